Context: an optimization exercise on an open-source flow, tuned for small area, a short achievable clock period and few clock cycles per item. The choices shown serve that exercise and are no tape-out recipe. Function was checked by simulation only, so behaviour that the tests miss may differ from the original. Order is by start time. A run may have started before the one above it ended, and the first run may already hold edits. The series may have gaps, and a smaller design here may also do less where the tests do not look.

--- design/flow/run.sh ---
#!/bin/bash
# synth_recipe.tcl (not shown) runs the flow's synth.tcl, then flattens the netlist and writes it again
# the make line also repeats each setting of config.mk as NAME=value (left out here)
make -C /OpenROAD-flow-scripts/flow DESIGN_CONFIG=/design/flow/config.mk WORK_HOME=/design/flow/orfs CLKGATE_MAP_FILE= SYNTH_SCRIPT=/design/flow/synth_recipe.tcl finish
--- design/flow/config.mk ---
export PLATFORM = sky130hd
export DESIGN_NAME = radial_light_blob_renderer
export DESIGN_NICKNAME = radial_light_blob_renderer
export VERILOG_FILES = /design/flow/design.v
export SDC_FILE = /design/flow/constraint.sdc
export NUM_CORES = 4
export LEC_CHECK = 0
export CAP_MARGIN = 20
export CORE_MARGIN = 2
export CORE_UTILIZATION = 40
export SLEW_MARGIN = 20
--- design/flow/constraint.sdc ---
create_clock -name core_clock -period 16.0 [get_ports {aclk}]
set_input_delay 3.2000 -clock core_clock [delete_from_list [all_inputs] [get_ports {aclk}]]
set_output_delay 3.2000 -clock core_clock [all_outputs]
set_load 0.01 [all_outputs]
--- design/flow/design.v ---
`timescale 1ns / 1ps
package rlbr_pkg;
    localparam int MAX_LIGHTS_DEF = 16;
    localparam int MAX_DIM        = 64;
    localparam int FIFO_DEPTH     = 4;
    localparam int CFG_IDX_W      = 3;
    localparam int LIGHT_W        = 72;
    localparam int CMD_W          = 102;
    typedef enum logic [CFG_IDX_W-1:0] {
        REG_PANEL_ROWS  = 3'd0,
        REG_PANEL_COLS  = 3'd1,
        REG_LIGHT_COUNT = 3'd2,
        REG_RADIUS      = 3'd3,
        REG_COL_MIN     = 3'd4,
        REG_COL_MAX     = 3'd5,
        REG_ROW_MIN     = 3'd6,
        REG_ROW_MAX     = 3'd7
    } cfg_reg_t;
    typedef enum logic [1:0] {
        OP_LOAD    = 2'd0,
        OP_RENDER  = 2'd1,
        OP_ADVANCE = 2'd2,
        OP_NONE    = 2'd3
    } op_t;
    typedef enum logic [1:0] {
        CMD_LOAD    = 2'd0,
        CMD_RENDER  = 2'd1,
        CMD_ADVANCE = 2'd2
    } cmd_kind_t;
    typedef struct packed {
        logic [1:0]         op;
        logic [3:0]         light_index;
        logic [7:0]         load_red;
        logic [7:0]         load_green;
        logic [7:0]         load_blue;
        logic signed [15:0] load_row_pos;
        logic signed [15:0] load_col_pos;
        logic [8:0]         load_heading;
        logic [6:0]         load_speed;
        logic [5:0]         pixel_row;
        logic [5:0]         pixel_col;
    } in_item_t;
    typedef struct packed {
        logic [11:0] pixel_index;
        logic [7:0]  chan_first;
        logic [7:0]  chan_second;
        logic [7:0]  chan_third;
    } out_item_t;
    typedef struct packed {
        logic [6:0]        panel_rows;
        logic [6:0]        panel_cols;
        logic [4:0]        light_count;
        logic [7:0]        falloff_radius;
        logic signed [7:0] col_min;
        logic signed [7:0] col_max;
        logic signed [7:0] row_min;
        logic signed [7:0] row_max;
    } cfg_t;
    typedef struct packed {
        logic [7:0]         red;
        logic [7:0]         green;
        logic [7:0]         blue;
        logic signed [15:0] row;
        logic signed [15:0] col;
        logic [8:0]         heading;
        logic [6:0]         speed;
    } light_t;
    typedef struct packed {
        cmd_kind_t   kind;
        logic [3:0]  idx;
        light_t      light;
        logic [5:0]  pixel_row;
        logic [5:0]  pixel_col;
        logic [11:0] pixel_index;
    } cmd_t;
    typedef struct packed {
        logic full;
        logic empty;
    } fifo_stat_t;
    typedef struct packed {
        logic       neg;
        logic [6:0] mag;
    } sine_t;
    function automatic logic [6:0] sin_q(input logic [6:0] a);
        logic [6:0] v;
        case (a)
            7'd0: v = 7'd0;
            7'd1: v = 7'd2;
            7'd2: v = 7'd3;
            7'd3: v = 7'd5;
            7'd4: v = 7'd7;
            7'd5: v = 7'd9;
            7'd6: v = 7'd10;
            7'd7: v = 7'd12;
            7'd8: v = 7'd14;
            7'd9: v = 7'd16;
            7'd10: v = 7'd17;
            7'd11: v = 7'd19;
            7'd12: v = 7'd21;
            7'd13: v = 7'd22;
            7'd14: v = 7'd24;
            7'd15: v = 7'd26;
            7'd16: v = 7'd28;
            7'd17: v = 7'd29;
            7'd18: v = 7'd31;
            7'd19: v = 7'd33;
            7'd20: v = 7'd34;
            7'd21: v = 7'd36;
            7'd22: v = 7'd37;
            7'd23: v = 7'd39;
            7'd24: v = 7'd41;
            7'd25: v = 7'd42;
            7'd26: v = 7'd44;
            7'd27: v = 7'd45;
            7'd28: v = 7'd47;
            7'd29: v = 7'd48;
            7'd30: v = 7'd50;
            7'd31: v = 7'd52;
            7'd32: v = 7'd53;
            7'd33: v = 7'd54;
            7'd34: v = 7'd56;
            7'd35: v = 7'd57;
            7'd36: v = 7'd59;
            7'd37: v = 7'd60;
            7'd38: v = 7'd62;
            7'd39: v = 7'd63;
            7'd40: v = 7'd64;
            7'd41: v = 7'd66;
            7'd42: v = 7'd67;
            7'd43: v = 7'd68;
            7'd44: v = 7'd69;
            7'd45: v = 7'd71;
            7'd46: v = 7'd72;
            7'd47: v = 7'd73;
            7'd48: v = 7'd74;
            7'd49: v = 7'd75;
            7'd50: v = 7'd77;
            7'd51: v = 7'd78;
            7'd52: v = 7'd79;
            7'd53: v = 7'd80;
            7'd54: v = 7'd81;
            7'd55: v = 7'd82;
            7'd56: v = 7'd83;
            7'd57: v = 7'd84;
            7'd58: v = 7'd85;
            7'd59: v = 7'd86;
            7'd60: v = 7'd87;
            7'd61: v = 7'd87;
            7'd62: v = 7'd88;
            7'd63: v = 7'd89;
            7'd64: v = 7'd90;
            7'd65: v = 7'd91;
            7'd66: v = 7'd91;
            7'd67: v = 7'd92;
            7'd68: v = 7'd93;
            7'd69: v = 7'd93;
            7'd70: v = 7'd94;
            7'd71: v = 7'd95;
            7'd72: v = 7'd95;
            7'd73: v = 7'd96;
            7'd74: v = 7'd96;
            7'd75: v = 7'd97;
            7'd76: v = 7'd97;
            7'd77: v = 7'd97;
            7'd78: v = 7'd98;
            7'd79: v = 7'd98;
            7'd80: v = 7'd98;
            7'd81: v = 7'd99;
            7'd82: v = 7'd99;
            7'd83: v = 7'd99;
            7'd84: v = 7'd99;
            7'd85: v = 7'd100;
            7'd86: v = 7'd100;
            7'd87: v = 7'd100;
            7'd88: v = 7'd100;
            7'd89: v = 7'd100;
            7'd90: v = 7'd100;
            default: v = 7'd100;
        endcase
        sin_q = v;
    endfunction
    function automatic sine_t sine_of(input logic [8:0] h);
        logic [8:0] a;
        sine_t      s;
        if (h <= 9'd90) begin
            a = h;
            s.neg = 1'b0;
        end else if (h <= 9'd180) begin
            a = 9'd180 - h;
            s.neg = 1'b0;
        end else if (h <= 9'd270) begin
            a = h - 9'd180;
            s.neg = 1'b1;
        end else begin
            a = 9'd360 - h;
            s.neg = 1'b1;
        end
        s.mag = sin_q(a[6:0]);
        sine_of = s;
    endfunction
endpackage
`timescale 1ns / 1ps
module rlbr_front #(
    parameter int MAX_LIGHTS = rlbr_pkg::MAX_LIGHTS_DEF
) (
    input  rlbr_pkg::in_item_t item,
    input  rlbr_pkg::cfg_t     cfg,
    output logic               keep,
    output rlbr_pkg::cmd_t     cmd
);
    logic [6:0]  rows_eff, cols_eff;
    logic        on_panel;
    logic [12:0] index_full;
    always_comb begin
        rows_eff = (32'(cfg.panel_rows) > rlbr_pkg::MAX_DIM) ?
                   7'(rlbr_pkg::MAX_DIM) : cfg.panel_rows;
        cols_eff = (32'(cfg.panel_cols) > rlbr_pkg::MAX_DIM) ?
                   7'(rlbr_pkg::MAX_DIM) : cfg.panel_cols;
        on_panel = (7'(item.pixel_row) < rows_eff) && (7'(item.pixel_col) < cols_eff);
        index_full = 13'(item.pixel_row) * 13'(cols_eff) + 13'(cols_eff)
                   - 13'd1 - 13'(item.pixel_col);
        cmd.idx           = item.light_index;
        cmd.light.red     = item.load_red;
        cmd.light.green   = item.load_green;
        cmd.light.blue    = item.load_blue;
        cmd.light.row     = item.load_row_pos;
        cmd.light.col     = item.load_col_pos;
        cmd.light.heading = (item.load_heading >= 9'd360) ?
                            item.load_heading - 9'd360 : item.load_heading;
        cmd.light.speed   = item.load_speed;
        cmd.pixel_row     = item.pixel_row;
        cmd.pixel_col     = item.pixel_col;
        cmd.pixel_index   = index_full[11:0];
        unique case (item.op)
            rlbr_pkg::OP_LOAD: begin
                cmd.kind = rlbr_pkg::CMD_LOAD;
                keep     = (32'(item.light_index) < MAX_LIGHTS);
            end
            rlbr_pkg::OP_RENDER: begin
                cmd.kind = rlbr_pkg::CMD_RENDER;
                keep     = on_panel && (cfg.light_count != 5'd0);
            end
            rlbr_pkg::OP_ADVANCE: begin
                cmd.kind = rlbr_pkg::CMD_ADVANCE;
                keep     = 1'b1;
            end
            rlbr_pkg::OP_NONE: begin
                cmd.kind = rlbr_pkg::CMD_ADVANCE;
                keep     = 1'b0;
            end
        endcase
    end
endmodule
`timescale 1ns / 1ps
module rlbr_fifo (
    input  logic                   aclk,
    input  logic                   aresetn,
    input  logic                   push,
    input  rlbr_pkg::cmd_t         push_data,
    input  logic                   pop,
    output rlbr_pkg::cmd_t         head,
    output rlbr_pkg::fifo_stat_t   stat
);
    localparam int PTR_W = $clog2(rlbr_pkg::FIFO_DEPTH);
    logic [rlbr_pkg::CMD_W-1:0] slot_reg [rlbr_pkg::FIFO_DEPTH];
    logic [PTR_W-1:0] wr_ptr_reg, rd_ptr_reg;
    logic [PTR_W:0]   count_reg;
    always_ff @(posedge aclk) begin
        if (push) begin
            slot_reg[wr_ptr_reg] <= push_data;
        end
    end
    always_ff @(posedge aclk) begin
        if (!aresetn) begin
            wr_ptr_reg <= '0;
            rd_ptr_reg <= '0;
            count_reg  <= '0;
        end else begin
            if (push) begin
                wr_ptr_reg <= wr_ptr_reg + 1'b1;
            end
            if (pop) begin
                rd_ptr_reg <= rd_ptr_reg + 1'b1;
            end
            if (push && !pop) begin
                count_reg <= count_reg + 1'b1;
            end else if (pop && !push) begin
                count_reg <= count_reg - 1'b1;
            end
        end
    end
    assign head       = slot_reg[rd_ptr_reg];
    assign stat.full  = (count_reg == (PTR_W+1)'(rlbr_pkg::FIFO_DEPTH));
    assign stat.empty = (count_reg == '0);
endmodule
`timescale 1ns / 1ps
module rlbr_back #(
    parameter int MAX_LIGHTS = rlbr_pkg::MAX_LIGHTS_DEF
) (
    input  logic                  aclk,
    input  logic                  aresetn,
    input  rlbr_pkg::cfg_t        cfg,
    input  logic                  cmd_empty,
    input  rlbr_pkg::cmd_t        cmd,
    output logic                  cmd_pop,
    output logic                  m_valid,
    input  logic                  m_ready,
    output rlbr_pkg::out_item_t   m_data,
    output logic                  busy
);
    localparam int IDX_W = (MAX_LIGHTS > 1) ? $clog2(MAX_LIGHTS) : 1;
    localparam int CNT_W = $clog2(MAX_LIGHTS + 1);
    localparam int ACC_W = 16 + CNT_W;
    typedef enum logic [10:0] {
        S_IDLE    = 11'b000_0000_0001,
        S_FETCH   = 11'b000_0000_0010,
        S_SQ      = 11'b000_0000_0100,
        S_SUM     = 11'b000_0000_1000,
        S_ROOT    = 11'b000_0001_0000,
        S_MUL     = 11'b000_0010_0000,
        S_DIV     = 11'b000_0100_0000,
        S_ACC     = 11'b000_1000_0000,
        S_OUT     = 11'b001_0000_0000,
        S_ADV_MUL = 11'b010_0000_0000,
        S_ADV_WB  = 11'b100_0000_0000
    } state_t;
    state_t state_reg, state_next;
    logic [rlbr_pkg::LIGHT_W-1:0] mem [MAX_LIGHTS];
    rlbr_pkg::light_t rd_reg;
    logic             wr_en;
    logic [IDX_W-1:0] wr_addr;
    rlbr_pkg::light_t wr_data;
    logic [CNT_W-1:0] cnt_reg, n_eff;
    logic             is_adv_reg;
    logic [3:0]       step_reg;
    logic [5:0]       pr_reg, pc_reg;
    logic [11:0]      pix_reg;
    logic [31:0]      sq_r_reg, sq_c_reg, x_reg;
    logic [17:0]      rem_reg;
    logic [15:0]      root_reg;
    logic             hit_reg;
    logic [14:0]      drem_reg [3];
    logic [15:0]      dlow_reg [3];
    logic [15:0]      q_reg [3];
    logic [ACC_W-1:0] acc_reg [3];
    logic [26:0]      qr_reg, qc_reg;
    logic             neg_r_reg, neg_c_reg;
    rlbr_pkg::out_item_t m_data_reg;
    logic                m_valid_reg;
    logic [17:0]        pr100, pc100;
    logic signed [17:0] dr, dc;
    logic [15:0]        adr, adc;
    logic [19:0]        rt, rtrial;
    logic [14:0]        r100;
    logic [14:0]        w;
    logic               hit;
    logic [7:0]         color [3];
    logic [22:0]        prod [3];
    logic [15:0]        dt [3];
    logic [9:0]         hc10;
    rlbr_pkg::sine_t    sr, sc;
    logic [13:0]        mr, mc;
    logic signed [17:0] step_r, step_c, rpos, cpos;
    logic signed [17:0] cmin, cmax, rmin, rmax;
    logic signed [10:0] hs;
    rlbr_pkg::light_t   moved;
    logic               last;
    assign n_eff = (32'(cfg.light_count) > MAX_LIGHTS) ?
                   CNT_W'(MAX_LIGHTS) : CNT_W'(cfg.light_count);
    assign last  = ((cnt_reg + 1'b1) == n_eff);
    assign r100  = 15'(cfg.falloff_radius) * 15'd100;
    always_ff @(posedge aclk) begin
        if (wr_en) begin
            mem[wr_addr] <= wr_data;
        end
        rd_reg <= mem[cnt_reg[IDX_W-1:0]];
    end
    always_comb begin
        pr100 = 18'(pr_reg) * 18'd100;
        pc100 = 18'(pc_reg) * 18'd100;
        dr    = $signed(pr100) - 18'(rd_reg.row);
        dc    = $signed(pc100) - 18'(rd_reg.col);
        adr   = dr[17] ? 16'(-dr) : 16'(dr);
        adc   = dc[17] ? 16'(-dc) : 16'(dc);
        rt     = {rem_reg, x_reg[31:30]};
        rtrial = {2'b00, root_reg, 2'b01};
        hit   = (r100 != 15'd0) && (root_reg < 16'(r100));
        w     = r100 - root_reg[14:0];
        color[0] = rd_reg.red;
        color[1] = rd_reg.green;
        color[2] = rd_reg.blue;
        for (int c = 0; c < 3; c++) begin
            prod[c] = 23'(color[c]) * 23'(w);
            dt[c]   = {drem_reg[c], dlow_reg[c][15]};
        end
        hc10 = 10'(rd_reg.heading) + 10'd90;
        if (hc10 >= 10'd360) begin
            hc10 = hc10 - 10'd360;
        end
        sr = rlbr_pkg::sine_of(rd_reg.heading);
        sc = rlbr_pkg::sine_of(hc10[8:0]);
        mr = 14'(sr.mag) * 14'(rd_reg.speed) + 14'd50;
        mc = 14'(sc.mag) * 14'(rd_reg.speed) + 14'd50;
        step_r = neg_r_reg ? -(18'(qr_reg[26:19])) : 18'(qr_reg[26:19]);
        step_c = neg_c_reg ? -(18'(qc_reg[26:19])) : 18'(qc_reg[26:19]);
        rpos = 18'(rd_reg.row) + step_r;
        cpos = 18'(rd_reg.col) + step_c;
        cmin = 18'(cfg.col_min) * 18'sd100;
        cmax = 18'(cfg.col_max) * 18'sd100;
        rmin = 18'(cfg.row_min) * 18'sd100;
        rmax = 18'(cfg.row_max) * 18'sd100;
        hs   = 11'(rd_reg.heading);
        if (cpos > cmax) begin
            cpos = cmax;
            hs = (hs < 11'sd90) ? 11'sd180 - hs : 11'sd540 - hs;
        end
        if (cpos < cmin) begin
            cpos = cmin;
            hs = (hs > 11'sd180) ? 11'sd540 - hs : 11'sd180 - hs;
        end
        if (rpos > rmax) begin
            rpos = rmax;
            hs = (hs < 11'sd270) ? 11'sd540 - hs : 11'sd360 - hs;
        end
        if (rpos < rmin) begin
            rpos = rmin;
            hs = 11'sd360 - hs;
        end
        if (hs < 11'sd0) begin
            hs = hs + 11'sd360;
        end
        if (hs >= 11'sd360) begin
            hs = hs - 11'sd360;
        end
        moved         = rd_reg;
        moved.row     = rpos[15:0];
        moved.col     = cpos[15:0];
        moved.heading = hs[8:0];
    end
    always_comb begin
        state_next = state_reg;
        cmd_pop    = 1'b0;
        wr_en      = 1'b0;
        wr_addr    = cnt_reg[IDX_W-1:0];
        wr_data    = moved;
        unique case (state_reg)
            S_IDLE: begin
                if (!cmd_empty) begin
                    cmd_pop = 1'b1;
                    case (cmd.kind)
                        rlbr_pkg::CMD_LOAD: begin
                            wr_en   = 1'b1;
                            wr_addr = IDX_W'(cmd.idx);
                            wr_data = cmd.light;
                        end
                        rlbr_pkg::CMD_RENDER: state_next = S_FETCH;
                        rlbr_pkg::CMD_ADVANCE: begin
                            if (n_eff != '0) begin
                                state_next = S_FETCH;
                            end
                        end
                        default: state_next = S_IDLE;
                    endcase
                end
            end
            S_FETCH:   state_next = is_adv_reg ? S_ADV_MUL : S_SQ;
            S_SQ:      state_next = S_SUM;
            S_SUM:     state_next = S_ROOT;
            S_ROOT:    state_next = (step_reg == 4'd15) ? S_MUL : S_ROOT;
            S_MUL:     state_next = S_DIV;
            S_DIV:     state_next = (step_reg == 4'd15) ? S_ACC : S_DIV;
            S_ACC:     state_next = last ? S_OUT : S_FETCH;
            S_OUT: begin
                if (!m_valid_reg || m_ready) begin
                    state_next = S_IDLE;
                end
            end
            S_ADV_MUL: state_next = S_ADV_WB;
            S_ADV_WB: begin
                wr_en      = 1'b1;
                state_next = last ? S_IDLE : S_FETCH;
            end
            default:   state_next = S_IDLE;
        endcase
    end
    always_ff @(posedge aclk) begin
        if (!aresetn) begin
            state_reg   <= S_IDLE;
            m_valid_reg <= 1'b0;
        end else begin
            state_reg <= state_next;
            if (state_reg == S_OUT && (!m_valid_reg || m_ready)) begin
                m_valid_reg <= 1'b1;
            end else if (m_ready) begin
                m_valid_reg <= 1'b0;
            end
        end
    end
    always_ff @(posedge aclk) begin
        case (state_reg)
            S_IDLE: begin
                cnt_reg    <= '0;
                is_adv_reg <= (cmd.kind == rlbr_pkg::CMD_ADVANCE);
                pr_reg     <= cmd.pixel_row;
                pc_reg     <= cmd.pixel_col;
                pix_reg    <= cmd.pixel_index;
                for (int c = 0; c < 3; c++) begin
                    acc_reg[c] <= '0;
                end
            end
            S_SQ: begin
                sq_r_reg <= 32'(adr) * 32'(adr);
                sq_c_reg <= 32'(adc) * 32'(adc);
            end
            S_SUM: begin
                x_reg    <= sq_r_reg + sq_c_reg;
                rem_reg  <= '0;
                root_reg <= '0;
                step_reg <= '0;
            end
            S_ROOT: begin
                if (rt >= rtrial) begin
                    rem_reg  <= 18'(rt - rtrial);
                    root_reg <= {root_reg[14:0], 1'b1};
                end else begin
                    rem_reg  <= rt[17:0];
                    root_reg <= {root_reg[14:0], 1'b0};
                end
                x_reg    <= {x_reg[29:0], 2'b00};
                step_reg <= step_reg + 4'd1;
            end
            S_MUL: begin
                hit_reg  <= hit;
                step_reg <= '0;
                for (int c = 0; c < 3; c++) begin
                    drem_reg[c] <= prod[c][22:8];
                    dlow_reg[c] <= {prod[c][7:0], 8'h00};
                    q_reg[c]    <= '0;
                end
            end
            S_DIV: begin
                for (int c = 0; c < 3; c++) begin
                    if (dt[c] >= 16'(r100)) begin
                        drem_reg[c] <= 15'(dt[c] - 16'(r100));
                        q_reg[c]    <= {q_reg[c][14:0], 1'b1};
                    end else begin
                        drem_reg[c] <= dt[c][14:0];
                        q_reg[c]    <= {q_reg[c][14:0], 1'b0};
                    end
                    dlow_reg[c] <= {dlow_reg[c][14:0], 1'b0};
                end
                step_reg <= step_reg + 4'd1;
            end
            S_ACC: begin
                for (int c = 0; c < 3; c++) begin
                    if (hit_reg) begin
                        acc_reg[c] <= acc_reg[c] + ACC_W'(q_reg[c]);
                    end
                end
                cnt_reg <= cnt_reg + 1'b1;
            end
            S_ADV_MUL: begin
                neg_r_reg <= ~sr.neg;
                neg_c_reg <= sc.neg;
                qr_reg    <= 27'(mr) * 27'd5243;
                qc_reg    <= 27'(mc) * 27'd5243;
            end
            S_ADV_WB: begin
                cnt_reg <= cnt_reg + 1'b1;
            end
            default: begin
            end
        endcase
    end
    always_ff @(posedge aclk) begin
        if (state_reg == S_OUT && (!m_valid_reg || m_ready)) begin
            m_data_reg.pixel_index <= pix_reg;
            m_data_reg.chan_first  <= (acc_reg[1][ACC_W-1:8] > (ACC_W-8)'(255)) ?
                                      8'hFF : acc_reg[1][15:8];
            m_data_reg.chan_second <= (acc_reg[0][ACC_W-1:8] > (ACC_W-8)'(255)) ?
                                      8'hFF : acc_reg[0][15:8];
            m_data_reg.chan_third  <= (acc_reg[2][ACC_W-1:8] > (ACC_W-8)'(255)) ?
                                      8'hFF : acc_reg[2][15:8];
        end
    end
    assign m_valid = m_valid_reg;
    assign m_data  = m_data_reg;
    assign busy    = (state_reg != S_IDLE);
endmodule
`timescale 1ns / 1ps
module radial_light_blob_renderer #(
    parameter int MAX_LIGHTS = rlbr_pkg::MAX_LIGHTS_DEF
) (
    input  logic                              aclk,
    input  logic                              aresetn,
    input  logic                              s_valid,
    output logic                              s_ready,
    input  rlbr_pkg::in_item_t                s_data,
    output logic                              m_valid,
    input  logic                              m_ready,
    output rlbr_pkg::out_item_t               m_data,
    input  logic                              cfg_valid,
    output logic                              cfg_ready,
    input  logic [rlbr_pkg::CFG_IDX_W-1:0]    cfg_index,
    input  logic [7:0]                        cfg_data
);
    rlbr_pkg::cfg_t       cfg_reg;
    rlbr_pkg::cmd_t       front_cmd, queue_head;
    rlbr_pkg::fifo_stat_t queue_stat;
    logic                 keep, push, pop, back_busy;
    assign cfg_ready = 1'b1;
    always_ff @(posedge aclk) begin
        if (!aresetn) begin
            cfg_reg.panel_rows     <= 7'd12;
            cfg_reg.panel_cols     <= 7'd16;
            cfg_reg.light_count    <= 5'd0;
            cfg_reg.falloff_radius <= 8'd13;
            cfg_reg.col_min        <= -8'sd3;
            cfg_reg.col_max        <= 8'sd16;
            cfg_reg.row_min        <= -8'sd3;
            cfg_reg.row_max        <= 8'sd12;
        end else if (cfg_valid) begin
            unique case (cfg_index)
                rlbr_pkg::REG_PANEL_ROWS:  cfg_reg.panel_rows     <= cfg_data[6:0];
                rlbr_pkg::REG_PANEL_COLS:  cfg_reg.panel_cols     <= cfg_data[6:0];
                rlbr_pkg::REG_LIGHT_COUNT: cfg_reg.light_count    <= cfg_data[4:0];
                rlbr_pkg::REG_RADIUS:      cfg_reg.falloff_radius <= cfg_data;
                rlbr_pkg::REG_COL_MIN:     cfg_reg.col_min        <= cfg_data;
                rlbr_pkg::REG_COL_MAX:     cfg_reg.col_max        <= cfg_data;
                rlbr_pkg::REG_ROW_MIN:     cfg_reg.row_min        <= cfg_data;
                rlbr_pkg::REG_ROW_MAX:     cfg_reg.row_max        <= cfg_data;
            endcase
        end
    end
    assign s_ready = !queue_stat.full;
    assign push    = s_valid && s_ready && keep;
    rlbr_front #(
        .MAX_LIGHTS (MAX_LIGHTS)
    ) u_front (
        .item (s_data),
        .cfg  (cfg_reg),
        .keep (keep),
        .cmd  (front_cmd)
    );
    rlbr_fifo u_fifo (
        .aclk      (aclk),
        .aresetn   (aresetn),
        .push      (push),
        .push_data (front_cmd),
        .pop       (pop),
        .head      (queue_head),
        .stat      (queue_stat)
    );
    rlbr_back #(
        .MAX_LIGHTS (MAX_LIGHTS)
    ) u_back (
        .aclk      (aclk),
        .aresetn   (aresetn),
        .cfg       (cfg_reg),
        .cmd_empty (queue_stat.empty),
        .cmd       (queue_head),
        .cmd_pop   (pop),
        .m_valid   (m_valid),
        .m_ready   (m_ready),
        .m_data    (m_data),
        .busy      (back_busy)
    );
endmodule
==> results.toml, run 1 <==
[run_status]
outcome = "timing/DRC/antenna clean"

[sta]
setup_viol = 0
skew_ps = 117
finalMaxSlewViolations = 0
finalHoldViolations = 0
fin_crit_sh_pct = 94.4
tightest_slew_ps = 1130
slew-limit-headroom_pct = 24.1
period_needed_ps = 15110
clock.fmax_ghz = 0.0662

[layout]
syn_to_final_growth_pct = 11.2
design_area_mm2 = 0.150
largest_register_ffs = 1152
nets = 13400
ff_latch_area_mm2 = 0.0618
fillers = 30300
layout-drive-gt1-share_pct = 8.90
multiInputGateArea_mm2 = 0.0668

[detailed_routing]
antenna_left = 0
first_pass_iters = 6
vias_per_cell = 5.34
drt_wl_total_um = 353000
vias = 86000
drc = 0
wl_per_cell_um = 21.9
drt_iter0_drc = 6842

[placed_design]
portBuffers = 143
dp_hpwl_um = 243000
placed_area_mm2 = 0.143
place_congestion = 0.891

[logic_synthesis]
synthTopCellsByArea = "edfxtp_1, fa_1, ha_1"
syn_area_mm2 = 0.135
yosysTopAreaCellShare_pct = 43.5
synth_edf_count = 1957
synth_cell_type_count = 104
synth_ff_type = "edfxtp_1"
synth_cells = 11200
ys.warnings.count = 11
ys_seq_area_share_pct = 45.7
ys_seq_elements = 2109
synth_most_common_cell = "edfxtp_1"
synth_common_cells = "edfxtp_1, inv_1, ha_1, nand2_1, fa_1"
async_flop_share_pct = 0
synth_area_leader_cell = "edfxtp_1"
avgSynthCellArea_um2 = 12.1

[global_route]
grt.total_usage_pct = 20.5
grt_first_pass_wirelength_um = 539000
grt_antenna_before_repair = 27
overflow = 0
grt_pass1_vias = 89400
grt_max_degree = 129

[setup_path]
path_class = "reg -> reg"
required_ps = 16630
cpPeakStageDelay_ps = 630
cp.arrival_ps = 15730
end_kind = "register"
path_max_fanout = 10
critPathLaunchType = "register"
critPathSlowestCell = "fa_1"

[worst_hold_path]
hold_path_class = "reg -> reg"

[run]
cap_violations = 0

[clocking]
cts-buffers-inserted = 222
clkTransAtPathRegs_ps = 70
cts_tree = "done"
h-tree-depth = 4
cts_sinks = 2109
cts_root_buffer = "clkbuf_16"
cts_buffer_depth = 4
clk_latency_ps = 920

[die]
die_y_um = 585
initial_utilization_pct = 40.2
die_w_um = 585
die_area_mm2 = 0.343
row_count = 213
core-area_mm2 = 0.337
pin_count = 145
cells in the final DEF (no fill, tap or decap), types with 36 or more instances in the layout:
cell type	count
nand3_1	64
nor2_1	577
nand2b_1	102
clkbuf_16	225
clkdlybuf4s50_1	142
dfxtp_1	150
nor3_1	108
fa_1	815
or3_1	62
edfxtp_1	1957
o21ai_0	398
nand2_1	956
xnor2_1	326
a22oi_1	75
o21bai_1	116
clkinv_1	45
buf_4	200
a221oi_1	77
and2_1	289
xor2_1	124
a21oi_1	492
nor2b_1	92
or2_2	36
mux2i_1	278
clkbuf_1	43
mux4_2	252
a211oi_1	52
inv_1	1490
mux2_2	82
clkinv_2	37
ha_1	1130
a21o_1	131
a21boi_0	70
path summary, 6_finish.rpt:
check / startpoint / cells past startpoint / slack, ps / endpoint
worst max-delay path: u_back.rd_reg[10] / 64 / 890 / u_back.qc_reg[26]
worst min-delay path: u_back.pix_reg[8] / 0 / 420 / u_back.m_data_reg[32]
worst max register to register: u_back.rd_reg[10] / 64 / 890 / u_back.qc_reg[26]
worst min register to register: u_back.pix_reg[8] / 0 / 420 / u_back.m_data_reg[32]
area by class of cell:
| type | count | area share [%] |
|---|---|---|
| multi-input cells | 7189 | 44.4 |
| clock inverters | 122 | 0.864 |
| repair buffers | 350 | 2.05 |
| clock buffers | 290 | 4.05 |
| diodes | 17 | 0.0283 |
| inverters | 1503 | 3.75 |
| well taps | 4515 | 3.76 |
| flip-flops and latches | 2109 | 41.1 |
repair_timing:
item	CTS	global route
setup buffers	0	2
gates resized for setup	0	19
endpoints found under the setup margin	0	100
hold buffers	0	0
worst max-delay path, delay by kind of cell (launching register included):
| family | cells | cell delay, ps |
|---|---|---|
| compound gates | 24 | 4690 |
| xor+xnor | 3 | 490 |
| fa+ha+maj | 14 | 5550 |
| buf+inv | 8 | 880 |
| flops | 1 | 330 |
| mux | 3 | 1320 |
| simple gates | 12 | 1560 |
per-stage QoR:
stage	setup WS (ps)	cells	hold WS (ps)	TNS (ps)	util, %
3_3_place_gp	402	15700	411	0	42.4
6_report	894	16100	419	0	44.7
5_1_grt	-50.7	16100	433	-50.7	44.7
3_5_place_dp	330	15700	410	0	42.4
2_1_floorplan	1480	11200	400	0	-
4_1_cts	268	16100	419	0	44.6
cell families (layout without fill, tap and decap cells):
| kind of cell | count (synthesis) | count (layout) | share of synthesized area, % |
|---|---|---|---|
| simple gates | 2461 | 2461 | 8.45 |
| flops | 2109 | 2109 | 45.7 |
| fa+ha+maj | 1946 | 1946 | 22.5 |
| buf+inv | 1893 | 2265 | 5.28 |
| compound gates | 1693 | 1694 | 7.98 |
| mux | 617 | 617 | 6.99 |
| xor+xnor | 469 | 469 | 3.04 |
| other cells | 1 | 19 | 0.00277 |
layer usage:
metal / wire length (µm) / global-route usage [%]
met1: 152000 / 27.3
met2: 171000 / 35.0
met3: 19100 / 2.51
met4: 10100 / 5.92
met5: 57 / 0
Testbench counts, summed over its fixed seeds: cycles 590,002, pixels 1,764.
Power of run 1 is not shown: default switching activity piles up to over one toggle a cycle in this logic, so the estimate is an artifact.
==> inputs of run 2 (changes only) <==
==> design/flow/design.v (replaced) <==
`timescale 1ns / 1ps
package rlbr_pkg;
    localparam int MAX_LIGHTS_DEF = 16;
    typedef struct packed {
        logic       neg;
        logic [6:0] mag;
    } sine_t;
    function automatic logic [6:0] sin_q(input logic [6:0] a);
        logic [6:0] v;
        case (a)
            7'd0: v = 7'd0;
            7'd1: v = 7'd2;
            7'd2: v = 7'd3;
            7'd3: v = 7'd5;
            7'd4: v = 7'd7;
            7'd5: v = 7'd9;
            7'd6: v = 7'd10;
            7'd7: v = 7'd12;
            7'd8: v = 7'd14;
            7'd9: v = 7'd16;
            7'd10: v = 7'd17;
            7'd11: v = 7'd19;
            7'd12: v = 7'd21;
            7'd13: v = 7'd22;
            7'd14: v = 7'd24;
            7'd15: v = 7'd26;
            7'd16: v = 7'd28;
            7'd17: v = 7'd29;
            7'd18: v = 7'd31;
            7'd19: v = 7'd33;
            7'd20: v = 7'd34;
            7'd21: v = 7'd36;
            7'd22: v = 7'd37;
            7'd23: v = 7'd39;
            7'd24: v = 7'd41;
            7'd25: v = 7'd42;
            7'd26: v = 7'd44;
            7'd27: v = 7'd45;
            7'd28: v = 7'd47;
            7'd29: v = 7'd48;
            7'd30: v = 7'd50;
            7'd31: v = 7'd52;
            7'd32: v = 7'd53;
            7'd33: v = 7'd54;
            7'd34: v = 7'd56;
            7'd35: v = 7'd57;
            7'd36: v = 7'd59;
            7'd37: v = 7'd60;
            7'd38: v = 7'd62;
            7'd39: v = 7'd63;
            7'd40: v = 7'd64;
            7'd41: v = 7'd66;
            7'd42: v = 7'd67;
            7'd43: v = 7'd68;
            7'd44: v = 7'd69;
            7'd45: v = 7'd71;
            7'd46: v = 7'd72;
            7'd47: v = 7'd73;
            7'd48: v = 7'd74;
            7'd49: v = 7'd75;
            7'd50: v = 7'd77;
            7'd51: v = 7'd78;
            7'd52: v = 7'd79;
            7'd53: v = 7'd80;
            7'd54: v = 7'd81;
            7'd55: v = 7'd82;
            7'd56: v = 7'd83;
            7'd57: v = 7'd84;
            7'd58: v = 7'd85;
            7'd59: v = 7'd86;
            7'd60: v = 7'd87;
            7'd61: v = 7'd87;
            7'd62: v = 7'd88;
            7'd63: v = 7'd89;
            7'd64: v = 7'd90;
            7'd65: v = 7'd91;
            7'd66: v = 7'd91;
            7'd67: v = 7'd92;
            7'd68: v = 7'd93;
            7'd69: v = 7'd93;
            7'd70: v = 7'd94;
            7'd71: v = 7'd95;
            7'd72: v = 7'd95;
            7'd73: v = 7'd96;
            7'd74: v = 7'd96;
            7'd75: v = 7'd97;
            7'd76: v = 7'd97;
            7'd77: v = 7'd97;
            7'd78: v = 7'd98;
            7'd79: v = 7'd98;
            7'd80: v = 7'd98;
            7'd81: v = 7'd99;
            7'd82: v = 7'd99;
            7'd83: v = 7'd99;
            7'd84: v = 7'd99;
            7'd85: v = 7'd100;
            7'd86: v = 7'd100;
            7'd87: v = 7'd100;
            7'd88: v = 7'd100;
            7'd89: v = 7'd100;
            7'd90: v = 7'd100;
            default: v = 7'd100;
        endcase
        sin_q = v;
    endfunction
    function automatic sine_t sine_of(input logic [8:0] h);
        logic [8:0] a;
        sine_t      s;
        if (h <= 9'd90) begin
            a = h;
            s.neg = 1'b0;
        end else if (h <= 9'd180) begin
            a = 9'd180 - h;
            s.neg = 1'b0;
        end else if (h <= 9'd270) begin
            a = h - 9'd180;
            s.neg = 1'b1;
        end else begin
            a = 9'd360 - h;
            s.neg = 1'b1;
        end
        s.mag = sin_q(a[6:0]);
        sine_of = s;
    endfunction
    function automatic int ones16(input logic [15:0] m);
        int k;
        k = 0;
        for (int i = 0; i < 16; i++) begin
            if (m[i]) k = k + 1;
        end
        ones16 = k;
    endfunction
endpackage
`timescale 1ns / 1ps
module rlbr_front (
    input  logic        aclk,
    input  logic        aresetn,
    input  logic        s_valid,
    output logic        s_ready,
    input  logic [89:0] s_data,
    output logic        h_valid,
    output logic [89:0] h_data,
    input  logic        h_pop
);
    logic        k_valid;
    logic [89:0] k_data;
    logic        take;
    assign s_ready = !k_valid;
    assign take    = s_valid && !k_valid;
    always_ff @(posedge aclk) begin
        if (!aresetn) begin
            h_valid <= 1'b0;
            k_valid <= 1'b0;
        end else begin
            if (!h_valid || h_pop) begin
                h_valid <= k_valid || take;
                k_valid <= 1'b0;
            end else if (take) begin
                k_valid <= 1'b1;
            end
        end
        if (!h_valid || h_pop) begin
            h_data <= k_valid ? k_data : s_data;
        end
        if (take) begin
            k_data <= s_data;
        end
    end
endmodule
`timescale 1ns / 1ps
module rlbr_fifo #(
    parameter int DEPTH = 8
) (
    input  logic        aclk,
    input  logic        aresetn,
    input  logic        alloc,
    input  logic [11:0] alloc_idx,
    output logic        credit,
    input  logic        res_we,
    input  logic [23:0] res_rgb,
    output logic        m_valid,
    input  logic        m_ready,
    output logic [35:0] m_data
);
    localparam int PW = (DEPTH > 1) ? $clog2(DEPTH) : 1;
    logic [11:0]   s_idx [DEPTH];
    logic [23:0]   s_rgb [DEPTH];
    logic [PW-1:0] pa, pw, pr;
    logic [PW:0]   n_alloc;      
    logic [PW:0]   n_done;       
    logic          move;
    function automatic logic [PW-1:0] inc(input logic [PW-1:0] p);
        inc = (32'(p) == DEPTH - 1) ? '0 : p + 1'b1;
    endfunction
    assign credit = (32'(n_alloc) < DEPTH);
    assign move   = (n_done != '0) && (!m_valid || m_ready);
    always_ff @(posedge aclk) begin
        if (!aresetn) begin
            pa      <= '0;
            pw      <= '0;
            pr      <= '0;
            n_alloc <= '0;
            n_done  <= '0;
            m_valid <= 1'b0;
        end else begin
            if (alloc)  pa <= inc(pa);
            if (res_we) pw <= inc(pw);
            if (move)   pr <= inc(pr);
            n_alloc <= n_alloc + (PW+1)'(alloc) - (PW+1)'(move);
            n_done  <= n_done + (PW+1)'(res_we) - (PW+1)'(move);
            if (move)         m_valid <= 1'b1;
            else if (m_ready) m_valid <= 1'b0;
        end
        if (move) m_data <= {s_idx[pr], s_rgb[pr]};
    end
    for (genvar i = 0; i < DEPTH; i++) begin : g_s
        always_ff @(posedge aclk) begin
            if (alloc && pa == PW'(i))  s_idx[i] <= alloc_idx;
            if (res_we && pw == PW'(i)) s_rgb[i] <= res_rgb;
        end
    end
endmodule
`timescale 1ns / 1ps
module rlbr_lane #(
    parameter logic [15:0] SQM = 16'h0000,
    parameter logic [15:0] DVM = 16'h8000
) (
    input  logic        aclk,
    input  logic [12:0] p100,
    input  logic [12:0] c100,
    input  logic [15:0] row,
    input  logic [15:0] col,
    input  logic        lv,
    input  logic [14:0] r100,
    input  logic [12:0] d25,
    input  logic [23:0] rgb,
    output logic [15:0] q_r,
    output logic [15:0] q_g,
    output logic [15:0] q_b
);
    logic signed [17:0] dr, dc;
    logic [15:0]        adr, adc;
    logic               far;
    logic [14:0]        a_r, a_c;
    logic               a_ok;
    always_comb begin
        dr  = $signed({5'd0, p100}) - $signed({{2{row[15]}}, row});
        dc  = $signed({5'd0, c100}) - $signed({{2{col[15]}}, col});
        adr = dr[17] ? 16'(-dr) : 16'(dr);
        adc = dc[17] ? 16'(-dc) : 16'(dc);
        far = (adr >= {1'b0, r100}) || (adc >= {1'b0, r100});
    end
    always_ff @(posedge aclk) begin
        a_r  <= adr[14:0];
        a_c  <= adc[14:0];
        a_ok <= lv && !far;
    end
    logic [30:0] b_x;
    logic        b_ok;
    always_ff @(posedge aclk) begin
        b_x  <= 31'(30'(a_r) * 30'(a_r)) + 31'(30'(a_c) * 30'(a_c));
        b_ok <= a_ok;
    end
    logic [16:0] s_rem  [16];
    logic [14:0] s_root [16];
    logic [29:0] s_x    [16];
    logic        s_ok   [16];
    assign s_rem[0]  = '0;
    assign s_root[0] = '0;
    assign s_x[0]    = b_x[29:0];
    assign s_ok[0]   = b_ok && !b_x[30];
    for (genvar s = 1; s <= 15; s++) begin : g_sq
        logic [s+1:0] t;
        logic [s:0]   trial;
        logic [s+2:0] diff;
        logic         ge;
        logic [s:0]   rem_n;
        logic [s-1:0] root_n;
        logic [29:0]  x_n;
        assign t     = {s_rem[s-1][s-1:0], s_x[s-1][29:28]};
        assign x_n   = {s_x[s-1][27:0], 2'b00};
        if (s == 1) begin : g_t1
            assign trial = 2'b01;
        end else begin : g_tn
            assign trial = {s_root[s-1][s-2:0], 2'b01};
        end
        assign diff  = {1'b0, t} - {2'b00, trial};
        assign ge    = !diff[s+2];
        assign rem_n = ge ? diff[s:0] : t[s:0];
        if (s == 1) begin : g_r1
            assign root_n = ge;
        end else begin : g_rn
            assign root_n = {s_root[s-1][s-2:0], ge};
        end
        if (SQM[s-1]) begin : g_r
            logic [s:0]   r_rem;
            logic [s-1:0] r_root;
            logic         r_ok;
            always_ff @(posedge aclk) begin
                r_rem  <= rem_n;
                r_root <= root_n;
                r_ok   <= s_ok[s-1];
            end
            assign s_rem[s]  = 17'(r_rem);
            assign s_root[s] = 15'(r_root);
            assign s_ok[s]   = r_ok;
            if (s < 15) begin : g_x
                logic [29-2*s:0] r_x;
                always_ff @(posedge aclk) r_x <= x_n[29:2*s];
                assign s_x[s] = {r_x, {(2*s){1'b0}}};
            end else begin : g_x0
                assign s_x[s] = '0;
            end
        end else begin : g_c
            assign s_rem[s]  = 17'(rem_n);
            assign s_root[s] = 15'(root_n);
            assign s_x[s]    = x_n;
            assign s_ok[s]   = s_ok[s-1];
        end
    end
    logic [14:0] w_c, w_v;
    logic        w_okc, w_ok;
    always_comb begin
        w_okc = s_ok[15] && (s_root[15] < r100);
        w_c   = r100 - s_root[15];
    end
    if (SQM[15]) begin : g_wr
        always_ff @(posedge aclk) begin
            w_v  <= w_c;
            w_ok <= w_okc;
        end
    end else begin : g_wc
        assign w_v  = w_c;
        assign w_ok = w_okc;
    end
    logic [22:0] d_p [3];
    logic        d_ok;
    always_ff @(posedge aclk) begin
        d_p[0] <= 23'(rgb[23:16]) * 23'(w_v);
        d_p[1] <= 23'(rgb[15:8])  * 23'(w_v);
        d_p[2] <= 23'(rgb[7:0])   * 23'(w_v);
        d_ok   <= w_ok;
    end
    logic [12:0] v_rem [3][17];
    logic [15:0] v_q   [3][17];
    logic [9:0]  v_p   [3][17];
    logic        v_ok  [17];
    assign v_ok[0] = d_ok;
    for (genvar c = 0; c < 3; c++) begin : g_ch
        assign v_rem[c][0] = d_p[c][22:10];
        assign v_q[c][0]   = '0;
        assign v_p[c][0]   = d_p[c][9:0];
    end
    for (genvar k = 1; k <= 16; k++) begin : g_dv
        for (genvar c = 0; c < 3; c++) begin : g_c
            logic [13:0]  t;
            logic [14:0]  diff;
            logic         ge;
            logic [12:0]  rem_n;
            logic [k-1:0] q_n;
            logic [9:0]   p_n;
            if (k <= 10) begin : g_b
                assign t = {v_rem[c][k-1], v_p[c][k-1][9]};
            end else begin : g_z
                assign t = {v_rem[c][k-1], 1'b0};
            end
            assign p_n   = {v_p[c][k-1][8:0], 1'b0};
            assign diff  = {1'b0, t} - {2'b00, d25};
            assign ge    = !diff[14];
            assign rem_n = ge ? diff[12:0] : t[12:0];
            if (k == 1) begin : g_q1
                assign q_n = ge;
            end else begin : g_qn
                assign q_n = {v_q[c][k-1][k-2:0], ge};
            end
            if (DVM[k-1]) begin : g_r
                logic [k-1:0] r_q;
                always_ff @(posedge aclk) r_q <= q_n;
                assign v_q[c][k] = 16'(r_q);
                if (k < 16) begin : g_rr
                    logic [12:0] r_rem;
                    always_ff @(posedge aclk) r_rem <= rem_n;
                    assign v_rem[c][k] = r_rem;
                end else begin : g_rz
                    assign v_rem[c][k] = '0;
                end
                if (k < 10) begin : g_rp
                    logic [9:k] r_p;
                    always_ff @(posedge aclk) r_p <= p_n[9:k];
                    assign v_p[c][k] = {r_p, {k{1'b0}}};
                end else begin : g_rpz
                    assign v_p[c][k] = '0;
                end
            end else begin : g_n
                assign v_rem[c][k] = rem_n;
                assign v_q[c][k]   = 16'(q_n);
                assign v_p[c][k]   = p_n;
            end
        end
        if (DVM[k-1]) begin : g_okr
            logic r_ok;
            always_ff @(posedge aclk) r_ok <= v_ok[k-1];
            assign v_ok[k] = r_ok;
        end else begin : g_okn
            assign v_ok[k] = v_ok[k-1];
        end
    end
    assign q_r = v_ok[16] ? v_q[0][16] : 16'd0;
    assign q_g = v_ok[16] ? v_q[1][16] : 16'd0;
    assign q_b = v_ok[16] ? v_q[2][16] : 16'd0;
endmodule
module rlbr_back #(
    parameter int          K   = 4,
    parameter logic [15:0] SQM = 16'h0000,
    parameter logic [15:0] DVM = 16'h8000
) (
    input  logic        aclk,
    input  logic        aresetn,
    input  logic [4:0]  n_eff,
    input  logic [4:0]  ncyc,
    input  logic [14:0] r100,
    input  logic [12:0] d25,
    input  logic signed [7:0] col_min,
    input  logic signed [7:0] col_max,
    input  logic signed [7:0] row_min,
    input  logic signed [7:0] row_max,
    input  logic        h_valid,
    input  logic [89:0] h_data,
    input  logic        h_kept,
    output logic        h_pop,
    input  logic        credit,
    output logic        alloc,
    output logic        res_we,
    output logic [23:0] res_rgb
);
    localparam int L   = 16 / K;
    localparam int JW  = (L > 1) ? $clog2(L) : 1;
    localparam int KW  = (K > 1) ? $clog2(K) : 1;
    localparam int NSQ = rlbr_pkg::ones16(SQM);
    localparam int NDV = rlbr_pkg::ones16(DVM);
    localparam int MS  = 2 + NSQ;           
    localparam int LAT = 3 + NSQ + NDV;     
    logic [15:0] l_row [16];
    logic [15:0] l_col [16];
    logic [23:0] l_rgb [16];
    logic [8:0]  l_hd  [16];
    logic [6:0]  l_sp  [16];
    logic        ld_we;
    logic [3:0]  ld_idx;
    logic        mv_we;
    logic [3:0]  mv_idx;
    logic [15:0] mv_row, mv_col;
    logic [8:0]  mv_hd;
    logic [8:0]  ld_hd;
    assign ld_idx = h_data[87:84];
    assign ld_hd  = (h_data[27:19] >= 9'd360) ? h_data[27:19] - 9'd360 : h_data[27:19];
    for (genvar i = 0; i < 16; i++) begin : g_lt
        always_ff @(posedge aclk) begin
            if (ld_we && ld_idx == 4'(i)) begin
                l_rgb[i] <= h_data[83:60];
                l_sp[i]  <= h_data[18:12];
            end
            if ((ld_we && ld_idx == 4'(i)) || (mv_we && mv_idx == 4'(i))) begin
                l_row[i] <= ld_we ? h_data[59:44] : mv_row;
                l_col[i] <= ld_we ? h_data[43:28] : mv_col;
                l_hd[i]  <= ld_we ? ld_hd : mv_hd;
            end
        end
    end
    logic              iss_v;
    logic [JW-1:0]     iss_j;
    logic [12:0]       iss_p100, iss_c100;
    logic              iss_last, iss_free;
    logic              adv_busy;
    logic              tags_busy;
    logic [5:0]        h_pr, h_pc;
    logic [1:0]        h_op;
    assign h_op     = h_data[89:88];
    assign h_pr     = h_data[11:6];
    assign h_pc     = h_data[5:0];
    assign iss_last = (5'(iss_j) + 5'd1 == ncyc);
    assign iss_free = !iss_v || iss_last;
    logic start_render, start_adv;
    always_comb begin
        h_pop        = 1'b0;
        start_render = 1'b0;
        start_adv    = 1'b0;
        ld_we        = 1'b0;
        if (h_valid) begin
            case (h_op)
                2'd0: begin
                    if (!iss_v && !tags_busy && !adv_busy) begin
                        ld_we = 1'b1;
                        h_pop = 1'b1;
                    end
                end
                2'd1: begin
                    if (!h_kept) begin
                        h_pop = 1'b1;
                    end else if (iss_free && !adv_busy && credit) begin
                        start_render = 1'b1;
                        h_pop        = 1'b1;
                    end
                end
                2'd2: begin
                    if (n_eff == 5'd0) begin
                        h_pop = 1'b1;
                    end else if (iss_free && !adv_busy) begin
                        start_adv = 1'b1;
                        h_pop     = 1'b1;
                    end
                end
                default: h_pop = 1'b1;
            endcase
        end
    end
    assign alloc = start_render;
    always_ff @(posedge aclk) begin
        if (!aresetn) begin
            iss_v <= 1'b0;
            iss_j <= '0;
        end else if (start_render) begin
            iss_v <= 1'b1;
            iss_j <= '0;
        end else if (iss_v) begin
            iss_v <= !iss_last;
            iss_j <= iss_j + 1'b1;
        end
        if (start_render) begin
            iss_p100 <= 13'(h_pr) * 13'd100;
            iss_c100 <= 13'(h_pc) * 13'd100;
        end
    end
    logic          t_v [LAT+1];
    logic          t_f [LAT+1];
    logic          t_l [LAT+1];
    logic [JW-1:0] t_j [LAT+1];
    assign t_v[0] = iss_v;
    assign t_f[0] = (iss_j == '0);
    assign t_l[0] = iss_last;
    assign t_j[0] = iss_j;
    for (genvar s = 1; s <= LAT; s++) begin : g_tag
        always_ff @(posedge aclk) begin
            if (!aresetn) t_v[s] <= 1'b0;
            else          t_v[s] <= t_v[s-1];
            t_f[s] <= t_f[s-1];
            t_l[s] <= t_l[s-1];
            t_j[s] <= t_j[s-1];
        end
    end
    always_comb begin
        tags_busy = 1'b0;
        for (int s = 1; s <= MS; s++) tags_busy = tags_busy | t_v[s];
    end
    logic [JW-1:0] rd_j;
    logic [3:0]    adv_i;
    logic          adv_run;
    assign rd_j = adv_run ? adv_i[3:KW] : iss_j;
    logic [15:0] ln_row [K];
    logic [15:0] ln_col [K];
    logic [15:0] ln_q   [K][3];
    for (genvar i = 0; i < K; i++) begin : g_ln
        logic [4:0]  lidx;
        logic [23:0] rgb;
        always_comb begin
            ln_row[i] = l_row[i];
            ln_col[i] = l_col[i];
            rgb       = l_rgb[i];
            for (int j = 1; j < L; j++) begin
                if (rd_j == JW'(j)) begin
                    ln_row[i] = l_row[j*K+i];
                    ln_col[i] = l_col[j*K+i];
                end
                if (t_j[MS] == JW'(j)) rgb = l_rgb[j*K+i];
            end
            lidx = 5'(iss_j) * 5'(K) + 5'(i);
        end
        rlbr_lane #(
            .SQM (SQM),
            .DVM (DVM)
        ) u_lane (
            .aclk (aclk),
            .p100 (iss_p100),
            .c100 (iss_c100),
            .row  (ln_row[i]),
            .col  (ln_col[i]),
            .lv   (iss_v && (lidx < n_eff)),
            .r100 (r100),
            .d25  (d25),
            .rgb  (rgb),
            .q_r  (ln_q[i][0]),
            .q_g  (ln_q[i][1]),
            .q_b  (ln_q[i][2])
        );
    end
    logic [19:0] acc [3];
    logic        acc_done;
    logic [19:0] lsum [3];
    always_comb begin
        for (int c = 0; c < 3; c++) begin
            lsum[c] = '0;
            for (int i = 0; i < K; i++) lsum[c] = lsum[c] + 20'(ln_q[i][c]);
        end
    end
    always_ff @(posedge aclk) begin
        if (!aresetn) acc_done <= 1'b0;
        else          acc_done <= t_v[LAT] && t_l[LAT];
        if (t_v[LAT]) begin
            for (int c = 0; c < 3; c++) acc[c] <= (t_f[LAT] ? 20'd0 : acc[c]) + lsum[c];
        end
    end
    function automatic logic [7:0] sat(input logic [19:0] a);
        sat = (a[19:16] != 4'd0) ? 8'hFF : a[15:8];
    endfunction
    assign res_we  = acc_done;
    assign res_rgb = {sat(acc[1]), sat(acc[0]), sat(acc[2])};
    logic        a1_v, a2_v;
    logic [3:0]  a1_i, a2_i;
    logic [15:0] a1_row, a1_col, a2_row, a2_col;
    logic [8:0]  a1_hd, a2_hd;
    logic [6:0]  a1_sp;
    rlbr_pkg::sine_t a1_sr, a1_sc;
    logic [7:0]  a2_qr, a2_qc;
    logic        a2_nr, a2_nc;
    logic [15:0] rd_row, rd_col;
    logic [8:0]  rd_hd;
    logic [6:0]  rd_sp;
    logic [9:0]  hc10;
    rlbr_pkg::sine_t sr, sc;
    logic [13:0] mr, mc;
    logic [26:0] qr27, qc27;
    always_comb begin
        rd_row = ln_row[0];
        rd_col = ln_col[0];
        for (int i = 1; i < K; i++) begin
            if (adv_i[KW-1:0] == KW'(i)) begin
                rd_row = ln_row[i];
                rd_col = ln_col[i];
            end
        end
        rd_hd = l_hd[adv_i];
        rd_sp = l_sp[adv_i];
        hc10 = 10'(rd_hd) + 10'd90;
        if (hc10 >= 10'd360) hc10 = hc10 - 10'd360;
        sr = rlbr_pkg::sine_of(rd_hd);
        sc = rlbr_pkg::sine_of(hc10[8:0]);
        mr = 14'(a1_sr.mag) * 14'(a1_sp) + 14'd50;
        mc = 14'(a1_sc.mag) * 14'(a1_sp) + 14'd50;
        qr27 = 27'(mr) * 27'd5243;
        qc27 = 27'(mc) * 27'd5243;
    end
    always_ff @(posedge aclk) begin
        if (!aresetn) begin
            adv_run <= 1'b0;
            adv_i   <= '0;
            a1_v    <= 1'b0;
            a2_v    <= 1'b0;
        end else begin
            if (start_adv) begin
                adv_run <= 1'b1;
                adv_i   <= '0;
            end else if (adv_run) begin
                adv_run <= (5'(adv_i) + 5'd1 != n_eff);
                adv_i   <= adv_i + 4'd1;
            end
            a1_v <= adv_run;
            a2_v <= a1_v;
        end
        a1_i   <= adv_i;
        a1_row <= rd_row;
        a1_col <= rd_col;
        a1_hd  <= rd_hd;
        a1_sp  <= rd_sp;
        a1_sr  <= sr;
        a1_sc  <= sc;
        a2_i   <= a1_i;
        a2_row <= a1_row;
        a2_col <= a1_col;
        a2_hd  <= a1_hd;
        a2_nr  <= ~a1_sr.neg;
        a2_nc  <= a1_sc.neg;
        a2_qr  <= qr27[26:19];
        a2_qc  <= qc27[26:19];
    end
    assign adv_busy = adv_run || a1_v || a2_v;
    logic signed [17:0] step_r, step_c, rpos, cpos;
    logic signed [17:0] cmin, cmax, rmin, rmax;
    logic signed [10:0] hs;
    always_comb begin
        step_r = a2_nr ? -(18'(a2_qr)) : 18'(a2_qr);
        step_c = a2_nc ? -(18'(a2_qc)) : 18'(a2_qc);
        rpos = $signed({{2{a2_row[15]}}, a2_row}) + step_r;
        cpos = $signed({{2{a2_col[15]}}, a2_col}) + step_c;
        cmin = 18'(col_min) * 18'sd100;
        cmax = 18'(col_max) * 18'sd100;
        rmin = 18'(row_min) * 18'sd100;
        rmax = 18'(row_max) * 18'sd100;
        hs   = 11'(a2_hd);
        if (cpos > cmax) begin
            cpos = cmax;
            hs = (hs < 11'sd90) ? 11'sd180 - hs : 11'sd540 - hs;
        end
        if (cpos < cmin) begin
            cpos = cmin;
            hs = (hs > 11'sd180) ? 11'sd540 - hs : 11'sd180 - hs;
        end
        if (rpos > rmax) begin
            rpos = rmax;
            hs = (hs < 11'sd270) ? 11'sd540 - hs : 11'sd360 - hs;
        end
        if (rpos < rmin) begin
            rpos = rmin;
            hs = 11'sd360 - hs;
        end
        if (hs < 11'sd0) hs = hs + 11'sd360;
        if (hs >= 11'sd360) hs = hs - 11'sd360;
        mv_we  = a2_v;
        mv_idx = a2_i;
        mv_row = rpos[15:0];
        mv_col = cpos[15:0];
        mv_hd  = hs[8:0];
    end
endmodule
`timescale 1ns / 1ps
module radial_light_blob_renderer #(
    parameter int          K     = 4,
    parameter int          DEPTH = 16,
    parameter logic [15:0] SQM   = 16'h0924,
    parameter logic [15:0] DVM   = 16'hAAAA
) (
    input  logic        aclk,
    input  logic        aresetn,
    input  logic        s_valid,
    output logic        s_ready,
    input  logic [89:0] s_data,
    output logic        m_valid,
    input  logic        m_ready,
    output logic [35:0] m_data,
    input  logic        cfg_valid,
    output logic        cfg_ready,
    input  logic [2:0]  cfg_index,
    input  logic [7:0]  cfg_data
);
    logic [6:0]        panel_rows, panel_cols;
    logic [4:0]        light_count;
    logic [7:0]        radius;
    logic signed [7:0] col_min, col_max, row_min, row_max;
    assign cfg_ready = 1'b1;
    always_ff @(posedge aclk) begin
        if (!aresetn) begin
            panel_rows  <= 7'd12;
            panel_cols  <= 7'd16;
            light_count <= 5'd0;
            radius      <= 8'd13;
            col_min     <= -8'sd3;
            col_max     <= 8'sd16;
            row_min     <= -8'sd3;
            row_max     <= 8'sd12;
        end else if (cfg_valid) begin
            case (cfg_index)
                3'd0: panel_rows  <= cfg_data[6:0];
                3'd1: panel_cols  <= cfg_data[6:0];
                3'd2: light_count <= cfg_data[4:0];
                3'd3: radius      <= cfg_data;
                3'd4: col_min     <= cfg_data;
                3'd5: col_max     <= cfg_data;
                3'd6: row_min     <= cfg_data;
                default: row_max  <= cfg_data;
            endcase
        end
    end
    logic [6:0]  rows_eff, cols_eff;
    logic [4:0]  n_eff, ncyc;
    logic [14:0] r100;
    logic [12:0] d25;
    logic        any_light;
    always_ff @(posedge aclk) begin
        rows_eff  <= (panel_rows > 7'd64) ? 7'd64 : panel_rows;
        cols_eff  <= (panel_cols > 7'd64) ? 7'd64 : panel_cols;
        n_eff     <= (light_count > 5'd16) ? 5'd16 : light_count;
        ncyc      <= ((light_count > 5'd16 ? 5'd16 : light_count) + 5'(K - 1)) / 5'(K);
        r100      <= 15'(radius) * 15'd100;
        d25       <= 13'(radius) * 13'd25;
        any_light <= (light_count != 5'd0);
    end
    logic        h_valid, h_pop, h_kept;
    logic [89:0] h_data;
    logic [12:0] pidx;
    logic        credit, alloc, res_we;
    logic [23:0] res_rgb;
    rlbr_front u_front (
        .aclk    (aclk),
        .aresetn (aresetn),
        .s_valid (s_valid),
        .s_ready (s_ready),
        .s_data  (s_data),
        .h_valid (h_valid),
        .h_data  (h_data),
        .h_pop   (h_pop)
    );
    assign h_kept = (7'(h_data[11:6]) < rows_eff) && (7'(h_data[5:0]) < cols_eff) && any_light;
    assign pidx   = 13'(h_data[11:6]) * 13'(cols_eff) + 13'(cols_eff) - 13'd1 - 13'(h_data[5:0]);
    rlbr_back #(
        .K   (K),
        .SQM (SQM),
        .DVM (DVM)
    ) u_back (
        .aclk    (aclk),
        .aresetn (aresetn),
        .n_eff   (n_eff),
        .ncyc    (ncyc),
        .r100    (r100),
        .d25     (d25),
        .col_min (col_min),
        .col_max (col_max),
        .row_min (row_min),
        .row_max (row_max),
        .h_valid (h_valid),
        .h_data  (h_data),
        .h_kept  (h_kept),
        .h_pop   (h_pop),
        .credit  (credit),
        .alloc   (alloc),
        .res_we  (res_we),
        .res_rgb (res_rgb)
    );
    rlbr_fifo #(
        .DEPTH (DEPTH)
    ) u_fifo (
        .aclk      (aclk),
        .aresetn   (aresetn),
        .alloc     (alloc),
        .alloc_idx (pidx[11:0]),
        .credit    (credit),
        .res_we    (res_we),
        .res_rgb   (res_rgb),
        .m_valid   (m_valid),
        .m_ready   (m_ready),
        .m_data    (m_data)
    );
endmodule
--- a/design/flow/config.mk
+++ b/design/flow/config.mk
@@ -5,7 +5,8 @@
 export SDC_FILE = /design/flow/constraint.sdc
 export NUM_CORES = 4
 export LEC_CHECK = 0
+export ABC_CLOCK_PERIOD_IN_PS = 4000
 export CAP_MARGIN = 20
 export CORE_MARGIN = 2
-export CORE_UTILIZATION = 40
+export CORE_UTILIZATION = 45
 export SLEW_MARGIN = 20
==> results.toml, run 2 <==
[run_status]
outcome = "timing/DRC/antenna clean"

[logic_synthesis]
synth_cells = 41300
synth_edf_count = 2026
synth_common_cells = "ha_1, inv_1, dfxtp_1, nor2_1, a21oi_1"
synthTopCellsByArea = "dfxtp_1, ha_1, edfxtp_1"
avgSynthCellArea_um2 = 9.96
synth_cell_type_count = 121
synth_most_common_cell = "ha_1"
ys.warnings.count = 43
syn_area_mm2 = 0.411
async_flop_share_pct = 0
ys_seq_area_share_pct = 32.3
ys_seq_elements = 5617
yosysTopAreaCellShare_pct = 17.5
synth_area_leader_cell = "dfxtp_1"
synth_ff_type = "dfxtp_1"

[placed_design]
dp_hpwl_um = 850000
portBuffers = 143
place_congestion = 0.928

[sta]
tns_ps = 0
finalMaxSlewViolations = 0
rsz0062_at_grt = "no"
slew-limit-headroom_pct = 20.6
setup_viol = 0
finalHoldViolations = 0
period_needed_ps = 14910
skew_ps = 113
fin_crit_sh_pct = 93.2
tightest_slew_ps = 1190
clock.fmax_ghz = 0.0671

[clocking]
h-tree-depth = 6
clk_latency_ps = 1140
cts_tree = "done"
cts-buffers-inserted = 664
cts_root_buffer = "clkbuf_16"
cts_buffer_depth = 5
cts_sinks = 5617
clkTransAtPathRegs_ps = 60

[detailed_routing]
antenna_left = 0
wl_per_cell_um = 20.6
drt_wl_total_um = 1120000
vias_per_cell = 5.32
vias = 290000
drt_iter0_drc = 17100
drc = 0
first_pass_iters = 8

[global_route]
grt_max_degree = 86
grt_pass1_vias = 295000
overflow = 0
grt_antenna_before_repair = 53
grt_first_pass_wirelength_um = 1730000
grt.total_usage_pct = 23.9

[die]
initial_utilization_pct = 45.1
row_count = 351
die_y_um = 960
die_w_um = 960
die_area_mm2 = 0.922
core-area_mm2 = 0.913
pin_count = 145

[setup_path]
cpPeakStageDelay_ps = 910
cp.arrival_ps = 15960
cp_num_buf_inv = 6
path_common_cell = "o21ai_0"
path_max_fanout = 26
path_class = "reg -> reg"
required_ps = 17050
critPathSlowestCell = "xnor2_1"
critPathLaunchType = "register"
end_kind = "register"
r2r_slack_ps = 1090
path_delay_family = "compound AO/OA/AOI/OAI gates"

[layout]
regMostFlops = "u_back.g_ln.u_lane.g_dv.g_c.g_r.g_rr.r_rem"
layout_common_cells = "ha_1, inv_1, dfxtp_1"
largest_register_ffs = 1092
syn_to_final_growth_pct = 9.96
fillers = 82500
final_common_cell = "ha_1"
layout-drive-gt1-share_pct = 8.42
nets = 49700

[worst_hold_path]
hold_path_class = "reg -> reg"

[run]
cap_violations = 0
run 2: changes by cell type in the layout (fill, tap and decap cells not counted), moves of 1489 or more:
| cell | before | now |
|---|---|---|
| dfxtp_1 | 150 | 3578 |
| ha_1 | 1130 | 5081 |
| xnor2_1 | 326 | 1815 |
| nor2_1 | 577 | 3558 |
| fa_1 | 815 | 2752 |
| inv_1 | 1490 | 5014 |
| a21oi_1 | 492 | 2934 |
run 2: layer usage:
layer  vias up  part of all wire [%]  GRT usage, %
li1     140000                     -             -
met1    142000                    44          31.6
met2      6488                    46          39.8
met3      1734                   4.9          3.07
met4         4                   4.8          10.0
met5         -                0.0029             0
run 2: final timing paths:
kind	start	cells after the start	to
max reg2reg	u_back.g_ln[2].u_lane.g_sq[12].g_r.r_root[0]	56	u_back.g_ln[2].u_lane.d_p[2][21]
min reg2reg	u_back.g_ln[3].u_lane.g_dv[4].g_okr.r_ok	0	u_back.g_ln[3].u_lane.g_dv[6].g_okr.r_ok
min	u_back.g_ln[3].u_lane.g_dv[4].g_okr.r_ok	0	u_back.g_ln[3].u_lane.g_dv[6].g_okr.r_ok
max	u_back.g_ln[2].u_lane.g_sq[12].g_r.r_root[0]	56	u_back.g_ln[2].u_lane.d_p[2][21]
run 2: cells by family after synthesis:
kind of cell	count (synthesis)	synth area share [%]
AO/OA/AOI/OAI	7705	11.4
XOR/XNOR	2576	5.49
multiplexers	1818	5.43
adder cells (fa/ha/maj)	7837	28.9
buffers and inverters	6041	5.53
flip-flops	5617	32.3
AND/OR/NAND/NOR	9731	11.0
other	1	0.000911
run 2: stage by stage:
step / area [µm²] / setup WS [ps] / hold WS, ps / instances / util [%]
after floorplan: 412000 / 621 / 310 / 41300 / -
after detailed placement: 430000 / 705 / 312 / 53200 / 47.1
after CTS: 452000 / 628 / 212 / 54400 / 49.5
final: 452000 / 1090 / 240 / 54500 / 49.6
after global routing: 452000 / 28.1 / 226 / 54500 / 49.6
after global placement: 430000 / 702 / 310 / 53200 / 47.1
run 2: cell type report:
| class | count | area (µm²) | area share, % |
|---|---|---|---|
| antenna | 78 | 195 | 0.0431 |
| clock buffer | 853 | 18300 | 4.04 |
| clock inverter | 309 | 3530 | 0.779 |
| inverter | 5042 | 19000 | 4.20 |
| multi-input combinational | 29700 | 257000 | 56.8 |
| sequential | 5617 | 133000 | 29.3 |
| tap | 12200 | 15200 | 3.37 |
| timing repair buffer | 744 | 6320 | 1.40 |
run 2: what timing repair did:
item / 4_1_cts / 5_1_grt
hold buffers: 0 / 0
setup buffers: 0 / 6
endpoints found under the setup margin: 0 / 11
resized for setup: 0 / 5
hold endpoints to repair: 0 / 0
Testbench counts for the RTL of run 2, summed over its fixed seeds: cycles 4,888, pixels 1,764.
Power of run 2 is left out for the same reason.
==> inputs of run 3 (changes only) <==
--- a/design/flow/design.v
+++ b/design/flow/design.v
@@ -122,6 +122,15 @@
         s.mag = sin_q(a[6:0]);
         sine_of = s;
     endfunction
+    function automatic int csa_next(input int n);
+        csa_next = (n > 2) ? (n / 3) * 2 + (n % 3) : n;
+    endfunction
+    function automatic int csa_rows(input int n, input int lvl);
+        int k;
+        k = n;
+        for (int i = 0; i < lvl; i++) k = csa_next(k);
+        csa_rows = k;
+    endfunction
     function automatic int ones16(input logic [15:0] m);
         int k;
         k = 0;
@@ -145,18 +154,22 @@
     logic        k_valid;
     logic [89:0] k_data;
     logic        take;
-    assign s_ready = !k_valid;
-    assign take    = s_valid && !k_valid;
+    logic        rdy;
+    assign s_ready = rdy;
+    assign take    = s_valid && rdy;
     always_ff @(posedge aclk) begin
         if (!aresetn) begin
             h_valid <= 1'b0;
             k_valid <= 1'b0;
+            rdy     <= 1'b1;
         end else begin
             if (!h_valid || h_pop) begin
                 h_valid <= k_valid || take;
                 k_valid <= 1'b0;
+                rdy     <= 1'b1;
             end else if (take) begin
                 k_valid <= 1'b1;
+                rdy     <= 1'b0;
             end
         end
         if (!h_valid || h_pop) begin
@@ -221,46 +234,116 @@
     end
 endmodule
 `timescale 1ns / 1ps
+module rlbr_csa #(
+    parameter int N = 3,
+    parameter int W = 8
+) (
+    input  logic [N*W-1:0] rows,
+    output logic [W-1:0]   s,
+    output logic [W-1:0]   c
+);
+    localparam int NL = 10;
+    logic [W-1:0] r [NL+1][N];
+    for (genvar i = 0; i < N; i++) begin : g_in
+        assign r[0][i] = rows[i*W +: W];
+    end
+    for (genvar l = 0; l < NL; l++) begin : g_l
+        localparam int NI = rlbr_pkg::csa_rows(N, l);
+        localparam int NO = rlbr_pkg::csa_rows(N, l + 1);
+        if (NI > 2) begin : g_red
+            for (genvar g = 0; g < NI / 3; g++) begin : g_g
+                logic [W-1:0] a, b, d;
+                assign a = r[l][3*g];
+                assign b = r[l][3*g+1];
+                assign d = r[l][3*g+2];
+                assign r[l+1][2*g]   = a ^ b ^ d;
+                assign r[l+1][2*g+1] = ((a & b) | (a & d) | (b & d)) << 1;
+            end
+            for (genvar g = 0; g < NI % 3; g++) begin : g_p
+                assign r[l+1][2*(NI/3)+g] = r[l][3*(NI/3)+g];
+            end
+        end else begin : g_cp
+            for (genvar g = 0; g < NI; g++) begin : g_p
+                assign r[l+1][g] = r[l][g];
+            end
+        end
+        for (genvar g = NO; g < N; g++) begin : g_z
+            assign r[l+1][g] = '0;
+        end
+    end
+    assign s = r[NL][0];
+    if (N > 1) begin : g_c2
+        assign c = r[NL][1];
+    end else begin : g_c1
+        assign c = '0;
+    end
+endmodule
 module rlbr_lane #(
-    parameter logic [15:0] SQM = 16'h0000,
-    parameter logic [15:0] DVM = 16'h8000
+    parameter logic [14:0] SQM = 15'h3AA4,
+    parameter logic [8:0]  P1M = 9'h1AA,
+    parameter logic [7:0]  P2M = 8'hAA,
+    parameter bit          MSP = 1'b0,
+    parameter bit          DVC = 1'b1    
 ) (
-    input  logic        aclk,
-    input  logic [12:0] p100,
-    input  logic [12:0] c100,
-    input  logic [15:0] row,
-    input  logic [15:0] col,
-    input  logic        lv,
-    input  logic [14:0] r100,
-    input  logic [12:0] d25,
-    input  logic [23:0] rgb,
-    output logic [15:0] q_r,
-    output logic [15:0] q_g,
-    output logic [15:0] q_b
+    input  logic               aclk,
+    input  logic [12:0]        p100,
+    input  logic [12:0]        c100,
+    input  logic signed [17:0] p_lo,
+    input  logic signed [17:0] p_hi,
+    input  logic signed [17:0] c_lo,
+    input  logic signed [17:0] c_hi,
+    input  logic [15:0]        row,
+    input  logic [15:0]        col,
+    input  logic               lv,
+    input  logic [14:0]        r100_in,
+    input  logic [12:0]        d25_in,
+    input  logic [23:0]        rgb,
+    output logic               ok_o,
+    output logic [8:0]         a_o,
+    output logic [23:0]        qb_o
 );
-    logic signed [17:0] dr, dc;
-    logic [15:0]        adr, adc;
+    logic [14:0] r100;
+    always_ff @(posedge aclk) r100 <= r100_in;
+    logic signed [17:0] rs, cs, dr, dc;
     logic               far;
-    logic [14:0]        a_r, a_c;
-    logic               a_ok;
+    logic [14:0]        a_mr, a_mc;
+    logic               a_er, a_ec, a_ok;
     always_comb begin
-        dr  = $signed({5'd0, p100}) - $signed({{2{row[15]}}, row});
-        dc  = $signed({5'd0, c100}) - $signed({{2{col[15]}}, col});
-        adr = dr[17] ? 16'(-dr) : 16'(dr);
-        adc = dc[17] ? 16'(-dc) : 16'(dc);
-        far = (adr >= {1'b0, r100}) || (adc >= {1'b0, r100});
+        rs  = $signed({{2{row[15]}}, row});
+        cs  = $signed({{2{col[15]}}, col});
+        dr  = $signed({5'd0, p100}) - rs;
+        dc  = $signed({5'd0, c100}) - cs;
+        far = (rs <= p_lo) || (rs >= p_hi) || (cs <= c_lo) || (cs >= c_hi);
     end
     always_ff @(posedge aclk) begin
-        a_r  <= adr[14:0];
-        a_c  <= adc[14:0];
+        a_mr <= dr[14:0] ^ {15{dr[17]}};
+        a_er <= dr[17];
+        a_mc <= dc[14:0] ^ {15{dc[17]}};
+        a_ec <= dc[17];
         a_ok <= lv && !far;
     end
-    logic [30:0] b_x;
-    logic        b_ok;
+    localparam int NSR = 32;
+    logic [NSR*31-1:0] sq_rows;
+    logic [30:0]       sq_s, sq_c, b_s, b_c;
+    logic              b_ok;
+    always_comb begin
+        for (int i = 0; i < 15; i++) begin
+            sq_rows[i*31 +: 31]      = {31{a_mr[i]}} &
+                ((31'(a_mr >> (i + 1)) << (2 * i + 2)) | (31'd1 << (2 * i)));
+            sq_rows[(15+i)*31 +: 31] = {31{a_mc[i]}} &
+                ((31'(a_mc >> (i + 1)) << (2 * i + 2)) | (31'd1 << (2 * i)));
+        end
+        sq_rows[30*31 +: 31] = {31{a_er}} & 31'({a_mr, 1'b1});
+        sq_rows[31*31 +: 31] = {31{a_ec}} & 31'({a_mc, 1'b1});
+    end
+    rlbr_csa #(.N(NSR), .W(31)) u_sq (.rows(sq_rows), .s(sq_s), .c(sq_c));
     always_ff @(posedge aclk) begin
-        b_x  <= 31'(30'(a_r) * 30'(a_r)) + 31'(30'(a_c) * 30'(a_c));
+        b_s  <= sq_s;
+        b_c  <= sq_c;
         b_ok <= a_ok;
     end
+    logic [30:0] b_x;
+    assign b_x = b_s + b_c;
     logic [16:0] s_rem  [16];
     logic [14:0] s_root [16];
     logic [29:0] s_x    [16];
@@ -292,25 +375,21 @@
         end else begin : g_rn
             assign root_n = {s_root[s-1][s-2:0], ge};
         end
-        if (SQM[s-1]) begin : g_r
+        if (s < 15 && SQM[s-1]) begin : g_r
             logic [s:0]   r_rem;
             logic [s-1:0] r_root;
             logic         r_ok;
+            logic [29-2*s:0] r_x;
             always_ff @(posedge aclk) begin
                 r_rem  <= rem_n;
                 r_root <= root_n;
                 r_ok   <= s_ok[s-1];
+                r_x    <= x_n[29:2*s];
             end
             assign s_rem[s]  = 17'(r_rem);
             assign s_root[s] = 15'(r_root);
             assign s_ok[s]   = r_ok;
-            if (s < 15) begin : g_x
-                logic [29-2*s:0] r_x;
-                always_ff @(posedge aclk) r_x <= x_n[29:2*s];
-                assign s_x[s] = {r_x, {(2*s){1'b0}}};
-            end else begin : g_x0
-                assign s_x[s] = '0;
-            end
+            assign s_x[s]    = {r_x, {(2*s){1'b0}}};
         end else begin : g_c
             assign s_rem[s]  = 17'(rem_n);
             assign s_root[s] = 15'(root_n);
@@ -318,54 +397,146 @@
             assign s_ok[s]   = s_ok[s-1];
         end
     end
-    logic [14:0] w_c, w_v;
-    logic        w_okc, w_ok;
-    always_comb begin
-        w_okc = s_ok[15] && (s_root[15] < r100);
-        w_c   = r100 - s_root[15];
+    logic [14:0] w_v;
+    logic        w_ok;
+    always_ff @(posedge aclk) begin
+        w_ok <= s_ok[15] && (s_root[15] < r100);
+        w_v  <= r100 - s_root[15];
+    end
+    logic [12:0] u_rem [10];
+    logic [8:0]  u_q   [10];
+    logic [2:0]  u_w   [10];
+    logic        u_ok  [10];
+    logic [12:0] dv1 [10];
+    always_ff @(posedge aclk) begin
+        if (!w_ok) dv1[0] <= d25_in;
     end
-    if (SQM[15]) begin : g_wr
+    assign u_rem[0] = 13'(w_v[14:3]);
+    assign u_q[0]   = '0;
+    assign u_w[0]   = w_v[2:0];
+    assign u_ok[0]  = w_ok;
+    for (genvar k = 1; k <= 9; k++) begin : g_p1
+        logic [13:0]  t;
+        logic [14:0]  diff;
+        logic         ge;
+        logic [12:0]  rem_n;
+        logic [k-1:0] q_n;
+        logic [2:0]   w_n;
+        if (k <= 3) begin : g_b
+            assign t = {u_rem[k-1], u_w[k-1][2]};
+        end else begin : g_z
+            assign t = {u_rem[k-1], 1'b0};
+        end
+        localparam int G = rlbr_pkg::ones16(16'(P1M) & ((16'd1 << (k - 1)) - 16'd1));
+        assign w_n   = {u_w[k-1][1:0], 1'b0};
+        assign diff  = {1'b0, t} - {2'b00, dv1[G]};
+        assign ge    = !diff[14];
+        assign rem_n = ge ? diff[12:0] : t[12:0];
+        if (k == 1) begin : g_q1
+            assign q_n = ge;
+        end else begin : g_qn
+            assign q_n = {u_q[k-1][k-2:0], ge};
+        end
+        if (P1M[k-1]) begin : g_r
+            logic [12:0]  r_rem;
+            logic [k-1:0] r_q;
+            logic         r_ok;
+            always_ff @(posedge aclk) begin
+                r_rem     <= rem_n;
+                r_q       <= q_n;
+                r_ok      <= u_ok[k-1];
+            end
+            if (DVC || G % 2 == 1) begin : g_dvr
+                always_ff @(posedge aclk) dv1[G+1] <= dv1[G];
+            end else begin : g_dvw
+                assign dv1[G+1] = dv1[G];
+            end
+            assign u_rem[k] = r_rem;
+            assign u_q[k]   = 9'(r_q);
+            assign u_ok[k]  = r_ok;
+            if (k < 3) begin : g_rw
+                logic [2:k] r_w;
+                always_ff @(posedge aclk) r_w <= w_n[2:k];
+                assign u_w[k] = {r_w, {k{1'b0}}};
+            end else begin : g_rwz
+                assign u_w[k] = '0;
+            end
+        end else begin : g_n
+            assign u_rem[k] = rem_n;
+            assign u_q[k]   = 9'(q_n);
+            assign u_w[k]   = w_n;
+            assign u_ok[k]  = u_ok[k-1];
+        end
+    end
+    logic [20:0] cb_s [3];
+    logic [20:0] cb_c [3];
+    logic [20:0] m_cb [3];
+    logic [8:0]  m_a;
+    logic        m_ok;
+    for (genvar c = 0; c < 3; c++) begin : g_m
+        logic [8*21-1:0] rws;
+        logic [7:0]      cc;
+        assign cc = rgb[23-8*c -: 8];
+        for (genvar b = 0; b < 8; b++) begin : g_b
+            assign rws[b*21 +: 21] = {21{cc[b]}} & (21'(u_rem[9]) << b);
+        end
+        rlbr_csa #(.N(8), .W(21)) u_cb (.rows(rws), .s(cb_s[c]), .c(cb_c[c]));
+        if (MSP) begin : g_sp
+            logic [20:0] r_s, r_c;
+            always_ff @(posedge aclk) begin
+                r_s <= cb_s[c];
+                r_c <= cb_c[c];
+                m_cb[c] <= r_s + r_c;
+            end
+        end else begin : g_ns
+            always_ff @(posedge aclk) m_cb[c] <= cb_s[c] + cb_c[c];
+        end
+    end
+    localparam int NP1 = rlbr_pkg::ones16(16'(P1M));
+    logic [12:0] dv2 [9];
+    if (MSP) begin : g_msp
+        logic [8:0]  r_a;
+        logic        r_ok;
+        logic [12:0] r_dv;
+        always_ff @(posedge aclk) begin
+            r_a    <= u_q[9];
+            r_ok   <= u_ok[9];
+            r_dv   <= dv1[NP1];
+            m_a    <= r_ok ? r_a : 9'd0;
+            m_ok   <= r_ok;
+            dv2[0] <= r_dv;
+        end
+    end else begin : g_mns
         always_ff @(posedge aclk) begin
-            w_v  <= w_c;
-            w_ok <= w_okc;
+            m_a    <= u_ok[9] ? u_q[9] : 9'd0;
+            m_ok   <= u_ok[9];
+            dv2[0] <= dv1[NP1];
         end
-    end else begin : g_wc
-        assign w_v  = w_c;
-        assign w_ok = w_okc;
-    end
-    logic [22:0] d_p [3];
-    logic        d_ok;
-    always_ff @(posedge aclk) begin
-        d_p[0] <= 23'(rgb[23:16]) * 23'(w_v);
-        d_p[1] <= 23'(rgb[15:8])  * 23'(w_v);
-        d_p[2] <= 23'(rgb[7:0])   * 23'(w_v);
-        d_ok   <= w_ok;
-    end
-    logic [12:0] v_rem [3][17];
-    logic [15:0] v_q   [3][17];
-    logic [9:0]  v_p   [3][17];
-    logic        v_ok  [17];
-    assign v_ok[0] = d_ok;
+    end
+    logic [12:0] v_rem [3][9];
+    logic [7:0]  v_q   [3][9];
+    logic [7:0]  v_p   [3][9];
+    logic [8:0]  v_a   [9];
+    logic        v_ok  [9];
+    assign v_a[0]  = m_a;
+    assign v_ok[0] = m_ok;
     for (genvar c = 0; c < 3; c++) begin : g_ch
-        assign v_rem[c][0] = d_p[c][22:10];
+        assign v_rem[c][0] = m_cb[c][20:8];
         assign v_q[c][0]   = '0;
-        assign v_p[c][0]   = d_p[c][9:0];
+        assign v_p[c][0]   = m_cb[c][7:0];
     end
-    for (genvar k = 1; k <= 16; k++) begin : g_dv
+    for (genvar k = 1; k <= 8; k++) begin : g_p2
         for (genvar c = 0; c < 3; c++) begin : g_c
             logic [13:0]  t;
             logic [14:0]  diff;
             logic         ge;
             logic [12:0]  rem_n;
             logic [k-1:0] q_n;
-            logic [9:0]   p_n;
-            if (k <= 10) begin : g_b
-                assign t = {v_rem[c][k-1], v_p[c][k-1][9]};
-            end else begin : g_z
-                assign t = {v_rem[c][k-1], 1'b0};
-            end
-            assign p_n   = {v_p[c][k-1][8:0], 1'b0};
-            assign diff  = {1'b0, t} - {2'b00, d25};
+            logic [7:0]   p_n;
+            assign t     = {v_rem[c][k-1], v_p[c][k-1][7]};
+            localparam int G = rlbr_pkg::ones16(16'(P2M) & ((16'd1 << (k - 1)) - 16'd1));
+            assign p_n   = {v_p[c][k-1][6:0], 1'b0};
+            assign diff  = {1'b0, t} - {2'b00, dv2[G]};
             assign ge    = !diff[14];
             assign rem_n = ge ? diff[12:0] : t[12:0];
             if (k == 1) begin : g_q1
@@ -373,46 +544,59 @@
             end else begin : g_qn
                 assign q_n = {v_q[c][k-1][k-2:0], ge};
             end
-            if (DVM[k-1]) begin : g_r
+            if (P2M[k-1]) begin : g_r
                 logic [k-1:0] r_q;
-                always_ff @(posedge aclk) r_q <= q_n;
-                assign v_q[c][k] = 16'(r_q);
-                if (k < 16) begin : g_rr
-                    logic [12:0] r_rem;
-                    always_ff @(posedge aclk) r_rem <= rem_n;
+                always_ff @(posedge aclk) r_q <= (k == 8 && !v_ok[k-1]) ? '0 : q_n;
+                assign v_q[c][k] = 8'(r_q);
+                if (k < 8) begin : g_rr
+                    logic [12:0]  r_rem;
+                    logic [7:k]   r_p;
+                    always_ff @(posedge aclk) begin
+                        r_rem <= rem_n;
+                        r_p   <= p_n[7:k];
+                    end
                     assign v_rem[c][k] = r_rem;
+                    assign v_p[c][k]   = {r_p, {k{1'b0}}};
                 end else begin : g_rz
                     assign v_rem[c][k] = '0;
-                end
-                if (k < 10) begin : g_rp
-                    logic [9:k] r_p;
-                    always_ff @(posedge aclk) r_p <= p_n[9:k];
-                    assign v_p[c][k] = {r_p, {k{1'b0}}};
-                end else begin : g_rpz
-                    assign v_p[c][k] = '0;
+                    assign v_p[c][k]   = '0;
                 end
             end else begin : g_n
                 assign v_rem[c][k] = rem_n;
-                assign v_q[c][k]   = 16'(q_n);
+                assign v_q[c][k]   = 8'(q_n);
                 assign v_p[c][k]   = p_n;
             end
         end
-        if (DVM[k-1]) begin : g_okr
-            logic r_ok;
-            always_ff @(posedge aclk) r_ok <= v_ok[k-1];
+        if (P2M[k-1]) begin : g_okr
+            localparam int G = rlbr_pkg::ones16(16'(P2M) & ((16'd1 << (k - 1)) - 16'd1));
+            logic       r_ok;
+            logic [8:0] r_a;
+            always_ff @(posedge aclk) begin
+                r_ok     <= v_ok[k-1];
+                r_a      <= v_a[k-1];
+            end
+            if (DVC || G % 2 == 1) begin : g_dvr
+                always_ff @(posedge aclk) dv2[G+1] <= dv2[G];
+            end else begin : g_dvw
+                assign dv2[G+1] = dv2[G];
+            end
             assign v_ok[k] = r_ok;
+            assign v_a[k]  = r_a;
         end else begin : g_okn
             assign v_ok[k] = v_ok[k-1];
+            assign v_a[k]  = v_a[k-1];
         end
     end
-    assign q_r = v_ok[16] ? v_q[0][16] : 16'd0;
-    assign q_g = v_ok[16] ? v_q[1][16] : 16'd0;
-    assign q_b = v_ok[16] ? v_q[2][16] : 16'd0;
+    assign ok_o     = v_ok[8];
+    assign a_o      = v_a[8];
+    assign qb_o     = {v_q[2][8], v_q[1][8], v_q[0][8]};
 endmodule
 module rlbr_back #(
     parameter int          K   = 4,
-    parameter logic [15:0] SQM = 16'h0000,
-    parameter logic [15:0] DVM = 16'h8000
+    parameter logic [14:0] SQM = 15'h3AA4,
+    parameter logic [8:0]  P1M = 9'h1AA,
+    parameter logic [7:0]  P2M = 8'hAA,
+    parameter bit          MSP = 1'b0
 ) (
     input  logic        aclk,
     input  logic        aresetn,
@@ -420,10 +604,10 @@
     input  logic [4:0]  ncyc,
     input  logic [14:0] r100,
     input  logic [12:0] d25,
-    input  logic signed [7:0] col_min,
-    input  logic signed [7:0] col_max,
-    input  logic signed [7:0] row_min,
-    input  logic signed [7:0] row_max,
+    input  logic signed [17:0] cmin,
+    input  logic signed [17:0] cmax,
+    input  logic signed [17:0] rmin,
+    input  logic signed [17:0] rmax,
     input  logic        h_valid,
     input  logic [89:0] h_data,
     input  logic        h_kept,
@@ -436,10 +620,12 @@
     localparam int L   = 16 / K;
     localparam int JW  = (L > 1) ? $clog2(L) : 1;
     localparam int KW  = (K > 1) ? $clog2(K) : 1;
-    localparam int NSQ = rlbr_pkg::ones16(SQM);
-    localparam int NDV = rlbr_pkg::ones16(DVM);
-    localparam int MS  = 2 + NSQ;           
-    localparam int LAT = 3 + NSQ + NDV;     
+    localparam int NSQ = rlbr_pkg::ones16(16'(SQM[13:0]));
+    localparam int NP1 = rlbr_pkg::ones16(16'(P1M));
+    localparam int NP2 = rlbr_pkg::ones16(16'(P2M));
+    localparam int MS  = 3 + NSQ + NP1;               
+    localparam int LAT = 4 + NSQ + NP1 + NP2 + MSP;   
+    localparam int NT  = LAT + 1;                     
     logic [15:0] l_row [16];
     logic [15:0] l_col [16];
     logic [23:0] l_rgb [16];
@@ -467,18 +653,22 @@
             end
         end
     end
-    logic              iss_v;
-    logic [JW-1:0]     iss_j;
-    logic [12:0]       iss_p100, iss_c100;
-    logic              iss_last, iss_free;
-    logic              adv_busy;
-    logic              tags_busy;
-    logic [5:0]        h_pr, h_pc;
-    logic [1:0]        h_op;
+    logic               iss_v;
+    logic [JW-1:0]      iss_j, iss_j_n;
+    logic [12:0]        iss_p100, iss_c100;
+    logic signed [17:0] iss_plo, iss_phi, iss_clo, iss_chi;
+    logic [12:0]        h_p100, h_c100;
+    logic               iss_last, iss_free;
+    logic               adv_busy;
+    logic               tags_busy;
+    logic [5:0]         h_pr, h_pc;
+    logic [1:0]         h_op;
     assign h_op     = h_data[89:88];
     assign h_pr     = h_data[11:6];
     assign h_pc     = h_data[5:0];
     assign iss_last = (5'(iss_j) + 5'd1 == ncyc);
+    assign h_p100   = 13'(h_pr) * 13'd100;
+    assign h_c100   = 13'(h_pc) * 13'd100;
     assign iss_free = !iss_v || iss_last;
     logic start_render, start_adv;
     always_comb begin
@@ -515,31 +705,37 @@
         end
     end
     assign alloc = start_render;
+    always_comb begin
+        if (start_render)             iss_j_n = '0;
+        else if (iss_v && !iss_last)  iss_j_n = iss_j + 1'b1;
+        else                          iss_j_n = iss_j;
+    end
     always_ff @(posedge aclk) begin
         if (!aresetn) begin
             iss_v <= 1'b0;
             iss_j <= '0;
-        end else if (start_render) begin
-            iss_v <= 1'b1;
-            iss_j <= '0;
-        end else if (iss_v) begin
-            iss_v <= !iss_last;
-            iss_j <= iss_j + 1'b1;
+        end else begin
+            iss_v <= start_render || (iss_v && !iss_last);
+            iss_j <= iss_j_n;
         end
         if (start_render) begin
-            iss_p100 <= 13'(h_pr) * 13'd100;
-            iss_c100 <= 13'(h_pc) * 13'd100;
+            iss_p100 <= h_p100;
+            iss_c100 <= h_c100;
+            iss_plo  <= $signed({5'd0, h_p100}) - $signed({3'd0, r100});
+            iss_phi  <= $signed({5'd0, h_p100}) + $signed({3'd0, r100});
+            iss_clo  <= $signed({5'd0, h_c100}) - $signed({3'd0, r100});
+            iss_chi  <= $signed({5'd0, h_c100}) + $signed({3'd0, r100});
         end
     end
-    logic          t_v [LAT+1];
-    logic          t_f [LAT+1];
-    logic          t_l [LAT+1];
-    logic [JW-1:0] t_j [LAT+1];
+    logic          t_v [NT+1];
+    logic          t_f [NT+1];
+    logic          t_l [NT+1];
+    logic [JW-1:0] t_j [NT+1];
     assign t_v[0] = iss_v;
     assign t_f[0] = (iss_j == '0);
     assign t_l[0] = iss_last;
     assign t_j[0] = iss_j;
-    for (genvar s = 1; s <= LAT; s++) begin : g_tag
+    for (genvar s = 1; s <= NT; s++) begin : g_tag
         always_ff @(posedge aclk) begin
             if (!aresetn) t_v[s] <= 1'b0;
             else          t_v[s] <= t_v[s-1];
@@ -550,63 +746,119 @@
     end
     always_comb begin
         tags_busy = 1'b0;
-        for (int s = 1; s <= MS; s++) tags_busy = tags_busy | t_v[s];
+        for (int s = 1; s <= LAT; s++) tags_busy = tags_busy | t_v[s];
     end
-    logic [JW-1:0] rd_j;
-    logic [3:0]    adv_i;
     logic          adv_run;
-    assign rd_j = adv_run ? adv_i[3:KW] : iss_j;
+    logic [3:0]    adv_i, adv_i_n;
+    logic          adv_run_n;
+    always_comb begin
+        adv_run_n = adv_run;
+        adv_i_n   = adv_i;
+        if (start_adv) begin
+            adv_run_n = 1'b1;
+            adv_i_n   = '0;
+        end else if (adv_run) begin
+            adv_run_n = (5'(adv_i) + 5'd1 != n_eff);
+            adv_i_n   = adv_i + 4'd1;
+        end
+    end
+    always_ff @(posedge aclk) begin
+        if (!aresetn) begin
+            adv_run <= 1'b0;
+            adv_i   <= '0;
+        end else begin
+            adv_run <= adv_run_n;
+            adv_i   <= adv_i_n;
+        end
+    end
+    logic [JW-1:0] rd_j_n;
+    assign rd_j_n = adv_run_n ? adv_i_n[3:KW] : iss_j_n;
     logic [15:0] ln_row [K];
     logic [15:0] ln_col [K];
-    logic [15:0] ln_q   [K][3];
+    logic        ln_ok  [K];
+    logic [8:0]  ln_a   [K];
+    logic [7:0]  ln_qb  [K][3];
+    logic [23:0] ln_rgbf [K];
     for (genvar i = 0; i < K; i++) begin : g_ln
         logic [4:0]  lidx;
-        logic [23:0] rgb;
+        logic [23:0] rgb, rgb_n, rgbf_n;
+        logic [15:0] row_n, col_n;
         always_comb begin
-            ln_row[i] = l_row[i];
-            ln_col[i] = l_col[i];
-            rgb       = l_rgb[i];
+            row_n  = l_row[i];
+            col_n  = l_col[i];
+            rgb_n  = l_rgb[i];
+            rgbf_n = l_rgb[i];
             for (int j = 1; j < L; j++) begin
-                if (rd_j == JW'(j)) begin
-                    ln_row[i] = l_row[j*K+i];
-                    ln_col[i] = l_col[j*K+i];
+                if (rd_j_n == JW'(j)) begin
+                    row_n = l_row[j*K+i];
+                    col_n = l_col[j*K+i];
                 end
-                if (t_j[MS] == JW'(j)) rgb = l_rgb[j*K+i];
+                if (t_j[MS-1] == JW'(j))  rgb_n  = l_rgb[j*K+i];
+                if (t_j[LAT-1] == JW'(j)) rgbf_n = l_rgb[j*K+i];
             end
             lidx = 5'(iss_j) * 5'(K) + 5'(i);
         end
+        always_ff @(posedge aclk) begin
+            ln_row[i]  <= row_n;
+            ln_col[i]  <= col_n;
+            rgb        <= rgb_n;
+            ln_rgbf[i] <= rgbf_n;
+        end
+        logic [23:0] qb;
         rlbr_lane #(
             .SQM (SQM),
-            .DVM (DVM)
+            .P1M (P1M),
+            .P2M (P2M),
+            .MSP (MSP)
         ) u_lane (
-            .aclk (aclk),
-            .p100 (iss_p100),
-            .c100 (iss_c100),
-            .row  (ln_row[i]),
-            .col  (ln_col[i]),
-            .lv   (iss_v && (lidx < n_eff)),
-            .r100 (r100),
-            .d25  (d25),
-            .rgb  (rgb),
-            .q_r  (ln_q[i][0]),
-            .q_g  (ln_q[i][1]),
-            .q_b  (ln_q[i][2])
+            .aclk    (aclk),
+            .p100    (iss_p100),
+            .c100    (iss_c100),
+            .p_lo    (iss_plo),
+            .p_hi    (iss_phi),
+            .c_lo    (iss_clo),
+            .c_hi    (iss_chi),
+            .row     (ln_row[i]),
+            .col     (ln_col[i]),
+            .lv      (iss_v && (lidx < n_eff)),
+            .r100_in (r100),
+            .d25_in  (d25),
+            .rgb     (rgb),
+            .ok_o    (ln_ok[i]),
+            .a_o     (ln_a[i]),
+            .qb_o    (qb)
         );
-    end
+        assign ln_qb[i][0] = qb[7:0];
+        assign ln_qb[i][1] = qb[15:8];
+        assign ln_qb[i][2] = qb[23:16];
+    end
+    localparam int NR = 10 * K;
+    logic [19:0] f_s [3];
+    logic [19:0] f_c [3];
     logic [19:0] acc [3];
     logic        acc_done;
-    logic [19:0] lsum [3];
-    always_comb begin
-        for (int c = 0; c < 3; c++) begin
-            lsum[c] = '0;
-            for (int i = 0; i < K; i++) lsum[c] = lsum[c] + 20'(ln_q[i][c]);
+    for (genvar c = 0; c < 3; c++) begin : g_f
+        logic [NR*20-1:0] rws;
+        logic [19:0]      ss, cc;
+        for (genvar i = 0; i < K; i++) begin : g_i
+            logic [7:0] col8;
+            assign col8 = ln_rgbf[i][23-8*c -: 8];
+            for (genvar b = 0; b < 9; b++) begin : g_b
+                assign rws[(10*i+b)*20 +: 20] = {20{ln_a[i][b]}} & (20'(col8) << b);
+            end
+            assign rws[(10*i+9)*20 +: 20] = 20'(ln_qb[i][c]);
+        end
+        rlbr_csa #(.N(NR), .W(20)) u_f (.rows(rws), .s(ss), .c(cc));
+        always_ff @(posedge aclk) begin
+            f_s[c] <= ss;
+            f_c[c] <= cc;
         end
     end
     always_ff @(posedge aclk) begin
         if (!aresetn) acc_done <= 1'b0;
-        else          acc_done <= t_v[LAT] && t_l[LAT];
-        if (t_v[LAT]) begin
-            for (int c = 0; c < 3; c++) acc[c] <= (t_f[LAT] ? 20'd0 : acc[c]) + lsum[c];
+        else          acc_done <= t_v[NT] && t_l[NT];
+        if (t_v[NT]) begin
+            for (int c = 0; c < 3; c++) acc[c] <= (t_f[NT] ? 20'd0 : acc[c]) + f_s[c] + f_c[c];
         end
     end
     function automatic logic [7:0] sat(input logic [19:0] a);
@@ -614,119 +866,190 @@
     endfunction
     assign res_we  = acc_done;
     assign res_rgb = {sat(acc[1]), sat(acc[0]), sat(acc[2])};
-    logic        a1_v, a2_v;
-    logic [3:0]  a1_i, a2_i;
-    logic [15:0] a1_row, a1_col, a2_row, a2_col;
-    logic [8:0]  a1_hd, a2_hd;
-    logic [6:0]  a1_sp;
-    rlbr_pkg::sine_t a1_sr, a1_sc;
-    logic [7:0]  a2_qr, a2_qc;
-    logic        a2_nr, a2_nc;
-    logic [15:0] rd_row, rd_col;
-    logic [8:0]  rd_hd;
-    logic [6:0]  rd_sp;
-    logic [9:0]  hc10;
-    rlbr_pkg::sine_t sr, sc;
-    logic [13:0] mr, mc;
-    logic [26:0] qr27, qc27;
+    logic [8:0]  ra_hd;
+    logic [6:0]  ra_sp;
+    always_ff @(posedge aclk) begin
+        ra_hd <= l_hd[adv_i_n];
+        ra_sp <= l_sp[adv_i_n];
+    end
+    localparam int NA = 10;    
+    logic        av [NA+1];
+    logic [3:0]  ai [NA+1];
+    logic [15:0] arow [NA+1];
+    logic [15:0] acol [NA+1];
+    logic [8:0]  ahd  [NA+1];
+    logic [6:0]  asp  [NA+1];
     always_comb begin
-        rd_row = ln_row[0];
-        rd_col = ln_col[0];
+        arow[0] = ln_row[0];
+        acol[0] = ln_col[0];
         for (int i = 1; i < K; i++) begin
             if (adv_i[KW-1:0] == KW'(i)) begin
-                rd_row = ln_row[i];
-                rd_col = ln_col[i];
+                arow[0] = ln_row[i];
+                acol[0] = ln_col[i];
             end
         end
-        rd_hd = l_hd[adv_i];
-        rd_sp = l_sp[adv_i];
-        hc10 = 10'(rd_hd) + 10'd90;
+    end
+    assign av[0]  = adv_run;
+    assign ai[0]  = adv_i;
+    assign ahd[0] = ra_hd;
+    assign asp[0] = ra_sp;
+    for (genvar k = 1; k <= NA; k++) begin : g_ap
+        always_ff @(posedge aclk) begin
+            if (!aresetn) av[k] <= 1'b0;
+            else          av[k] <= av[k-1];
+            ai[k] <= ai[k-1];
+        end
+        if (k <= 5) begin : g_rc
+            always_ff @(posedge aclk) begin
+                arow[k] <= arow[k-1];
+                acol[k] <= acol[k-1];
+            end
+        end else begin : g_rc0
+            assign arow[k] = '0;
+            assign acol[k] = '0;
+        end
+        if (k <= 7) begin : g_h
+            always_ff @(posedge aclk) ahd[k] <= ahd[k-1];
+        end else begin : g_h0
+            assign ahd[k] = '0;
+        end
+        if (k <= 2) begin : g_s
+            always_ff @(posedge aclk) asp[k] <= asp[k-1];
+        end else begin : g_s0
+            assign asp[k] = '0;
+        end
+    end
+    always_comb begin
+        adv_busy = adv_run;
+        for (int k = 1; k <= NA; k++) adv_busy = adv_busy | av[k];
+    end
+    logic [9:0]  hc10;
+    logic [8:0]  fo_r, fo_c;
+    logic        n_r, n_c;
+    logic [6:0]  s1_ar, s1_ac;
+    logic        s1_nr, s1_nc;
+    function automatic logic [9:0] fold(input logic [8:0] h);
+        if (h <= 9'd90)       fold = {1'b0, h};
+        else if (h <= 9'd180) fold = {1'b0, 9'd180 - h};
+        else if (h <= 9'd270) fold = {1'b1, h - 9'd180};
+        else                  fold = {1'b1, 9'd360 - h};
+    endfunction
+    always_comb begin
+        hc10 = 10'(ahd[0]) + 10'd90;
         if (hc10 >= 10'd360) hc10 = hc10 - 10'd360;
-        sr = rlbr_pkg::sine_of(rd_hd);
-        sc = rlbr_pkg::sine_of(hc10[8:0]);
-        mr = 14'(a1_sr.mag) * 14'(a1_sp) + 14'd50;
-        mc = 14'(a1_sc.mag) * 14'(a1_sp) + 14'd50;
-        qr27 = 27'(mr) * 27'd5243;
-        qc27 = 27'(mc) * 27'd5243;
+        {n_r, fo_r} = fold(ahd[0]);
+        {n_c, fo_c} = fold(hc10[8:0]);
     end
     always_ff @(posedge aclk) begin
-        if (!aresetn) begin
-            adv_run <= 1'b0;
-            adv_i   <= '0;
-            a1_v    <= 1'b0;
-            a2_v    <= 1'b0;
-        end else begin
-            if (start_adv) begin
-                adv_run <= 1'b1;
-                adv_i   <= '0;
-            end else if (adv_run) begin
-                adv_run <= (5'(adv_i) + 5'd1 != n_eff);
-                adv_i   <= adv_i + 4'd1;
-            end
-            a1_v <= adv_run;
-            a2_v <= a1_v;
-        end
-        a1_i   <= adv_i;
-        a1_row <= rd_row;
-        a1_col <= rd_col;
-        a1_hd  <= rd_hd;
-        a1_sp  <= rd_sp;
-        a1_sr  <= sr;
-        a1_sc  <= sc;
-        a2_i   <= a1_i;
-        a2_row <= a1_row;
-        a2_col <= a1_col;
-        a2_hd  <= a1_hd;
-        a2_nr  <= ~a1_sr.neg;
-        a2_nc  <= a1_sc.neg;
-        a2_qr  <= qr27[26:19];
-        a2_qc  <= qc27[26:19];
+        s1_ar <= fo_r[6:0];
+        s1_nr <= n_r;
+        s1_ac <= fo_c[6:0];
+        s1_nc <= n_c;
     end
-    assign adv_busy = adv_run || a1_v || a2_v;
-    logic signed [17:0] step_r, step_c, rpos, cpos;
-    logic signed [17:0] cmin, cmax, rmin, rmax;
-    logic signed [10:0] hs;
+    logic [6:0] s2_mr, s2_mc;
+    logic       s2_nr, s2_nc;
+    always_ff @(posedge aclk) begin
+        s2_mr <= rlbr_pkg::sin_q(s1_ar);
+        s2_mc <= rlbr_pkg::sin_q(s1_ac);
+        s2_nr <= s1_nr;
+        s2_nc <= s1_nc;
+    end
+    logic [13:0] s3_mr, s3_mc;
+    logic        s3_nr, s3_nc;
+    always_ff @(posedge aclk) begin
+        s3_mr <= 14'(s2_mr) * 14'(asp[2]) + 14'd50;
+        s3_mc <= 14'(s2_mc) * 14'(asp[2]) + 14'd50;
+        s3_nr <= ~s2_nr;    
+        s3_nc <= s2_nc;
+    end
+    logic [19:0] s4_yr, s4_yc;
+    logic        s4_nr, s4_nc;
+    logic [7:0]  s5_qr, s5_qc;
+    logic        s5_nr, s5_nc;
+    logic [26:0] zr, zc;
+    assign zr = 27'(s4_yr) * 27'd107;
+    assign zc = 27'(s4_yc) * 27'd107;
+    always_ff @(posedge aclk) begin
+        s4_yr <= 20'(s3_mr) * 20'd49;
+        s4_yc <= 20'(s3_mc) * 20'd49;
+        s4_nr <= s3_nr;
+        s4_nc <= s3_nc;
+        s5_qr <= zr[26:19];
+        s5_qc <= zc[26:19];
+        s5_nr <= s4_nr;
+        s5_nc <= s4_nc;
+    end
+    logic signed [17:0] s6_rpos, s6_cpos;
+    always_ff @(posedge aclk) begin
+        s6_rpos <= $signed({{2{arow[5][15]}}, arow[5]}) + (s5_nr ? -(18'(s5_qr)) : 18'(s5_qr));
+        s6_cpos <= $signed({{2{acol[5][15]}}, acol[5]}) + (s5_nc ? -(18'(s5_qc)) : 18'(s5_qc));
+    end
+    logic signed [17:0] s7_rpos, s7_cpos;
+    logic               s7_cgt, s7_clt, s7_rgt, s7_rlt;
+    always_ff @(posedge aclk) begin
+        s7_rpos <= s6_rpos;
+        s7_cpos <= s6_cpos;
+        s7_cgt  <= s6_cpos > cmax;
+        s7_clt  <= s6_cpos < cmin;
+        s7_rgt  <= s6_rpos > rmax;
+        s7_rlt  <= s6_rpos < rmin;
+    end
+    logic signed [10:0] h8;
+    logic signed [17:0] s8_cp, s8_rpos;
+    logic signed [10:0] s8_hs;
+    logic               s8_rgt, s8_rlt;
+    always_comb begin
+        h8 = 11'(ahd[7]);
+        if (s7_cgt) h8 = (h8 < 11'sd90) ? 11'sd180 - h8 : 11'sd540 - h8;
+        if (s7_cgt ? (cmax < cmin) : s7_clt) h8 = (h8 > 11'sd180) ? 11'sd540 - h8 : 11'sd180 - h8;
+    end
+    always_ff @(posedge aclk) begin
+        s8_hs   <= h8;
+        s8_cp   <= (s7_cgt ? (cmax < cmin) : s7_clt) ? cmin : (s7_cgt ? cmax : s7_cpos);
+        s8_rpos <= s7_rpos;
+        s8_rgt  <= s7_rgt;
+        s8_rlt  <= s7_rlt;
+    end
+    logic signed [10:0] h9;
+    logic signed [17:0] s9_cp, s9_rp;
+    logic signed [10:0] s9_hs;
+    always_comb begin
+        h9 = s8_hs;
+        if (s8_rgt) h9 = (h9 < 11'sd270) ? 11'sd540 - h9 : 11'sd360 - h9;
+        if (s8_rgt ? (rmax < rmin) : s8_rlt) h9 = 11'sd360 - h9;
+    end
+    always_ff @(posedge aclk) begin
+        s9_hs <= h9;
+        s9_rp <= (s8_rgt ? (rmax < rmin) : s8_rlt) ? rmin : (s8_rgt ? rmax : s8_rpos);
+        s9_cp <= s8_cp;
+    end
+    logic signed [10:0] h10;
+    logic signed [17:0] s10_cp, s10_rp;
+    logic signed [10:0] s10_hs;
     always_comb begin
-        step_r = a2_nr ? -(18'(a2_qr)) : 18'(a2_qr);
-        step_c = a2_nc ? -(18'(a2_qc)) : 18'(a2_qc);
-        rpos = $signed({{2{a2_row[15]}}, a2_row}) + step_r;
-        cpos = $signed({{2{a2_col[15]}}, a2_col}) + step_c;
-        cmin = 18'(col_min) * 18'sd100;
-        cmax = 18'(col_max) * 18'sd100;
-        rmin = 18'(row_min) * 18'sd100;
-        rmax = 18'(row_max) * 18'sd100;
-        hs   = 11'(a2_hd);
-        if (cpos > cmax) begin
-            cpos = cmax;
-            hs = (hs < 11'sd90) ? 11'sd180 - hs : 11'sd540 - hs;
-        end
-        if (cpos < cmin) begin
-            cpos = cmin;
-            hs = (hs > 11'sd180) ? 11'sd540 - hs : 11'sd180 - hs;
-        end
-        if (rpos > rmax) begin
-            rpos = rmax;
-            hs = (hs < 11'sd270) ? 11'sd540 - hs : 11'sd360 - hs;
-        end
-        if (rpos < rmin) begin
-            rpos = rmin;
-            hs = 11'sd360 - hs;
-        end
-        if (hs < 11'sd0) hs = hs + 11'sd360;
-        if (hs >= 11'sd360) hs = hs - 11'sd360;
-        mv_we  = a2_v;
-        mv_idx = a2_i;
-        mv_row = rpos[15:0];
-        mv_col = cpos[15:0];
-        mv_hd  = hs[8:0];
+        h10 = s9_hs;
+        if (h10 < 11'sd0)    h10 = h10 + 11'sd360;
+        if (h10 >= 11'sd360) h10 = h10 - 11'sd360;
     end
+    always_ff @(posedge aclk) begin
+        s10_hs <= h10;
+        s10_rp <= s9_rp;
+        s10_cp <= s9_cp;
+    end
+    assign mv_we  = av[NA];
+    assign mv_idx = ai[NA];
+    assign mv_row = s10_rp[15:0];
+    assign mv_col = s10_cp[15:0];
+    assign mv_hd  = s10_hs[8:0];
 endmodule
 `timescale 1ns / 1ps
 module radial_light_blob_renderer #(
     parameter int          K     = 4,
-    parameter int          DEPTH = 16,
-    parameter logic [15:0] SQM   = 16'h0924,
-    parameter logic [15:0] DVM   = 16'hAAAA
+    parameter int          DEPTH = 20,
+    parameter logic [14:0] SQM   = 15'h3E92,
+    parameter logic [8:0]  P1M   = 9'h1AA,
+    parameter logic [7:0]  P2M   = 8'hAA,
+    parameter bit          MSP   = 1'b0
 ) (
     input  logic        aclk,
     input  logic        aresetn,
@@ -774,6 +1097,7 @@
     logic [14:0] r100;
     logic [12:0] d25;
     logic        any_light;
+    logic signed [17:0] cmin, cmax, rmin, rmax;
     always_ff @(posedge aclk) begin
         rows_eff  <= (panel_rows > 7'd64) ? 7'd64 : panel_rows;
         cols_eff  <= (panel_cols > 7'd64) ? 7'd64 : panel_cols;
@@ -782,6 +1106,10 @@
         r100      <= 15'(radius) * 15'd100;
         d25       <= 13'(radius) * 13'd25;
         any_light <= (light_count != 5'd0);
+        cmin      <= 18'(col_min) * 18'sd100;
+        cmax      <= 18'(col_max) * 18'sd100;
+        rmin      <= 18'(row_min) * 18'sd100;
+        rmax      <= 18'(row_max) * 18'sd100;
     end
     logic        h_valid, h_pop, h_kept;
     logic [89:0] h_data;
@@ -803,7 +1131,9 @@
     rlbr_back #(
         .K   (K),
         .SQM (SQM),
-        .DVM (DVM)
+        .P1M (P1M),
+        .P2M (P2M),
+        .MSP (MSP)
     ) u_back (
         .aclk    (aclk),
         .aresetn (aresetn),
@@ -811,10 +1141,10 @@
         .ncyc    (ncyc),
         .r100    (r100),
         .d25     (d25),
-        .col_min (col_min),
-        .col_max (col_max),
-        .row_min (row_min),
-        .row_max (row_max),
+        .cmin    (cmin),
+        .cmax    (cmax),
+        .rmin    (rmin),
+        .rmax    (rmax),
         .h_valid (h_valid),
         .h_data  (h_data),
         .h_kept  (h_kept),
==> design/flow/flow/run.sh (new file) <==
#!/bin/bash
# The standard layout (standard.sh: ORFS synthesis to finish, unchanged
# scripts, the design's constraint file and 16 ns clock), with one change:
# repair_timing, run by ORFS after floorplan, CTS and global routing, aims
# for a setup slack of 10.5 ns instead of 0, i.e. it keeps sizing and
# buffering paths longer than about 5.5 ns. Synthesis is not affected.
# Its full output goes to standard.log here; ORFS's per-step logs are under
# orfs/logs/.
set -euo pipefail
export SETUP_SLACK_MARGIN=10.5
bash standard.sh > standard.log 2>&1
==> design/flow/standard.sh (new file) <==
#!/bin/bash
# synth_recipe.tcl (not shown) runs the flow's synth.tcl, then flattens the netlist and writes it again
# the make line also repeats each setting of config.mk as NAME=value (left out here)
make -C /OpenROAD-flow-scripts/flow DESIGN_CONFIG=/design/flow/config.mk WORK_HOME=/design/flow/orfs CLKGATE_MAP_FILE= SYNTH_SCRIPT=/design/flow/synth_recipe.tcl "${@:-finish}"
removed: design/flow/run.sh
==> results.toml, run 3 <==
[setup_path]
cp.arrival_ps = 6340
required_ps = 16970
r2r_end = "u_back.f_s[0][6]"
ff2ff_path_depth = 15
reg2reg_from = "u_back.g_ln[3].u_lane.g_p2[8].g_okr.r_a[4]"
end_kind = "register"
r2r_slack_ps = 10630
critPathLaunchType = "register"
startpoint = "u_back.g_ln[3].u_lane.g_p2[8].g_okr.r_a[4]"
path_max_fanout = 24
crit_path_end = "u_back.f_s[0][6]"
path_class = "reg -> reg"

[logic_synthesis]
ys_seq_elements = 7273
synth_edf_count = 2276
avgSynthCellArea_um2 = 10.6
ys_seq_area_share_pct = 37.8
synth_cells = 42100
ys.warnings.count = 135
syn_area_mm2 = 0.445
async_flop_share_pct = 0
yosysTopAreaCellShare_pct = 22.5
synth_most_common_cell = "inv_1"
synth_common_cells = "inv_1, dfxtp_1, ha_1, fa_1, and2_1"
synth_area_leader_cell = "dfxtp_1"
synthTopCellsByArea = "dfxtp_1, edfxtp_1, ha_1"
synth_ff_type = "dfxtp_1"
synth_cell_type_count = 111

[layout]
final_common_cell = "inv_1"
fillers = 88300
largest_register_ffs = 480
fin_cells = 56700
regMostFlops = "u_fifo.s_rgb"
nets = 50800
ff_latch_area_mm2 = 0.169
syn_to_final_growth_pct = 11.6
layout_common_cells = "inv_1, ha_1, dfxtp_1"
layout-drive-gt1-share_pct = 9.43
multiInputGateArea_mm2 = 0.256

[die]
row_count = 365
die_area_mm2 = 0.998
core-area_mm2 = 0.987
pin_count = 145
die_y_um = 999
initial_utilization_pct = 45.1
die_w_um = 999

[worst_hold_path]
hold_path_class = "reg -> reg"

[clocking]
cts_buffer_depth = 5
postCtsHoldBufs = 0
clkTransAtPathRegs_ps = 60
cts_root_buffer = "clkbuf_16"
clk_latency_ps = 1160
cts_sinks = 7273
h-tree-depth = 6
cts_tree = "done"
cts-buffers-inserted = 803

[sta]
tns_ps = 0
period_needed_ps = 5370
setup_viol = 0
holdWs_ps = 250
slew-limit-headroom_pct = 12.2
fin_crit_sh_pct = 33.5
finalMaxSlewViolations = 0
clock.fmax_ghz = 0.186
rsz0062_at_grt = "yes"
tightest_slew_ps = 1310
fin_ws_ps = 10630
skew_ps = 134
finalHoldViolations = 0

[detailed_routing]
drt_wl_total_um = 1200000
vias_per_cell = 5.31
drc = 0
first_pass_iters = 6
wl_per_cell_um = 21.1
vias = 301000
antenna_left = 0
drt_iter0_drc = 18600

[global_route]
grt-busiest-layer = "met2"
grt.total_usage_pct = 23.5
use_met2_pct = 40.8
overflow = 0
use_met3_pct = 2.79
grt_first_pass_wirelength_um = 1820000
grt.met1_usage_pct = 30.1
grt_antenna_before_repair = 102
grt_max_degree = 70
grt_pass1_vias = 309000

[run_status]
outcome = "timing/DRC/antenna clean"

[run]
cap_violations = 0

[placed_design]
dp.cells = 54800
place_congestion = 0.917
pre_cts_ws_ps = 9300
portBuffers = 143
dp_hpwl_um = 907000
[run 3: changes by cell type after synthesis, moves of 404 or more]
cell | before | now
mux2_2 | 1418 | 942
dfxtp_1 | 3591 | 4997
mux2i_1 | 210 | 614
inv_1 | 5026 | 5474
nor2_1 | 3579 | 2473
nand2b_1 | 919 | 393
o21bai_1 | 884 | 196
and2_1 | 1409 | 2713
a21oi_1 | 2947 | 1902
[run 3: metrics by stage]
stage | instance area [µm²] | util, %
CTS | 493000 | 49.9
global placement | 463000 | 46.9
global route | 497000 | 50.3
finish | 497000 | 50.3
detailed placement | 463000 | 46.9
floorplan | 446000 | -
[run 3: critical path, stage by stage (launching register included)]
cell,delay [ps]
dfxtp_2,510
and2_1,270
fa_1,500
inv_1,60
fa_1,500
inv_1,60
fa_1,520
inv_1,80
fa_1,530
inv_1,50
fa_1,500
inv_1,50
fa_1,490
fa_1,550
inv_1,70
fa_1,440
[run 3: cell type report]
class                           instances  share of cell area, %
Antenna cell                           76                 0.0383
Clock buffer                         1087                   4.55
Clock inverter                        394                   1.01
Inverter                             5495                   4.18
Multi-Input combinational cell      28400                   51.6
Sequential cell                      7273                   34.0
Tap cell                            13200                   3.33
Timing Repair Buffer                  806                   1.36
[run 3: cells by family (layout without fill, tap and decap cells)]
kind of cell | after synthesis | count (layout) | synth area share [%]
AND/OR/NAND/NOR | 10100 | 10100 | 11.3
adder cells (fa/ha/maj) | 7897 | 7897 | 27.1
flip-flops | 7273 | 7273 | 37.8
buffers and inverters | 6467 | 7782 | 5.48
AO/OA/AOI/OAI | 6452 | 6473 | 9.25
XOR/XNOR | 2184 | 2185 | 4.30
multiplexers | 1752 | 1752 | 4.75
other | 2 | 78 | 0.00169
[run 3: how the worst min path moves through the flow]
stage | cells after the start | end | from
after floorplan | 0 | u_back.acol[2][0] | u_back.acol[1][0]
after CTS | 0 | u_back.g_ln[3].u_lane.g_sq[11].g_r.r_x[0] | u_back.g_ln[3].u_lane.g_sq[10].g_r.r_x[0]
final | 0 | u_back.g_ln[3].u_lane.g_sq[11].g_r.r_x[2] | u_back.g_ln[3].u_lane.g_sq[10].g_r.r_x[2]
after global placement | 0 | u_back.g_ln[0].u_lane.g_p1[8].g_r.r_q[6] | u_back.g_ln[0].u_lane.g_p1[6].g_r.r_q[4]
after detailed placement | 0 | u_back.t_j[15][0] | u_back.t_j[14][0]
after global routing | 0 | u_back.g_ln[3].u_lane.g_sq[11].g_r.r_x[0] | u_back.g_ln[3].u_lane.g_sq[10].g_r.r_x[0]
[run 3: repair_timing]
action,4_1_cts,5_1_grt
pin swaps,60,213
setup buffers,142,231
endpoints found under the setup margin,874,927
cloned,13,40
gates resized for setup,410,629
[run 3: layer usage]
layer / part of all wire, % / up-vias
met2: 49 / 6755
li1: - / 143000
met3: 4.7 / 1997
met4: 4.4 / 26
met1: 42 / 149000
met5: 0.015 / -
Testbench counts for the RTL of run 3, summed over its fixed seeds: cycles 5,044, pixels 1,764.
Power of run 3 is not shown: the default activity estimate is doubtful for this run.
==> inputs of run 4 (changes only) <==
--- a/design/flow/design.v
+++ b/design/flow/design.v
@@ -1045,11 +1045,11 @@
 `timescale 1ns / 1ps
 module radial_light_blob_renderer #(
     parameter int          K     = 4,
-    parameter int          DEPTH = 20,
-    parameter logic [14:0] SQM   = 15'h3E92,
+    parameter int          DEPTH = 22,
+    parameter logic [14:0] SQM   = 15'h3EAA,
     parameter logic [8:0]  P1M   = 9'h1AA,
     parameter logic [7:0]  P2M   = 8'hAA,
-    parameter bit          MSP   = 1'b0
+    parameter bit          MSP   = 1'b1
 ) (
     input  logic        aclk,
     input  logic        aresetn,
==> results.toml, run 4 <==
[logic_synthesis]
synth_most_common_cell = "dfxtp_1"
ys_seq_elements = 8007
syn_area_mm2 = 0.462
synth_cells = 43000
synth_ff_type = "dfxtp_1"
synthTopCellsByArea = "dfxtp_1, edfxtp_1, ha_1"
avgSynthCellArea_um2 = 10.8
ys.warnings.count = 135
synth_edf_count = 2348
synth_cell_type_count = 103
ys_seq_area_share_pct = 39.8
synth_common_cells = "dfxtp_1, inv_1, ha_1, and2_1, fa_1"
async_flop_share_pct = 0
synth_area_leader_cell = "dfxtp_1"
yosysTopAreaCellShare_pct = 24.5

[global_route]
grt.total_usage_pct = 23.4
grt_max_degree = 79
grt_first_pass_wirelength_um = 1880000
grt_pass1_vias = 316000
overflow = 0
grt_antenna_before_repair = 85

[sta]
slew-limit-headroom_pct = 10.8
setup_viol = 0
finalMaxSlewViolations = 0
rsz0062_at_grt = "yes"
clock.fmax_ghz = 0.185
skew_ps = 118
fin_crit_sh_pct = 33.9
tns_ps = 0
tightest_slew_ps = 1340
finalHoldViolations = 0
period_needed_ps = 5420

[layout]
regMostFlops = "u_fifo.s_rgb"
final_common_cell = "dfxtp_1"
syn_to_final_growth_pct = 12.0
layout_common_cells = "dfxtp_1, inv_1, ha_1"
layout-drive-gt1-share_pct = 9.47
largest_register_ffs = 528
nets = 51700

[detailed_routing]
drt_iter0_drc = 19400
vias_per_cell = 5.28
drc = 0
antenna_left = 0
first_pass_iters = 7
drt_wl_total_um = 1230000
vias = 307000
wl_per_cell_um = 21.2

[clocking]
h-tree-depth = 6
postCtsHoldBufs = 0
cts_sinks = 8007
cts_buffer_depth = 5
clk_latency_ps = 1170
clkTransAtPathRegs_ps = 60
cts-buffers-inserted = 857
cts_root_buffer = "clkbuf_16"
cts_tree = "done"

[setup_path]
path_delay_family = "compound AO/OA/AOI/OAI gates"
path_common_cell = "a21oi_2"
cp_num_buf_inv = 4
critPathSlowestCell = "a211o_4"
path_max_fanout = 6
cp.arrival_ps = 6460
cpPeakStageDelay_ps = 390
required_ps = 17040
path_class = "reg -> reg"
end_kind = "register"
critPathLaunchType = "register"

[run]
cap_violations = 0

[die]
initial_utilization_pct = 45.1
die_area_mm2 = 1.03
pin_count = 145
die_y_um = 1020
core-area_mm2 = 1.02
die_w_um = 1020
row_count = 372

[placed_design]
dp_hpwl_um = 916000
place_congestion = 0.920
portBuffers = 143

[worst_hold_path]
hold_path_class = "reg -> reg"

[run_status]
outcome = "timing/DRC/antenna clean"
[run 4: cell type report]
type                       count  area (µm²)
timing repair buffer         823        6960
fill                       90400      508000
antenna                       53         133
timing repair inverter         2        12.5
clock inverter               493        6000
inverter                    5567       21000
tap                        13700       17100
multi-input combinational  28500      258000
clock buffer                1117       23900
sequential                  8007      184000
[run 4: kinds of logic (layout without fill, tap and decap cells)]
group / after synthesis / after routing / synth area share [%]
compound gates: 6397 / 6412 / 8.88
fa+ha+maj: 7896 / 7896 / 26.1
simple gates: 10200 / 10200 / 11.1
flops: 8007 / 8007 / 39.8
mux: 1798 / 1798 / 4.69
buf+inv: 6546 / 8002 / 5.34
xor+xnor: 2147 / 2147 / 4.07
other cells: 2 / 55 / 0.00163
[run 4: worst reg2reg max path, stage by stage (launching register included)]
cell and delay [ps]:
dfxtp_4 360, buf_6 100, ha_4 130, inv_2 40, fa_2 360, a21o_1 210
a21oi_2 160, o21bai_1 110, a21oi_2 220, a21oi_2 100, a311o_1 350, a21o_1 190
a211o_4 390, mux2_4 340, ha_4 240, nor2b_4 120, o21ai_2 150, a21boi_2 80
o21ai_1 110, buf_4 150, a21oi_4 60, o21a_1 200, o31a_1 310, o31ai_4 250
buf_6 170, nand2_8 80, mux2_4 350
[run 4: worst paths after layout]
| check | from | end | slack, ps | cells after the start |
|---|---|---|---|---|
| setup / recovery | u_back.g_ln[0].u_lane.dv2[1][0] | register | 10580 | 26 |
| hold / removal | u_back.g_ln[3].u_lane.g_p2[4].g_c[0].g_r.r_q[3] | u_back.g_ln[3].u_lane.g_p2[6].g_c[0].g_r.r_q[5] | 270 | 0 |
| setup reg to reg | u_back.g_ln[0].u_lane.dv2[1][0] | register | 10580 | 26 |
| hold reg to reg | u_back.g_ln[3].u_lane.g_p2[4].g_c[0].g_r.r_q[3] | u_back.g_ln[3].u_lane.g_p2[6].g_c[0].g_r.r_q[5] | 270 | 0 |
[run 4: stage by stage]
stage	area, µm²	hold slack (ps)	utilization (%)	worst slack, ps	cells
2_1_floorplan	462000	310	-	10270	43000
3_3_place_gp	480000	310	46.8	8980	56000
3_5_place_dp	480000	312	46.8	8980	56000
4_1_cts	513000	259	50.1	10500	57900
5_1_grt	517000	262	50.5	10360	58200
6_report	517000	265	50.5	10580	58200
[run 4: what timing repair did]
item                                    4_1_cts  5_1_grt
cloned                                       36       25
pin swaps                                   119      243
setup buffers                               240      190
endpoints found under the setup margin      853      879
endpoints found under the hold margin         0        0
gates resized for setup                     442      620
[run 4: layer usage]
layer / track usage (%) / up-vias / share of wire (%)
met5: 0 / - / 0.0056
met4: 8.88 / 10 / 4.3
met3: 2.94 / 2028 / 5.1
met2: 40.2 / 7273 / 48
met1: 30.1 / 152000 / 42
li1: - / 146000 / -
Testbench counts for the RTL of run 4, summed over its fixed seeds: cycles 5,048, pixels 1,764.
Power of run 4 is not shown: the default activity estimate is doubtful for this run.

[afterwards: timing with drivers on the ports]
The results above use ideal ports. As a check the final layouts listed here were re-extracted and re-timed, cells and wires unchanged. Step 1 sets driving cells, clkbuf_16 on the clock port and buf_2 on the other inputs (assumed; they add their load-dependent delay and slew). Step 2 adds t to the input delays and takes it off the output delays; t is the mean of the earliest and latest rising clock arrival at the registers after step 1. Input paths then give back, and output paths get back, about the clock's delay inside the block. a / b / c = ideal / step 1 / step 2; a / b = the first two.
| run | t (ns) | setup WS [ns] | worst setup path after step 2 | clock arrival spread, ns | worst register clock-pin slew, ns |
|---|---|---|---|---|---|
| run 1 | 0.974 | 0.894 / 0.894 / 0.894 | register to register | 0.121 / 0.122 | 0.07 / 0.07 |
| run 2 | 1.231 | 1.090 / 1.090 / 1.090 | register to register | 0.122 / 0.122 | 0.07 / 0.07 |
| run 3 | 1.247 | 10.634 / 10.519 / 9.914 | input to register | 0.135 / 0.135 | 0.07 / 0.07 |
| run 4 | 1.290 | 10.582 / 10.563 / 9.813 | input to register | 0.155 / 0.156 | 0.08 / 0.08 |
After both steps setup and hold are still met in every run listed. For run 4, which loses most, drivers alone change the setup slack by -0.019 ns; drivers and shift together by -0.769 ns.
